Source: an optimization exercise on an open RTL-to-GDS flow (aim: small area, a short achievable clock period and few clock cycles). Production flows keep margins and buffers that such runs may drop. At most, simulation tests tie the RTL to the original design; equivalence was not proved. The runs stand in the order in which they began. Some may have run side by side, so a run need not build on the results above it, and the first need not be the original design. The series may have gaps, and a smaller design here may also do less where the tests do not look. The RTL of run 2 was laid out without a check of its function. Power figures rest on the tool's default switching activity, not on a simulated workload.

$ cat flow/run.sh
#!/bin/bash
# synth_recipe.tcl (not shown) runs the flow's synth.tcl, then flattens the netlist and writes it again
# the make line also repeats each setting of config.mk as NAME=value (left out here)
make -C /OpenROAD-flow-scripts/flow DESIGN_CONFIG=/design/flow/config.mk WORK_HOME=/design/flow/orfs CLKGATE_MAP_FILE= SYNTH_SCRIPT=/design/flow/synth_recipe.tcl finish
$ cat flow/config.mk
export PLATFORM = sky130hd
export DESIGN_NAME = mips_multicycle_core
export DESIGN_NICKNAME = mips_multicycle_core
export VERILOG_FILES = /design/flow/design.v
export SDC_FILE = /design/flow/constraint.sdc
export NUM_CORES = 4
export LEC_CHECK = 0
export CAP_MARGIN = 20
export CELL_PAD_IN_SITES_DETAIL_PLACEMENT = 1
export CELL_PAD_IN_SITES_GLOBAL_PLACEMENT = 2
export CORE_MARGIN = 2
export CORE_UTILIZATION = 30
export PLACE_DENSITY = 0.4
export SLEW_MARGIN = 20
$ cat flow/constraint.sdc
create_clock -name core_clock -period 10.0 [get_ports {clk}]
set_input_delay 2.0000 -clock core_clock [delete_from_list [all_inputs] [get_ports {clk}]]
set_output_delay 2.0000 -clock core_clock [all_outputs]
set_load 0.01 [all_outputs]
$ cat flow/design.v
module mips_multicycle_core #(
  parameter logic [31:0] RESET_PC        = 32'h0000_0000,
  parameter bit          HALT_ON_ILLEGAL = 1'b1
) (
  input  logic        clk,
  input  logic        reset_n,
  output logic        mem_req,
  output logic        mem_we,
  output logic [31:0] mem_addr,
  output logic [31:0] mem_wdata,
  input  logic [31:0] mem_rdata,
  input  logic        mem_ready,
  input  logic [4:0]  dbg_addr,
  output logic [31:0] dbg_data,
  output logic [31:0] pc_out,
  output logic [31:0] instr_out,
  output logic [3:0]  state_out,
  output logic        retire,
  output logic        halted
);
  typedef enum logic [3:0] {
    FETCH  = 4'd0,  DECODE = 4'd1,  EXEC   = 4'd2,  ALUWB  = 4'd3,
    MEMADR = 4'd4,  MEMRD  = 4'd5,  MEMWB  = 4'd6,  MEMWR  = 4'd7,
    BRANCH = 4'd8,  ADDIEX = 4'd9,  ADDIWB = 4'd10, JUMP   = 4'd11,
    HALT   = 4'd15
  } state_t;
  state_t state, state_nx, ill_nx;
  logic [31:0] pc, ir, a, b, alu_out, mdr, simm, alu_r, wd;
  logic [31:0] regs [32];
  logic [5:0] op, fn;
  logic [4:0] rs, rt, rd, wa;
  logic we, illegal_op, illegal_fn;
  assign op = ir[31:26];
  assign rs = ir[25:21];
  assign rt = ir[20:16];
  assign rd = ir[15:11];
  assign fn = ir[5:0];
  assign simm = {{16{ir[15]}}, ir[15:0]};
  assign illegal_op = !(op == 6'h00 || op == 6'h23 || op == 6'h2B || op == 6'h04 || op == 6'h08 || op == 6'h02);
  assign illegal_fn = !(fn == 6'h20 || fn == 6'h22 || fn == 6'h24 || fn == 6'h25 || fn == 6'h2A);
  assign ill_nx = HALT_ON_ILLEGAL ? HALT : FETCH;
  assign alu_r = fn == 6'h20 ? a + b :
                 fn == 6'h22 ? a - b :
                 fn == 6'h24 ? a & b :
                 fn == 6'h25 ? a | b :
                 {31'd0, $signed(a) < $signed(b)};
  always_comb begin
    state_nx = state;
    case (state)
      FETCH:   state_nx = mem_ready ? DECODE : FETCH;
      DECODE:  state_nx = op == 6'h00 ? EXEC :
                          (op == 6'h23 || op == 6'h2B) ? MEMADR :
                          op == 6'h04 ? BRANCH :
                          op == 6'h08 ? ADDIEX :
                          op == 6'h02 ? JUMP : ill_nx;
      EXEC:    state_nx = illegal_fn ? ill_nx : ALUWB;
      MEMADR:  state_nx = op == 6'h23 ? MEMRD : MEMWR;
      MEMRD:   state_nx = mem_ready ? MEMWB : MEMRD;
      MEMWR:   state_nx = mem_ready ? FETCH : MEMWR;
      ADDIEX:  state_nx = ADDIWB;
      HALT:    state_nx = HALT;
      default: state_nx = FETCH;
    endcase
  end
  assign we = state == ALUWB || state == MEMWB || state == ADDIWB;
  assign wa = state == ALUWB ? rd : rt;
  assign wd = state == MEMWB ? mdr : alu_out;
  assign mem_req   = reset_n && (state == FETCH || state == MEMRD || state == MEMWR);
  assign mem_we    = state == MEMWR;
  assign mem_addr  = state == FETCH ? pc : alu_out;
  assign mem_wdata = b;
  assign dbg_data  = regs[dbg_addr];
  assign pc_out    = pc;
  assign instr_out = ir;
  assign state_out = state;
  assign halted    = state == HALT;
  assign retire    = (state == ALUWB || state == MEMWB || state == BRANCH || state == ADDIWB || state == JUMP) ||
                     (state == MEMWR && mem_ready) ||
                     (!HALT_ON_ILLEGAL && ((state == DECODE && illegal_op) || (state == EXEC && illegal_fn)));
  always_ff @(posedge clk or negedge reset_n)
    if (!reset_n) begin
      state   <= FETCH;
      pc      <= RESET_PC;
      ir      <= '0;
      a       <= '0;
      b       <= '0;
      alu_out <= '0;
      mdr     <= '0;
      for (int i = 0; i < 32; i++) regs[i] <= '0;
    end else begin
      state <= state_nx;
      if (state == FETCH && mem_ready) begin
        ir <= mem_rdata;
        pc <= pc + 32'd4;
      end
      if (state == DECODE) begin
        a       <= regs[rs];
        b       <= regs[rt];
        alu_out <= pc + {simm[29:0], 2'b00};
      end
      if (state == EXEC) alu_out <= alu_r;
      if (state == MEMADR || state == ADDIEX) alu_out <= a + simm;
      if (state == MEMRD && mem_ready) mdr <= mem_rdata;
      if (state == BRANCH && a == b) pc <= alu_out;
      if (state == JUMP) pc <= {pc[31:28], ir[25:0], 2'b00};
      if (we && wa != 5'd0) regs[wa] <= wd;
    end
endmodule
==> impl_results.md, run 1 <==
* Type of the worst setup path: primary input to output port
* CTS tree: built
* Area grow syn2layout at 18.1%
* Setup Fix Bufs, Post-CTS at 0
* Logic pwr share at 0.428
* Area of the die at around 240000 um^2
* Unique masters post-synth at 85
* Non-filler instance count after layout at 10900
* Vias in the first global route at roughly 75000
* Clock Latency Late Sink at ~0.90 ns
* Clock power share at 0.214
* CP max stage cell: nor2_4
* Fmax at 122 MHz
* H-Tree Depth at 4
* GRT Total Usage at 0.441
* Dpl cell area at 76500 um^2
* RSZ-0062 raised after global routing: false
* Flops & latches, synth at 1220
* Least-Margin Pin Slew at about 1.3 ns
* Most instantiated cells after synthesis: dfrtp_1 (1220), nand2_1 (1197), o21ai_0 (1101)
* Total grt overflow at 0
* Top cells by area, synth: dfrtp_1 (44%), o21ai_0 (7.9%), nand2_1 (6.5%)
* Dominant cell type by area after synthesis: dfrtp_1
* Power Density at about 330 nW/um^2
* Worst hold path depth at 0
* Internal at about 13 mW
* Final Max Slew Viols at 0
* TNS Setup at 0 ns
* Yosys warns at 2
* Critical path's top delay family: buffers and inverters
* ANT nets after route at 0
* Initial Util at 0.302
* Status: finished clean
* Place WS at 2.10 ns
* First-pass GRT wire length at 708000 um
* Fraction of layout cells with a size suffix above 1 at 0.110
* Startpoint types: primary input
* Placed Instances at 10600
* Most frequent CP cell: clkdlybuf4s50_1
* CTS buffer count at 155
* Clock sink count at 1220
* Final wirelength at 533000 um
* Critical path required time at 8.00 ns
* Post-route cell area at 82000 um^2
* Worst r2r src: a[0]$_DFFE_PN0P_
* Hold Path Origin: regs[0][4]$_DFFE_PN0P_
* DRC Markers at 0
* Via count at a little under 80000
* Worst Path Buf+Inv at 3
* Row count at ~180
* Gate Count Post-Synth at slightly below 8000
* Crit path time final at approximately 8.2 ns
* Total iterations of the first detailed-routing run at 9
* Total core area at approximately 230000 um^2
* Nets at about 7900
* Hold Path Class: register to register
* Fin crit share at 0.818
* Initial antenna violation count at 57
* Post-synthesis cell area at 69500 um^2
* Top_reg_cell synth: dfrtp_1
* CP Depth at 8
* Drt wl/cell at 48.7 um
* Fillers at ~26000
* Worst r2r dst: alu_out[0]$_DFFE_PN0P_
* I/O Buffers at a little over 200
* Total power at about 27 mW
* Storage element area at 30500 um^2
* Post-synth EDFFs at 0
* Setup slack after layout at 1.82 ns
* Worst Clk Skew at roughly 0.06 ns
* Worst Setup End Kind: output port
* Post-synthesis area per instance at 8.89 um^2
* PostCTS Resize Cnt at 0
* Sw Pwr at 14.0 mW
* Hold_buf cts at 0
* Sequential power share at 0.358
* Maximum vdd ir drop at 0.151 mV
* Reg2reg setup slack at 5.00 ns
* Chip height at 485 um
* Root Driver: clkbuf_16
* Largest net degree at the start of global routing at 141
* DP HPWL at 338000 um
* Max stage delay on crit path at 1.02 ns
* Iter 0 DRT Violations at 13000
* Area of the multi-input gates at 37300 um^2
* Register area share after synthesis at 0.440
* Slew headroom at 0.0986
* GP Congestion at 0.992
* Reg clk slew, reported paths at 0.06 ns
* Most common cell in the netlist: dfrtp_1
* Synth top area share at 0.440
* R2R cell count at 13
* Vias per Instance at 7.09
* CP startpoint: dbg_addr[1]
* Lkg Pwr at 33.5 nW
* Crit-path max FO at 17
* Switching share of power at 0.510
* Fraction of registers with async set/reset at 1.00
* CP endpoint: dbg_data[30]
* CP arrival at between 6 and 7 ns
* Fin. Hold Viols at 0
* Max Cap Viol at 0
* # IOs at 208
* Setup-failing EPs final at 0
* Clock tree buffer depth at 3
* Chip width at a little under 500 um
* CP cell instances: clkdlybuf4s50_1 > or3b_2 > nor2_4 > buf_4 > a221oi_1 > nand4_1 > o32a_1 > clkdlybuf4s50_1
[final cells by class]
cell class / count / area share
clock inverter: 64 / 0.00969
multi-input combinational: 5727 / 0.455
antenna: 47 / 0.00143
timing repair buffer: 515 / 0.0569
tap: 3026 / 0.0462
sequential: 1220 / 0.372
inverter: 119 / 0.00545
clock buffer: 215 / 0.0534
[registers in the layout, indices dropped and copies added, names as in the netlist]
register / count
alu_out: 32
state: 4
b: 32
ir: 32
mdr: 32
a: 32
pc: 32
regs: 1024
[per-layer routing]
| layer | share of wire | up-vias | global-route usage |
|---|---|---|---|
| met1 | 0.38 | 39400 | 0.540 |
| met4 | 0.084 | 33 | 0.297 |
| met2 | 0.41 | 6391 | 0.639 |
| li1 | - | 29500 | - |
| met5 | 0.0013 | - | 0.0133 |
| met3 | 0.12 | 2280 | 0.169 |
[layout by cell type (no fill, tap or decap), drive strengths merged, types with 31 or more instances in the layout]
cell / synthesis / layout
dfrtp: 1220 / 1220
nand2: 1197 / 1197
o21ai: 1112 / 1112
a221oi: 503 / 503
a22oi: 501 / 501
a22o: 485 / 485
nor2: 339 / 339
a21oi: 326 / 326
buf: 73 / 309
clkbuf: 670 / 215
nand4: 208 / 208
clkdlybuf4s50: 0 / 206
ha: 157 / 157
nand3: 145 / 145
inv: 119 / 127
mux2: 70 / 70
xnor2: 65 / 65
o32ai: 65 / 65
diode: 0 / 47
nor3: 41 / 41
clkinv: 0 / 41
mux2i: 38 / 38
a21o: 36 / 36
o32a: 31 / 31
[cells by family after synthesis]
| family | Yosys count | synth area share |
|---|---|---|
| AO/OA/AOI/OAI | 3286 | 0.325 |
| adder cells (fa/ha/maj) | 162 | 0.0296 |
| multiplexers | 108 | 0.0168 |
| buffers and inverters | 862 | 0.0473 |
| flip-flops | 1220 | 0.440 |
| AND/OR/NAND/NOR | 2080 | 0.130 |
| XOR/XNOR | 91 | 0.0115 |
[through the flow]
step	hold slack, ns	util
finish	0.458	0.356
global placement	0.446	0.332
detailed placement	0.436	0.333
CTS	0.454	0.355
floorplan	0.474	-
global route	0.463	0.356
[power by group through the flow]
stage	Combinational (mW)	Clock (mW)	Sequential, mW
finish	11.7	5.86	9.80
CTS	11.2	5.95	9.58
global route	12.2	6.13	9.78
global placement	10.9	0	9.74
detailed placement	11.1	0	9.64
floorplan	5.51	0	8.02
[how the worst min path moves through the flow]
stage / to
6_report: regs[0][4]$_DFFE_PN0P_
5_1_grt: regs[0][4]$_DFFE_PN0P_
4_1_cts: regs[0][4]$_DFFE_PN0P_
3_5_place_dp: regs[0][4]$_DFFE_PN0P_
3_3_place_gp: regs[0][10]$_DFFE_PN0P_
2_1_floorplan: regs[0][15]$_DFFE_PN0P_
Testbench counts, summed over its fixed seeds: cycles 68,303.
==> inputs of run 2 (changes only) <==
==> flow/design.v (replaced) <==
module mips_multicycle_core #(
  parameter logic [31:0] RESET_PC        = 32'h0000_0000,
  parameter bit          HALT_ON_ILLEGAL = 1'b1
) (
  input  logic        clk,
  input  logic        reset_n,
  output logic        mem_req,
  output logic        mem_we,
  output logic [31:0] mem_addr,
  output logic [31:0] mem_wdata,
  input  logic [31:0] mem_rdata,
  input  logic        mem_ready,
  input  logic [4:0]  dbg_addr,
  output logic [31:0] dbg_data,
  output logic [31:0] pc_out,
  output logic [31:0] instr_out,
  output logic [3:0]  state_out,
  output logic        retire,
  output logic        halted
);
  logic [31:2] pc;         
  logic [31:0] ir;         
  logic        ev;         
  logic        ir_ill;     
  logic        pred;       
  logic [31:0] a, b;       
  logic        halt_r;     
  logic        clr;        
  logic [31:0] regs [32];
  logic [5:0]  op, fn;
  logic [4:0]  rt, rd;
  logic [31:0] simm, opb, sum, res;
  logic        is_r, is_addi, is_mem, is_beq, ex, e_mem, eq, mispred, slt, sub;
  assign op   = ir[31:26];
  assign fn   = ir[5:0];
  assign rt   = ir[20:16];
  assign rd   = ir[15:11];
  assign simm = {{16{ir[15]}}, ir[15:0]};
  assign is_r    = op == 6'h00;
  assign is_addi = op == 6'h08;
  assign is_mem  = op == 6'h23 || op == 6'h2B;
  assign is_beq  = op == 6'h04;
  assign ex      = ev && !ir_ill;
  assign e_mem   = ev && is_mem;
  assign halted  = halt_r || (ev && ir_ill);
  assign sub = is_r && fn[1];
  assign opb = is_r ? (sub ? ~b : b) : simm;
  assign sum = a + opb + {31'd0, sub};
  assign slt = (a[31] ^ b[31]) ? a[31] : sum[31];
  always_comb
    case (fn[2:0])
      3'b100:  res = a & b;
      3'b101:  res = a | b;
      3'b010:  res = fn[3] ? {31'd0, slt} : sum;
      default: res = sum;
    endcase
  assign eq      = a == b;
  assign mispred = ex && is_beq && (eq != pred);
  logic [31:2] alt_pc;
  assign alt_pc = pc + (pred ? ~simm[29:0] : simm[29:0]) + {29'd0, pred};
  logic        we;
  logic [4:0]  wa;
  logic [31:0] wd;
  assign we = ex && (is_r || is_addi || (op == 6'h23 && mem_ready)) && wa != 5'd0;
  assign wa = is_r ? rd : rt;
  assign wd = clr ? 32'd0 : is_mem ? mem_rdata : is_r ? res : sum;
  logic [5:0]  f_op;
  logic [4:0]  f_rs, f_rt, sel_a;
  logic        f_j, f_beq, f_ptk, f_ill, f_ok;
  logic [31:2] f_pc4, f_bt, f_next;
  logic [31:0] ra, rb;
  assign f_op  = mem_rdata[31:26];
  assign f_rs  = mem_rdata[25:21];
  assign f_rt  = mem_rdata[20:16];
  assign f_j   = f_op == 6'h02;
  assign f_beq = f_op == 6'h04;
  assign f_ptk = f_rs == f_rt || mem_rdata[15];
  assign f_ill = !(f_op == 6'h00 || f_op == 6'h23 || f_op == 6'h2B || f_op == 6'h04 ||
                   f_op == 6'h08 || f_op == 6'h02) ||
                 (f_op == 6'h00 && !(mem_rdata[5:0] == 6'h20 || mem_rdata[5:0] == 6'h22 ||
                   mem_rdata[5:0] == 6'h24 || mem_rdata[5:0] == 6'h25 || mem_rdata[5:0] == 6'h2A));
  assign f_pc4 = pc + 30'd1;
  assign f_bt  = f_pc4 + {{14{mem_rdata[15]}}, mem_rdata[15:0]};
  assign f_next = f_j ? {f_pc4[31:28], mem_rdata[25:0]} : (f_beq && f_ptk) ? f_bt : f_pc4;
  assign f_ok  = !e_mem && !halted && mem_ready && !mispred;
  assign sel_a = (halt_r || ir_ill) ? dbg_addr : f_rs;
  assign ra = regs[sel_a];
  assign rb = regs[f_rt];
  assign dbg_data = ra;
  assign mem_req   = reset_n && !halt_r;
  assign mem_we    = e_mem && op[3];
  assign mem_addr  = e_mem ? sum : {pc, 2'b00};
  assign mem_wdata = b;
  assign pc_out    = {pc, 2'b00};
  assign instr_out = ir;
  assign state_out = halted ? 4'hF : {3'd0, ev};
  assign retire    = ex && (!is_mem || mem_ready);
  always_ff @(posedge clk or negedge reset_n)
    if (!reset_n) begin
      pc     <= RESET_PC[31:2];
      ev     <= 1'b0;
      ir_ill <= 1'b0;
      halt_r <= 1'b0;
      clr    <= 1'b1;
    end else begin
      clr <= 1'b0;
      if (halted) halt_r <= 1'b1;
      ev <= f_ok || (e_mem && !mem_ready);
      if (f_ok) ir_ill <= f_ill;
      if (mispred) pc <= alt_pc;
      else if (f_ok) pc <= f_next;
    end
  always_ff @(posedge clk)
    if (f_ok) begin
      ir   <= mem_rdata;
      pred <= f_ptk;
      a    <= (clr || (we && wa == f_rs)) ? wd : ra;
      b    <= (clr || (we && wa == f_rt)) ? wd : rb;
    end
  assign regs[0] = 32'd0;
  for (genvar i = 1; i < 32; i++) begin : g_reg
    always_ff @(posedge clk)
      if (clr || (we && wa == 5'(i))) regs[i] <= wd;
  end
endmodule
--- a/flow/config.mk
+++ b/flow/config.mk
@@ -10,5 +10,7 @@
 export CELL_PAD_IN_SITES_GLOBAL_PLACEMENT = 2
 export CORE_MARGIN = 2
-export CORE_UTILIZATION = 30
-export PLACE_DENSITY = 0.4
+export CORE_UTILIZATION = 45
+export PLACE_DENSITY = 0.6
+export SETUP_SLACK_MARGIN = 4.5
 export SLEW_MARGIN = 20
+export TNS_END_PERCENT = 100
==> run 2 against run 1 <==
Net effect:
- highest routed layer unchanged
- now fails the layout checks on max-capacitance violations, max-slew violations
- final cell count is 39% lower
- largest power group is now sequential cells
- sequential share of layout area increased by 9.8 points
- die area decreased by 47%
==> impl_results.md, run 2 <==
* Dominant cell type by area after synthesis: edfxtp_1
* Xor and xnor fraction of the mapped netlist area at 0.0256
* Total power at around 17 mW
* Row count at about 130
* Post-synthesis area per instance at 12.9 um^2
* Root Driver: clkbuf_16
* Final wirelength at 325000 um
* Hold Path Class: register to register
* Fin crit share at 0.714
* Startpoint types: register
* Post-synth EDFFs at between 1000 and 1500
* Fraction of registers with async set/reset at 0.0303
* Iter 0 DRT Violations at 11300
* Crit path time final at 7.14 ns
* Fail Reasons: max-capacitance violations, max-slew violations
* Gate Count Post-Synth at 4306
* Synth top area share at 0.591
* Top cells by area, synth: edfxtp_1 (59%), a221oi_1 (4.9%), a22o_1 (4.8%)
* Biggest register: regs
* DP HPWL at 177000 um
* Total iterations of the first detailed-routing run at 10
* Drt wl/cell at 48.7 um
* Reg clk slew, reported paths at about 0.060 ns
* CTS buffer count at 117
* H-Tree Depth at 3
* Flops & latches, synth at between 1000 and 1500
* Largest register FFs at 992
* Slew headroom at -0.0288
* Worst Setup End Kind: output port
* First-pass GRT wire length at 424000 um
* I/O Buffers at 205
* Placed Instances at 6025
* Nets at 5118
* GP Congestion at ~0.95
* Register area share after synthesis at 0.606
* Unique masters post-synth at 80
* Chip height at 355 um
* Clock Latency Late Sink at 0.79 ns
* Max Cap Viol at 1
* Fin. Hold Viols at 0
* Fmax at between 100 and 150 MHz
* Least-Margin Pin Slew at 1.53 ns
* Vias per Instance at 7.91
* Clock sink count at between 1000 and 1500
* GRT Total Usage at 0.494
* Final Max Slew Viols at 2
* Lkg Pwr at 26.1 nW
* Most instantiated cells after synthesis: edfxtp_1 (1089), a221oi_1 (310), a22o_1 (302)
* Setup slack after layout at 2.86 ns
* Non-filler instance count after layout at 6669
* Post-synthesis cell area at 55400 um^2
* CP arrival at 5.14 ns
* DRC Markers at 0
* Place WS at 1.96 ns
* Maximum vdd ir drop at 0.201 mV
* Top_reg_cell synth: edfxtp_1
* # IOs at 208
* Yosys warns at 2
* Total core area at 122000 um^2
* ANT nets after route at 0
* Chip width at 355 um
* Status: finished with violations
* Type of the worst setup path: register to output port
* Initial antenna violation count at 27
* Largest net degree at the start of global routing at 57
* Fraction of the mapped netlist area in compound gates at 0.219
* TNS Setup at 0 ns
* Largest family of logic cells by synthesized area: compound AO/OA/AOI/OAI gates
* Hold_buf cts at 0
* Clock tree buffer depth at 3
* Total grt overflow at 0
* Adder-cell area share of the yosys netlist at 0.0358
* Power Density at about 240 nW/um^2
* Most common cell in the netlist: edfxtp_1
* Fillers at 11600
* Simple-gate area share of the yosys netlist at 0.0770
* CTS tree: built
* Crit-path max FO at 4
* Vias in the first global route at 49400
* RSZ-0062 raised after global routing: true
* Fraction of layout cells with a size suffix above 1 at 0.251
* Initial Util at 0.454
* Hold_ws at between 0.7 and 0.8 ns
* Via count at 52700
* Worst Clk Skew at 0.0614 ns
* Area grow syn2layout at 28.9%
* Fraction of synthesized area in multiplexers at 0.00651
* Area of the die at 126000 um^2
* Leading cell type in the layout, fill and taps excluded: edfxtp_1
* Most frequent cells in the layout: edfxtp_1 (1089), buf_4 (392), a22o_1 (300), a22oi_1 (278), a221oi_1 (254)
* Setup-failing EPs final at 0
* Critical path required time at 8.00 ns
-- run 2: layout make-up --
class	count	area, um^2	area share
sequential	1123	33600	0.470
multi-input combinational	2764	22800	0.319
timing repair buffer	797	8620	0.121
clock buffer	143	3050	0.0427
tap	1625	2030	0.0285
clock inverter	73	806	0.0113
inverter	117	449	0.00629
antenna	25	62.6	0.000877
timing repair inverter	2	10.0	0.000140
-- run 2: critical path, cell delays in order, from the launching register on --
cell and delay (ns):
edfxtp_1 0.47, nor4_4 0.35, buf_4 0.18, and2_4 0.19, buf_6 0.11, buf_6 0.10, buf_6 0.09, nand2_4 0.04
fa_2 0.40, nor2b_4 0.13, o31a_1 0.22, o21a_1 0.21, o31a_1 0.18, buf_6 0.13, o211ai_1 0.08, buf_4 0.17
buf_6 0.11, buf_6 0.10, buf_6 0.11, a311oi_4 0.30, xor2_2 0.35, mux2_4 0.22, buf_6 0.09
-- run 2: final timing paths --
check / to / slack, ns / startpoint / cells past startpoint
setup / recovery: mem_addr[17] / 2.86 / ir[31]$_DFFE_PP_ / 22
hold / removal: pc[2]$_DFFE_PN0P_ / 0.74 / pc[2]$_DFFE_PN0P_ / 3
setup reg to reg: regs[15][12]$_DFFE_PP_ / 4.45 / ir[31]$_DFFE_PP_ / 22
hold reg to reg: pc[2]$_DFFE_PN0P_ / 0.74 / pc[2]$_DFFE_PN0P_ / 3
max in group asynchronous: halt_r$_DFFE_PN0P_ / 8.23 / reset_n / 2
min in group asynchronous: pc[13]$_DFFE_PN0P_ / 1.31 / reset_n / 2
-- run 2: where the power goes --
group	switching (mW)	leakage [nW]	internal (mW)	total (mW)
clock network	2.03	1.89	2.54	4.57
logic	3.35	12.8	2.08	5.43
registers	0.850	11.4	6.45	7.30
-- run 2: logic make-up after synthesis --
family,after synthesis
flops,1123
compound gates,1578
fa+ha+maj,156
other cells,1
xor+xnor,162
buf+inv,421
simple gates,832
mux,33
-- run 2: layer usage --
| layer | GRT usage | wire length (um) | vias up |
|---|---|---|---|
| met2 | 0.702 | 132000 | 5791 |
| li1 | - | - | 19100 |
| met5 | 0 | 313 | - |
| met4 | 0.387 | 33800 | 30 |
| met3 | 0.209 | 52800 | 1930 |
| met1 | 0.588 | 106000 | 25800 |
-- run 2: stage by stage --
| step | utilization | instance area, um^2 |
|---|---|---|
| 6_report | 0.586 | 71400 |
| 3_5_place_dp | 0.499 | 60800 |
| 2_1_floorplan | - | 55900 |
| 3_3_place_gp | 0.498 | 60700 |
| 4_1_cts | 0.568 | 69200 |
| 5_1_grt | 0.585 | 71300 |
-- run 2: repair_timing --
item | 4_1_cts | 5_1_grt
gates resized for setup | 717 | 173
setup buffers | 257 | 119
gates cloned | 18 | 8
setup endpoints to repair | 427 | 169
pin swaps | 185 | 159
==> inputs of run 3 (changes only) <==
==> flow/design.v (replaced) <==
module mips_multicycle_core #(
  parameter logic [31:0] RESET_PC        = 32'h0000_0000,
  parameter bit          HALT_ON_ILLEGAL = 1'b1
) (
  input  logic        clk,
  input  logic        reset_n,
  output logic        mem_req,
  output logic        mem_we,
  output logic [31:0] mem_addr,
  output logic [31:0] mem_wdata,
  input  logic [31:0] mem_rdata,
  input  logic        mem_ready,
  input  logic [4:0]  dbg_addr,
  output logic [31:0] dbg_data,
  output logic [31:0] pc_out,
  output logic [31:0] instr_out,
  output logic [3:0]  state_out,
  output logic        retire,
  output logic        halted
);
  logic [31:2] pc;         
  logic [31:0] ir;         
  logic        ev;         
  logic        ir_ill;     
  logic        pred;       
  logic [31:0] a, b;       
  logic        halt_r;     
  logic        clr;        
  logic [31:0] regs [32];
  logic        d_r, d_mem, d_sw, d_beq, d_wr, d_sub, d_and, d_or, d_slt;
  logic [4:0]  wa;         
  logic [31:0] simm, ea, rsum, res;
  logic        ex, e_mem, mispred, slt;
  assign simm    = {{16{ir[15]}}, ir[15:0]};
  assign ex      = ev && !ir_ill;
  assign e_mem   = ev && d_mem;
  assign halted  = halt_r || (ev && ir_ill);
  assign ea   = a + simm;
  assign rsum = a + (d_sub ? ~b : b) + {31'd0, d_sub};
  assign slt  = (a[31] ^ b[31]) ? a[31] : rsum[31];
  assign res  = d_and ? a & b : d_or ? a | b : d_slt ? {31'd0, slt} : rsum;
  assign mispred = ex && d_beq && ((a == b) != pred);
  logic [31:2] alt_pc;
  assign alt_pc = pc + (pred ? ~simm[29:0] : simm[29:0]) + {29'd0, pred};
  logic        we;
  logic [31:0] wd;
  assign we = ev && d_wr && (!d_mem || mem_ready);
  assign wd = clr ? 32'd0 : d_mem ? mem_rdata : d_r ? res : ea;
  logic [5:0]  f_op, f_fn;
  logic [4:0]  f_rs, f_rt, f_wa, sel_a;
  logic        f_r, f_j, f_beq, f_ptk, f_ill, f_ok;
  logic [31:2] f_pc4, f_bt, f_next;
  logic [31:0] ra, rb;
  assign f_op  = mem_rdata[31:26];
  assign f_fn  = mem_rdata[5:0];
  assign f_rs  = mem_rdata[25:21];
  assign f_rt  = mem_rdata[20:16];
  assign f_r   = f_op == 6'h00;
  assign f_j   = f_op == 6'h02;
  assign f_beq = f_op == 6'h04;
  assign f_ptk = f_rs == f_rt || mem_rdata[15];
  assign f_ill = !(f_r || f_op == 6'h23 || f_op == 6'h2B || f_beq || f_op == 6'h08 || f_j) ||
                 (f_r && !(f_fn == 6'h20 || f_fn == 6'h22 || f_fn == 6'h24 || f_fn == 6'h25 ||
                           f_fn == 6'h2A));
  assign f_wa  = (f_r || f_op == 6'h08 || f_op == 6'h23) ? (f_r ? mem_rdata[15:11] : f_rt) : 5'd0;
  assign f_pc4 = pc + 30'd1;
  assign f_bt  = f_pc4 + {{14{mem_rdata[15]}}, mem_rdata[15:0]};
  assign f_next = f_j ? {f_pc4[31:28], mem_rdata[25:0]} : (f_beq && f_ptk) ? f_bt : f_pc4;
  assign f_ok  = !e_mem && !halted && mem_ready && !mispred;
  assign sel_a = (halt_r || ir_ill) ? dbg_addr : f_rs;
  assign ra = regs[sel_a];
  assign rb = regs[f_rt];
  assign dbg_data = ra;
  assign mem_req   = reset_n && !halt_r;
  assign mem_we    = e_mem && d_sw;
  assign mem_addr  = e_mem ? ea : {pc, 2'b00};
  assign mem_wdata = b;
  assign pc_out    = {pc, 2'b00};
  assign instr_out = ir;
  assign state_out = {4{halted}};
  assign retire    = ex && (!d_mem || mem_ready);
  always_ff @(posedge clk or negedge reset_n)
    if (!reset_n) begin
      pc     <= RESET_PC[31:2];
      ev     <= 1'b0;
      ir_ill <= 1'b0;
      halt_r <= 1'b0;
      clr    <= 1'b1;
    end else begin
      clr <= 1'b0;
      if (halted) halt_r <= 1'b1;
      ev <= f_ok || (e_mem && !mem_ready);
      if (f_ok) ir_ill <= f_ill;
      if (mispred) pc <= alt_pc;
      else if (f_ok) pc <= f_next;
    end
  always_ff @(posedge clk)
    if (f_ok) begin
      ir    <= mem_rdata;
      pred  <= f_ptk;
      a     <= (clr || (we && wa == f_rs)) ? wd : ra;
      b     <= (clr || (we && wa == f_rt)) ? wd : rb;
      wa    <= f_wa;
      d_r   <= f_r;
      d_mem <= f_op == 6'h23 || f_op == 6'h2B;
      d_sw  <= f_op == 6'h2B;
      d_beq <= f_beq;
      d_wr  <= f_wa != 5'd0 && !f_ill;
      d_sub <= f_r && f_fn[1];
      d_and <= f_r && f_fn[2:0] == 3'b100;
      d_or  <= f_r && f_fn[2:0] == 3'b101;
      d_slt <= f_r && f_fn[3];
    end
  assign regs[0] = 32'd0;
  for (genvar i = 1; i < 32; i++) begin : g_reg
    always_ff @(posedge clk)
      if (clr || (we && wa == 5'(i))) regs[i] <= wd;
  end
endmodule
==> flow/flow/run.sh (new file) <==
#!/bin/bash
# The standard layout flow (standard.sh), with the port buffers that buffer_ports
# inserts made of plain buffers (sky130_fd_sc_hd__buf_4) instead of the delay cells it
# picks by default. Full tool output goes to standard.log.
set -o pipefail
export BUFFER_PORTS_ARGS="-buffer_cell sky130_fd_sc_hd__buf_4"
bash standard.sh finish > standard.log 2>&1
==> flow/standard.sh (new file) <==
#!/bin/bash
# synth_recipe.tcl (not shown) runs the flow's synth.tcl, then flattens the netlist and writes it again
# the make line also repeats each setting of config.mk as NAME=value (left out here)
make -C /OpenROAD-flow-scripts/flow DESIGN_CONFIG=/design/flow/config.mk WORK_HOME=/design/flow/orfs CLKGATE_MAP_FILE= SYNTH_SCRIPT=/design/flow/synth_recipe.tcl "${@:-finish}"
--- a/flow/config.mk
+++ b/flow/config.mk
@@ -6,11 +6,12 @@
 export NUM_CORES = 4
 export LEC_CHECK = 0
-export CAP_MARGIN = 20
+export CAP_MARGIN = 30
 export CELL_PAD_IN_SITES_DETAIL_PLACEMENT = 1
 export CELL_PAD_IN_SITES_GLOBAL_PLACEMENT = 2
 export CORE_MARGIN = 2
 export CORE_UTILIZATION = 45
+export CTS_BUF_LIST = sky130_fd_sc_hd__clkbuf_4 sky130_fd_sc_hd__clkbuf_8
 export PLACE_DENSITY = 0.6
-export SETUP_SLACK_MARGIN = 4.5
-export SLEW_MARGIN = 20
-export TNS_END_PERCENT = 100
+export SETUP_SLACK_MARGIN = 3.5
+export SLEW_MARGIN = 30
+export TNS_END_PERCENT = 10
removed: flow/run.sh
==> run 3 against run 2 <==
Net effect:
- the run now finishes clean
- largest cell class unchanged
- non-clock buffer count down 358
- highest routed layer unchanged
- worst hold slack got worse by 0.070 ns
- global-route usage is 3.6 points lower
- clock power down about 10%
- first-iteration DRC count down 9.9%
- combinational power decreased by 7.2%
- area after synthesis rose by 3.2%
- via count down 2.6%
- sequential share of layout area rose by 4.0 points
- clock skew rose by 0.0089 ns
- routed wire length fell by 6.2%
- critical path type is now primary input to output port
- largest power group unchanged
- count of clock-buffer cells in the layout increased by 95
==> impl_results.md, run 3 <==
* Fraction of registers with async set/reset at 0.0299
* Chip height at 360 um
* Post-synthesis cell area at 57100 um^2
* Register area share after synthesis at 0.595
* Maximum vdd ir drop at 0.161 mV
* Critical path required time at about 8 ns
* Clock Latency Late Sink at 0.96 ns
* Power Density at 240 nW/um^2
* Clock sink count at 1137
* Fmax at 152 MHz
* Status: finished clean
* Dominant cell type by area after synthesis: edfxtp_1
* Crit path time final at roughly 6.6 ns
* Iter 0 DRT Violations at roughly 10000
* Most instantiated cells after synthesis: edfxtp_1 (1103), a22oi_1 (385), a22o_1 (270)
* CP arrival at 4.59 ns
* Clock power share at 0.257
* Most common cell in the netlist: edfxtp_1
* CTS buffer count at 185
* Fin crit share at 0.659
* Area grow syn2layout at 16.5%
* Largest register FFs at 992
* Drt wl/cell at 45.8 um
* Logic pwr share at 0.315
* Unique masters post-synth at between 90 and 100
* Row count at 130
* Most frequent cells in the layout: edfxtp_1 (1103), buf_4 (390), a22oi_1 (383), a22o_1 (270), a221oi_1 (260)
* Vias per Instance at just under 8
* Total iterations of the first detailed-routing run at 12
* Reg clk slew, reported paths at 0.07 ns
* Worst r2r src: d_sub$_DFFE_PP_
* Initial Util at 0.454
* Gate Count Post-Synth at 4518
* Switching share of power at 0.373
* GRT Total Usage at 0.458
* DRC Markers at 0
* Root Driver: clkbuf_8
* Worst r2r dst: regs[9][25]$_DFFE_PP_
* Final Max Slew Viols at 0
* CTS tree: built
* Least-Margin Pin Slew at ~1.2 ns
* RSZ-0062 raised after global routing: true
* Vias in the first global route at 49600
* ANT nets after route at 0
* Slew headroom at 0.219
* Setup slack after layout at 3.41 ns
* Max Cap Viol at 0
* Non-filler instance count after layout at 6648
* Flops & latches, synth at 1137
* Reg2reg setup slack at 4.31 ns
* CP startpoint: mem_rdata[21]
* Post-synth EDFFs at 1103
* Startpoint types: primary input
* Sw Pwr at 5.95 mW
* Sequential power share at 0.427
* R2R cell count at 15
* Post-synthesis area per instance at 12.6 um^2
* DP HPWL at 180000 um
* Top cells by area, synth: edfxtp_1 (58%), a22oi_1 (5.1%), a22o_1 (4.1%)
* Type of the worst setup path: primary input to output port
* Placed Instances at about 6200
* Crit-path max FO at 17
* H-Tree Depth at 4
* Biggest register: regs
* Yosys warns at 2
* Largest net degree at the start of global routing at 74
* Area of the die at 130000 um^2
* Final wirelength at 305000 um
* Worst Clk Skew at between 0.07 and 0.08 ns
* Setup-failing EPs final at 0
* Initial antenna violation count at 21
* I/O Buffers at 205
* Leading cell type in the layout, fill and taps excluded: edfxtp_1
* Via count at 51400
* Worst Setup End Kind: output port
* Chip width at 360 um
* CP endpoint: dbg_data[15]
* Synth top area share at 0.580
* # IOs at about 210
* Hold_ws at 0.669 ns
* Fraction of layout cells with a size suffix above 1 at 0.188
* Hold Path Class: register to register
* Fin. Hold Viols at 0
* TNS Setup at 0 ns
* Total core area at 126000 um^2
* Place WS at 2.56 ns
* Lkg Pwr at 24.2 nW
* Clock tree buffer depth at 3
* Top_reg_cell synth: edfxtp_1
* Total grt overflow at 0
* Hold_buf cts at 0
* First-pass GRT wire length at slightly above 400000 um
* Nets at about 5100
* Internal at 10.0 mW
* GP Congestion at around 0.94
==> run 3: what timing repair did <==
action                                  in CTS  in global routing
setup buffers                               43                 13
gates cloned                                 0                  0
gates resized for setup                     53                 81
endpoints found under the setup margin      41                 43
pin swaps                                   15                 12
==> run 3: cell families after synthesis <==
family / share of synthesized area
AOI/OAI and AO/OA: 0.219
adders and majority gates: 0.0417
and+or+nand+nor: 0.0800
buffers and inverters: 0.0288
other: 0.0000657
muxes: 0.00675
xor gates and xnor gates: 0.0291
DFF: 0.595
==> run 3: metal layers <==
metal  GRT usage  part of all wire
met5     0.00407           0.00055
met4       0.278             0.077
met3       0.179              0.16
met2       0.667              0.42
met1       0.573              0.35
==> run 3: final cells by class <==
class	instances	area, um^2
Tap cell	1650	2060
Inverter	115	437
Clock buffer	238	2980
Antenna cell	14	35.0
Sequential cell	1137	34000
Clock inverter	89	629
Timing Repair Buffer	439	3780
Multi-Input combinational cell	2966	22600
Fill cell	12600	59200
==> run 3: worst max-delay path, cell delays in order <==
cell and delay [ns]:
buf_4 0.15, or4b_1 0.54, o21ai_2 0.15, nand2_2 0.20
buf_4 0.20, nor2_4 0.12, buf_12 0.17, buf_12 0.23
a22o_1 0.15, a221oi_1 0.05, nand4_1 0.15, or3_1 0.26
buf_4 0.17
==> run 3: per-stage QoR <==
| stage | util | total power, mW | instance area (um^2) |
|---|---|---|---|
| after global placement | 0.490 | 11.5 | 61600 |
| after floorplan | - | 9.29 | 57100 |
| after global routing | 0.529 | 16.4 | 66500 |
| after CTS | 0.525 | 15.7 | 66000 |
| after detailed placement | 0.491 | 11.6 | 61700 |
| final | 0.529 | 16.0 | 66500 |
==> run 3: worst min-delay path by stage <==
stage	start	end	slack [ns]	cells after the start
after CTS	pc[6]$_DFFE_PN0P_	pc[6]$_DFFE_PN0P_	0.68	2
after global placement	pc[6]$_DFFE_PN0P_	pc[6]$_DFFE_PN0P_	0.68	2
after global routing	pc[31]$_DFFE_PN0P_	pc[31]$_DFFE_PN0P_	0.68	1
after floorplan	pc[31]$_DFFE_PN0P_	pc[31]$_DFFE_PN0P_	0.52	1
after detailed placement	pc[31]$_DFFE_PN0P_	pc[31]$_DFFE_PN0P_	0.67	1
final	pc[31]$_DFFE_PN0P_	pc[31]$_DFFE_PN0P_	0.67	1
==> run 3: power by group through the flow <==
| stage | registers, mW | logic (mW) | clock network [mW] |
|---|---|---|---|
| final | 6.83 | 5.04 | 4.11 |
| after global routing | 6.86 | 5.29 | 4.30 |
| after CTS | 6.79 | 4.79 | 4.11 |
| after detailed placement | 6.87 | 4.69 | 0 |
| after global placement | 6.87 | 4.64 | 0 |
| after floorplan | 6.57 | 2.72 | 0 |
Testbench counts for the RTL of run 3, summed over its fixed seeds: cycles 22,519.
==> inputs of run 4 (changes only) <==
--- a/flow/config.mk
+++ b/flow/config.mk
@@ -11,5 +11,7 @@
 export CORE_MARGIN = 2
 export CORE_UTILIZATION = 45
-export CTS_BUF_LIST = sky130_fd_sc_hd__clkbuf_4 sky130_fd_sc_hd__clkbuf_8
+export CTS_BUF_LIST = sky130_fd_sc_hd__clkbuf_8 sky130_fd_sc_hd__clkbuf_16
+export CTS_CLUSTER_DIAMETER = 70
+export CTS_CLUSTER_SIZE = 25
 export PLACE_DENSITY = 0.6
 export SETUP_SLACK_MARGIN = 3.5
==> run 4 against run 3 <==
Net effect:
- critical endpoint is now dbg_data[27]
- global-route usage down 0.36 points
- critical path type unchanged
- routed wire length decreased by 0.59%
- sequential cell count unchanged
- area after synthesis did not move
- still clean
- register-to-register slack gained 0.07 ns
- clock skew about the same
- count of clock-buffer cells in the layout fell by 155
==> impl_results.md, run 4 <==
* Post-synthesis cell area at approximately 57000 um^2
* Initial antenna violation count at 22
* Post-synth EDFFs at around 1100
* CTS tree: built
* Most instantiated cells after synthesis: edfxtp_1 (1103), a22oi_1 (385), a22o_1 (270)
* Clock Latency Late Sink at 0.77 ns
* Setup-failing EPs final at 0
* Total core area at 126000 um^2
* Slew headroom at 0.225
* Largest net degree at the start of global routing at 74
* GRT Total Usage at 0.454
* DP HPWL at about 180000 um
* Status: finished clean
* Chip height at 360 um
* Clock sink count at 1137
* Startpoint types: primary input
* Chip width at about 360 um
* Dominant cell type by area after synthesis: edfxtp_1
* Crit-path max FO at 32
* Type of the worst setup path: primary input to output port
* Worst Setup End Kind: output port
* Most frequent cells in the layout: edfxtp_1 (1103), buf_4 (393), a22oi_1 (385), a22o_1 (270), a221oi_1 (263)
* Max Cap Viol at 0
* Drt wl/cell at 46.8 um
* Row count at 130
* Fin util at 0.522
* Area of the die at 130000 um^2
* First-pass GRT wire length at 408000 um
* Crit path time final at about 6.8 ns
* H-Tree Depth at 3
* TNS Setup at 0 ns
* I/O Buffers at 205
* Clock tree buffer depth at 3
* Flops & latches, synth at 1137
* Final wirelength at about 300000 um
* Reg clk slew, reported paths at 0.06 ns
* CP arrival at 4.75 ns
* Fraction of layout cells with a size suffix above 1 at 0.163
* Hold Path Class: register to register
* Hold Path Origin: pc[31]$_DFFE_PN0P_
* Total iterations of the first detailed-routing run at 13
* DRC Markers at 0
* Gate Count Post-Synth at 4518
* Register area share after synthesis at 0.595
* Root Driver: clkbuf_16
* Fin. Hold Viols at 0
* Nets at between 4000 and 5000
* Lkg Pwr at 23.7 nW
* Vias in the first global route at just under 50000
* CTS buffer count at a little over 80
* Power Density at 237 nW/um^2
* Worst Clk Skew at 0.0707 ns
* Via count at around 50000
* Leading cell type in the layout, fill and taps excluded: edfxtp_1
* CP startpoint: mem_rdata[23]
* Maximum vdd ir drop at 0.209 mV
* Total grt overflow at 0
* Yosys warns at 2
* ANT nets after route at 0
* Vias per Instance at 7.80
* Worst r2r src: d_sub$_DFFE_PP_
* # IOs at 208
* Fin crit share at 0.675
* Least-Margin Pin Slew at between 1 and 1.5 ns
* Top cells by area, synth: edfxtp_1 (58%), a22oi_1 (5.1%), a22o_1 (4.1%)
* Iter 0 DRT Violations at 9936
* Largest register FFs at a little under 1000
* Top_reg_cell synth: edfxtp_1
* Post-synthesis area per instance at between 10 and 15 um^2
* Fraction of registers with async set/reset at 0.0299
* Fillers at 12500
* GP Congestion at 0.940
* Synth top area share at 0.580
* Area grow syn2layout at 15.0%
* RSZ-0062 raised after global routing: true
* Unique masters post-synth at between 90 and 100
* Biggest register: regs
* Most common cell in the netlist: edfxtp_1
* Final Max Slew Viols at 0
* Critical path required time at 8.00 ns
* Fmax at 148 MHz
* Initial Util at 0.454
## run 4: cell counts after synthesis
Identical to the previous run, type by type.
## run 4: layout make-up
cell class,instances,area (um^2),area share
well taps,1650,2060,0.0314
repair buffers,438,3690,0.0563
flip-flops and latches,1137,34000,0.517
multi-input cells,2966,22500,0.343
clock buffers,83,2080,0.0316
inverters,115,437,0.00665
clock inverters,66,861,0.0131
diodes,13,32.5,0.000495
## run 4: power breakdown
part / leakage, nW / total [mW] / switching, mW / internal, mW
clock: 1.43 / 3.73 / 2.04 / 1.69
combinational: 10.7 / 5.00 / 3.25 / 1.75
sequential: 11.5 / 6.81 / 0.709 / 6.11
## run 4: per-stage QoR
step | hold slack, ns | setup slack [ns] | cell area [um^2] | power (mW) | instances
global route | 0.684 | 3.33 | 65600 | 16.0 | 6456
CTS | 0.684 | 3.34 | 65400 | 15.3 | 6444
floorplan | 0.517 | 3.95 | 57100 | 9.29 | 4520
global placement | 0.676 | 2.56 | 61600 | 11.5 | 6246
finish | 0.668 | 3.25 | 65700 | 15.5 | 6468
detailed placement | 0.675 | 2.56 | 61700 | 11.6 | 6248
## run 4: final timing paths
kind,endpoint,slack [ns],cells after the start
worst max-delay path,dbg_data[27],3.25,11
worst min-delay path,pc[31]$_DFFE_PN0P_,0.67,1
worst max register to register,regs[4][25]$_DFFE_PP_,4.38,15
worst min register to register,pc[31]$_DFFE_PN0P_,0.67,1
max in group asynchronous,clr$_DFF_PN1_,8.36,1
min in group asynchronous,pc[2]$_DFFE_PN0P_,1.21,1
## run 4: per-layer routing
layer / wire [um] / global-route usage / vias up
met5: 146 / 0 / -
met4: 22600 / 0.265 / 22
met3: 45600 / 0.164 / 1293
met2: 128000 / 0.673 / 4820
met1: 106000 / 0.572 / 25300
li1: - / - / 19000
## run 4: cells by family after synthesis
| logic type | synth area share |
|---|---|
| other | 0.0000657 |
| adders and majority gates | 0.0417 |
| AOI/OAI and AO/OA | 0.219 |
| xor gates and xnor gates | 0.0291 |
| muxes | 0.00675 |
| buffers and inverters | 0.0288 |
| DFF | 0.595 |
| and+or+nand+nor | 0.0800 |
## run 4: repair_timing
action / CTS / global route
gates cloned: 0 / 0
gates resized for setup: 51 / 43
hold buffers: 0 / 0
pin swaps: 16 / 6
endpoints found under the hold margin: 0 / 0
setup endpoints to repair: 35 / 38
setup buffers: 47 / 10
## run 4: critical path, stage by stage
cell and delay [ns]:
buf_4 0.16, nor4b_1 0.17, a31oi_4 0.26, buf_4 0.20, nor2_4 0.04, buf_6 0.23, a22o_1 0.37, a221oi_1 0.30
nand4_1 0.13, or3_1 0.50, buf_4 0.19
==> inputs of run 5 (changes only) <==
--- a/flow/design.v
+++ b/flow/design.v
@@ -24,5 +24,9 @@
   logic        ir_ill;     
   logic        pred;       
-  logic [31:0] a, b;       
+  logic        mcyc;       
+  logic        m_st;       
+  logic        m_wr;       
+  logic [4:0]  m_rt;       
+  logic [31:0] maddr;      
   logic        halt_r;     
   logic        clr;        
@@ -30,26 +34,31 @@
   logic        d_r, d_mem, d_sw, d_beq, d_wr, d_sub, d_and, d_or, d_slt;
   logic [4:0]  wa;         
-  logic [31:0] simm, ea, rsum, res;
-  logic        ex, e_mem, mispred, slt;
+  logic [4:0]  sel_a, sel_b;
+  logic [31:0] a, b, simm, sum, res;
+  logic        ex, mispred, slt;
   assign simm    = {{16{ir[15]}}, ir[15:0]};
-  assign ex      = ev && !ir_ill;
-  assign e_mem   = ev && d_mem;
-  assign halted  = halt_r || (ev && ir_ill);
-  assign ea   = a + simm;
-  assign rsum = a + (d_sub ? ~b : b) + {31'd0, d_sub};
-  assign slt  = (a[31] ^ b[31]) ? a[31] : rsum[31];
-  assign res  = d_and ? a & b : d_or ? a | b : d_slt ? {31'd0, slt} : rsum;
+  assign ex      = ev && !mcyc && !ir_ill;
+  assign halted  = halt_r || (ev && !mcyc && ir_ill);
+  assign sel_a = (halt_r || ir_ill) ? dbg_addr : ir[25:21];
+  assign sel_b = mcyc ? m_rt : ir[20:16];
+  assign a = regs[sel_a];
+  assign b = regs[sel_b];
+  assign dbg_data = a;
+  assign sum  = a + (d_r ? (d_sub ? ~b : b) : simm) + {31'd0, d_sub};
+  assign slt  = (a[31] ^ b[31]) ? a[31] : sum[31];
+  assign res  = d_and ? a & b : d_or ? a | b : d_slt ? {31'd0, slt} : sum;
   assign mispred = ex && d_beq && ((a == b) != pred);
   logic [31:2] alt_pc;
   assign alt_pc = pc + (pred ? ~simm[29:0] : simm[29:0]) + {29'd0, pred};
   logic        we;
+  logic [4:0]  wsel;
   logic [31:0] wd;
-  assign we = ev && d_wr && (!d_mem || mem_ready);
-  assign wd = clr ? 32'd0 : d_mem ? mem_rdata : d_r ? res : ea;
+  assign we   = mcyc ? (m_wr && mem_ready) : (ex && d_wr && !d_mem);
+  assign wsel = mcyc ? m_rt : wa;
+  assign wd   = clr ? 32'd0 : mcyc ? mem_rdata : d_r ? res : sum;
   logic [5:0]  f_op, f_fn;
-  logic [4:0]  f_rs, f_rt, f_wa, sel_a;
+  logic [4:0]  f_rs, f_rt, f_wa;
   logic        f_r, f_j, f_beq, f_ptk, f_ill, f_ok;
   logic [31:2] f_pc4, f_bt, f_next;
-  logic [31:0] ra, rb;
   assign f_op  = mem_rdata[31:26];
   assign f_fn  = mem_rdata[5:0];
@@ -67,17 +76,13 @@
   assign f_bt  = f_pc4 + {{14{mem_rdata[15]}}, mem_rdata[15:0]};
   assign f_next = f_j ? {f_pc4[31:28], mem_rdata[25:0]} : (f_beq && f_ptk) ? f_bt : f_pc4;
-  assign f_ok  = !e_mem && !halted && mem_ready && !mispred;
-  assign sel_a = (halt_r || ir_ill) ? dbg_addr : f_rs;
-  assign ra = regs[sel_a];
-  assign rb = regs[f_rt];
-  assign dbg_data = ra;
+  assign f_ok  = !mcyc && !halted && mem_ready && !mispred;
   assign mem_req   = reset_n && !halt_r;
-  assign mem_we    = e_mem && d_sw;
-  assign mem_addr  = e_mem ? ea : {pc, 2'b00};
+  assign mem_we    = mcyc && m_st;
+  assign mem_addr  = mcyc ? maddr : {pc, 2'b00};
   assign mem_wdata = b;
   assign pc_out    = {pc, 2'b00};
   assign instr_out = ir;
   assign state_out = {4{halted}};
-  assign retire    = ex && (!d_mem || mem_ready);
+  assign retire    = mcyc ? mem_ready : (ex && !d_mem);
   always_ff @(posedge clk or negedge reset_n)
     if (!reset_n) begin
@@ -85,4 +90,5 @@
       ev     <= 1'b0;
       ir_ill <= 1'b0;
+      mcyc   <= 1'b0;
       halt_r <= 1'b0;
       clr    <= 1'b1;
@@ -90,15 +96,24 @@
       clr <= 1'b0;
       if (halted) halt_r <= 1'b1;
-      ev <= f_ok || (e_mem && !mem_ready);
-      if (f_ok) ir_ill <= f_ill;
-      if (mispred) pc <= alt_pc;
-      else if (f_ok) pc <= f_next;
+      if (mcyc) begin
+        if (mem_ready) mcyc <= 1'b0;
+      end else begin
+        ev <= f_ok;
+        if (ex && d_mem) mcyc <= 1'b1;
+        if (f_ok) ir_ill <= f_ill;
+        if (mispred) pc <= alt_pc;
+        else if (f_ok) pc <= f_next;
+      end
     end
-  always_ff @(posedge clk)
+  always_ff @(posedge clk) begin
+    if (ex && d_mem) begin
+      maddr <= sum;
+      m_rt  <= ir[20:16];
+      m_st  <= d_sw;
+      m_wr  <= d_wr;
+    end
     if (f_ok) begin
       ir    <= mem_rdata;
       pred  <= f_ptk;
-      a     <= (clr || (we && wa == f_rs)) ? wd : ra;
-      b     <= (clr || (we && wa == f_rt)) ? wd : rb;
       wa    <= f_wa;
       d_r   <= f_r;
@@ -112,8 +127,9 @@
       d_slt <= f_r && f_fn[3];
     end
+  end
   assign regs[0] = 32'd0;
   for (genvar i = 1; i < 32; i++) begin : g_reg
     always_ff @(posedge clk)
-      if (clr || (we && wa == 5'(i))) regs[i] <= wd;
+      if (clr || (we && wsel == 5'(i))) regs[i] <= wd;
   end
 endmodule
--- a/flow/config.mk
+++ b/flow/config.mk
@@ -15,5 +15,5 @@
 export CTS_CLUSTER_SIZE = 25
 export PLACE_DENSITY = 0.6
-export SETUP_SLACK_MARGIN = 3.5
+export SETUP_SLACK_MARGIN = 4.0
 export SLEW_MARGIN = 30
 export TNS_END_PERCENT = 10
==> run 5 against run 4 <==
Net effect:
- die area down 3.5%
- sequential cell count shrank 24
- worst setup slack got worse by 0.013 ns
- clock skew shrank 0.0095 ns
- sequential share of layout area is 2.5 points lower
- non-clock buffer count rose by 266
- clock power about the same
- worst hold slack lost 0.22 ns
- maximum frequency shrank 0.19%
- area after synthesis is 3.5% lower
- critical path depth grew 18
- total power up 56%
- critical path type is now register to register
- critical endpoint is now regs[29][18]$_DFFE_PP_
- largest cell class unchanged
- highest routed layer unchanged
==> impl_results.md, run 5 <==
* Reg clk slew, reported paths at around 0.090 ns
* Worst Clk Skew at 0.0612 ns
* Gate Count Post-Synth at 4267
* Fin crit share at 0.676
* Least-Margin Pin Slew at 1.18 ns
* Fraction of registers with async set/reset at 0.0314
* I/O Buffers at 205
* Worst hold path depth at 0
* CP max stage cell: dfrtp_4
* Maximum vdd ir drop at 0.232 mV
* Most common cell in the netlist: edfxtp_1
* Total core area at between 100000 and 150000 um^2
* Post-synth EDFFs at 1078
* Row count at 128
* Sw Pwr at 10.2 mW
* CP arrival at slightly above 7 ns
* Via count at 49900
* GRT Total Usage at 0.472
* Biggest register: regs
* Largest register FFs at 992
* Nets at 4978
* Iter 0 DRT Violations at ~10000
* Max stage delay on crit path at between 0.5 and 0.6 ns
* Fraction of layout cells with a size suffix above 1 at 0.258
* Highest routed layer: met5
* Chip height at 354 um
* Chip width at 354 um
* Crit path time final at between 6 and 7 ns
* Final Max Slew Viols at 0
* Total power at ~24 mW
* Dominant cell type by area after synthesis: edfxtp_1
* Final wirelength at 306000 um
* Post-synthesis cell area at around 55000 um^2
* RSZ-0062 raised after global routing: true
* DR WL met2 at ~130000 um
* First-pass GRT wire length at 405000 um
* Logic pwr share at 0.436
* Leading cell type in the layout, fill and taps excluded: edfxtp_1
* Initial Util at 0.453
* Area grow syn2layout at 22.6%
* Max Cap Viol at 0
* Status: finished clean
* Register area share after synthesis at 0.603
* Hold_buf cts at 0
* Critical path required time at 10.50 ns
* DP HPWL at 181000 um
* Clock Latency Late Sink at between 0.7 and 0.8 ns
* Lkg Pwr at 24.8 nW
* CTS buffer count at 81
* Non-filler instance count after layout at 6479
* DRC Markers at 0
* Flops & latches, synth at approximately 1100
* Biggest regs: regs: 992 flops, ir: 32 flops, maddr: 32 flops
* Clock sink count at 1113
* Unique masters post-synth at 108
* Crit-path max FO at 12
* M1 WL at 103000 um
* Top_reg_cell synth: edfxtp_1
* Internal at around 14 mW
* TNS Setup at 0 ns
* H-Tree Depth at 3
* Vias per Instance at 7.71
* Most instantiated cells after synthesis: edfxtp_1 (1078), a22oi_1 (573), nor2_1 (209)
* Clock tree buffer depth at 3
* Hold Path Origin: d_sw$_DFFE_PP_
* CTS tree: built
* Total iterations of the first detailed-routing run at 12
* Largest net degree at the start of global routing at 61
* Clock power share at 0.153
* Worst r2r dst: regs[29][18]$_DFFE_PP_
* Yosys warns at 2
* # IOs at 208
* Fin util at 0.555
* Type of the worst setup path: register to register
* Startpoint types: register
* Placed Instances at 6019
* Power Density at 358 nW/um^2
* Drt wl/cell at 47.2 um
* Routed wl met3 at 48900 um
* Worst r2r src: mcyc$_DFF_PN0_
* Sequential power share at 0.410
* ANT nets after route at 0
* Slew headroom at 0.211
* Top cells by area, synth: edfxtp_1 (59%), a22oi_1 (7.8%), ha_1 (3.5%)
* Hold Path Class: register to register
* Destination of the worst hold path: m_st$_DFFE_PP_
* Initial antenna violation count at 9
* Most frequent cells in the layout: edfxtp_1 (1078), a22oi_1 (569), buf_4 (553), nand3_1 (188), nand2_1 (177)
* Reg2reg setup slack at 3.24 ns
* GP Congestion at 0.952
* Setup-failing EPs final at 0
* Worst Setup End Kind: register
* Area of the die at between 100000 and 150000 um^2
* Fin. Hold Viols at 0
* Vias in the first global route at 47400
* Total grt overflow at 0
* Synth top area share at 0.587
* R2R cell count at 29
* Fmax at roughly 150 MHz
* Switching share of power at 0.421
* Root Driver: clkbuf_16
* Post-synthesis area per instance at about 13 um^2
[run 5: cell count changes after synthesis, sizes merged, moves of 74 or more]
cell,previous run,this run
a221oi,269,159
a22o,270,138
a22oi,385,573
buf,63,140
clkbuf,239,138
o21ai,186,112
[run 5: power by group through the flow]
stage / clock network, mW / logic [mW] / registers (mW)
finish: 3.70 / 10.6 / 9.92
global placement: 0 / 8.15 / 9.83
CTS: 3.69 / 9.47 / 9.73
detailed placement: 0 / 8.27 / 9.82
floorplan: 0 / 4.59 / 9.16
global route: 3.84 / 10.9 / 9.99
[run 5: layout make-up]
type | count | area [um^2]
Antenna cell | 9 | 22.5
Timing Repair Buffer | 704 | 6730
Fill cell | 11900 | 54100
Multi-Input combinational cell | 2796 | 22300
Sequential cell | 1113 | 33300
Clock inverter | 63 | 842
Inverter | 86 | 334
Tap cell | 1625 | 2030
Clock buffer | 83 | 2080
[run 5: kinds of logic (layout without fill, tap and decap cells)]
group           count (synthesis)  after routing  share of synthesized area
fa+ha+maj                     156            156                     0.0360
other cells                     1             12                  0.0000680
compound gates               1445           1446                      0.202
flops                        1113           1113                      0.603
buf+inv                       364            936                     0.0289
xor+xnor                      154            154                     0.0245
mux                            70             70                     0.0138
simple gates                  964            967                     0.0914
[run 5: per-stage QoR]
step,setup WS (ns),hold WS [ns],area (um^2)
4_1_cts,3.41,0.447,66300
3_5_place_dp,1.14,0.426,59900
6_report,3.24,0.444,67600
2_1_floorplan,3.40,0.400,55400
5_1_grt,3.14,0.454,67600
3_3_place_gp,1.29,0.401,59700
[run 5: how the worst max path moves through the flow]
| stage | from | end | slack, ns | cells past startpoint |
|---|---|---|---|---|
| floorplan | dbg_addr[3] | regs[10][30]$_DFFE_PP_ | 3.40 | 22 |
| global placement | dbg_addr[3] | regs[3][31]$_DFFE_PP_ | 1.29 | 20 |
| detailed placement | dbg_addr[3] | regs[25][31]$_DFFE_PP_ | 1.14 | 20 |
| CTS | dbg_addr[2] | dbg_data[16] | 3.41 | 13 |
| global route | mcyc$_DFF_PN0_ | regs[8][18]$_DFFE_PP_ | 3.14 | 29 |
| finish | mcyc$_DFF_PN0_ | regs[29][18]$_DFFE_PP_ | 3.24 | 29 |
[run 5: layer usage]
layer  global-route usage  vias up
met3                0.191     1528
met2                0.689     5175
met1                0.576    24600
li1                     -    18600
met4                0.310       20
met5             0.000377        -
[run 5: timing repair]
action | CTS | global route
pin swaps | 112 | 48
endpoints found under the setup margin | 1128 | 981
gates cloned | 8 | 8
setup buffers | 231 | 58
gates resized for setup | 239 | 116
[run 5: worst max-delay path, delay by kind of cell, from the launching register on]
kind	cells	cell delay, ns
compound gates	9	1.78
buf+inv	9	1.65
simple gates	6	1.22
fa+ha+maj	2	0.75
flops	1	0.54
mux	1	0.31
xor+xnor	2	0.25
Testbench counts for the RTL of run 5, summed over its fixed seeds: cycles 22,519.
==> inputs of run 6 (changes only) <==
--- a/flow/design.v
+++ b/flow/design.v
@@ -27,5 +27,5 @@
   logic        m_st;       
   logic        m_wr;       
-  logic [4:0]  m_rt;       
+  logic [4:0]  sel_b;      
   logic [31:0] maddr;      
   logic        halt_r;     
@@ -34,5 +34,5 @@
   logic        d_r, d_mem, d_sw, d_beq, d_wr, d_sub, d_and, d_or, d_slt;
   logic [4:0]  wa;         
-  logic [4:0]  sel_a, sel_b;
+  logic [4:0]  sel_a;
   logic [31:0] a, b, simm, sum, res;
   logic        ex, mispred, slt;
@@ -41,5 +41,4 @@
   assign halted  = halt_r || (ev && !mcyc && ir_ill);
   assign sel_a = (halt_r || ir_ill) ? dbg_addr : ir[25:21];
-  assign sel_b = mcyc ? m_rt : ir[20:16];
   assign a = regs[sel_a];
   assign b = regs[sel_b];
@@ -55,5 +54,5 @@
   logic [31:0] wd;
   assign we   = mcyc ? (m_wr && mem_ready) : (ex && d_wr && !d_mem);
-  assign wsel = mcyc ? m_rt : wa;
+  assign wsel = mcyc ? sel_b : wa;
   assign wd   = clr ? 32'd0 : mcyc ? mem_rdata : d_r ? res : sum;
   logic [5:0]  f_op, f_fn;
@@ -93,6 +92,9 @@
       halt_r <= 1'b0;
       clr    <= 1'b1;
+      sel_b  <= 5'd0;
     end else begin
       clr <= 1'b0;
+      if ((ex && d_mem) || (mcyc && mem_ready)) sel_b <= ir[20:16];
+      else if (f_ok) sel_b <= f_rt;
       if (halted) halt_r <= 1'b1;
       if (mcyc) begin
@@ -109,5 +111,4 @@
     if (ex && d_mem) begin
       maddr <= sum;
-      m_rt  <= ir[20:16];
       m_st  <= d_sw;
       m_wr  <= d_wr;
==> run 6 against run 5 <==
Net effect:
- still clean on timing, DRC and antenna
- register-to-register slack better by 0.05 ns
- total power grew 11%
- first-iteration DRC count fell by 4.5%
- sequential power is 4% higher
- via count rose by 0.75%
- routed wire length is 0.31% higher
- clock skew is 0.0069 ns lower
- highest routed layer unchanged
==> impl_results.md, run 6 <==
* Nets at 5040
* Startpoint types: primary input
* Leading cell type in the layout, fill and taps excluded: edfxtp_1
* Most instantiated cells after synthesis: edfxtp_1 (1073), a22oi_1 (528), nand2_1 (240)
* Worst Setup End Kind: register
* Flops & latches, synth at 1113
* Top cells by area, synth: edfxtp_1 (59%), a22oi_1 (7.2%), ha_1 (3.4%)
* Fin crit share at 0.676
* Crit-path max FO at 10
* Critical path required time at 10.55 ns
* Logic pwr share at 0.478
* Largest register FFs at just under 1000
* Sequential power share at 0.386
* Drt wl/cell at roughly 47 um
* Storage element area at ~33000 um^2
* Worst r2r dst: regs[2][28]$_DFFE_PP_
* GRT Total Usage at 0.472
* Power Density at 398 nW/um^2
* DP HPWL at approximately 180000 um
* ANT nets after route at 0
* Sw Pwr at 11.9 mW
* Top_reg_cell synth: edfxtp_1
* Max stage delay on crit path at 0.49 ns
* Total iterations of the first detailed-routing run at 8
* Iter 0 DRT Violations at roughly 10000
* CP max stage cell: o21ai_4
* Hold_ws at 0.425 ns
* Maximum vdd ir drop at roughly 0.24 mV
* Final wirelength at approximately 300000 um
* H-Tree Depth at 3
* Most frequent cells in the layout: edfxtp_1 (1073), buf_4 (541), a22oi_1 (525), nand3_1 (192), nand2_1 (189)
* CTS tree: built
* I/O Buffers at 205
* Lkg Pwr at 24.6 nW
* Clock Latency Late Sink at 0.72 ns
* Worst hold path depth at 0
* Clock power share at 0.136
* Status: finished clean
* Chip height at 353 um
* Most common cell in the netlist: edfxtp_1
* RSZ-0062 raised after global routing: true
* Largest net degree at the start of global routing at 59
* CTS buffer count at 81
* Vias per Instance at 7.68
* Worst Clk Skew at 0.0544 ns
* Clock sink count at roughly 1100
* Clock tree buffer depth at 3
* CP arrival at 7.32 ns
* Max Cap Viol at 0
* Row count at 128
* Biggest register: regs
* Total grt overflow at 0
* Hold Path Origin: d_sw$_DFFE_PP_
* Fraction of layout cells with a size suffix above 1 at 0.246
* Area of the die at 125000 um^2
* Area grow syn2layout at 22.4%
* Reg clk slew, reported paths at ~0.080 ns
* Post-synthesis cell area at 54900 um^2
* Setup-failing EPs final at 0
* Type of the worst setup path: primary input to register
* Vias in the first global route at roughly 48000
* Hold_buf cts at 0
* Fin. Hold Viols at 0
* Hold Path Class: register to register
* Switching share of power at 0.445
* # IOs at 208
* Chip width at 353 um
* Least-Margin Pin Slew at 1.18 ns
* Unique masters post-synth at 98
* Fillers at between 10000 and 15000
* GP Congestion at 0.964
* Post-synth EDFFs at 1073
* Fraction of registers with async set/reset at 0.0359
* Internal at 14.9 mW
* Area of the multi-input gates at 22300 um^2
* Total core area at 121000 um^2
* Slew headroom at 0.214
* Worst r2r src: sel_b[3]$_DFFE_PN0P_
* Register area share after synthesis at 0.605
* Final Max Slew Viols at 0
* Yosys warns at 2
* Initial antenna violation count at 17
* Biggest regs: regs: 992 flops, ir: 32 flops, maddr: 32 flops
* Destination of the worst hold path: m_st$_DFFE_PP_
* Dominant cell type by area after synthesis: edfxtp_1
* Post-synthesis area per instance at 12.6 um^2
* Synth top area share at 0.587
* Initial Util at 0.452
* Via count at 50300
* DRC Markers at 0
* Gate Count Post-Synth at roughly 4400
* TNS Setup at 0 ns
* Root Driver: clkbuf_16
* Crit path time final at between 6 and 7 ns
* Reg2reg setup slack at 3.29 ns
* R2R cell count at 28
* Fmax at 148 MHz
* First-pass GRT wire length at 405000 um
==> run 6: cells by family (layout without fill, tap and decap cells) <==
family / Yosys count / in the layout / share of synthesized area
mux: 70 / 71 / 0.0139
simple gates: 1012 / 1014 / 0.0912
compound gates: 1464 / 1468 / 0.202
other cells: 1 / 13 / 0.0000683
buf+inv: 386 / 936 / 0.0272
xor+xnor: 152 / 152 / 0.0244
flops: 1113 / 1113 / 0.605
fa+ha+maj: 154 / 154 / 0.0355
==> run 6: timing repair <==
item / 4_1_cts / 5_1_grt
cloned: 9 / 13
setup endpoints to repair: 1166 / 1096
pin swaps: 77 / 90
setup buffers: 155 / 97
resized for setup: 126 / 186
==> run 6: power by group through the flow <==
stage / registers [mW] / logic [mW] / clock network, mW
finish: 10.3 / 12.8 / 3.64
global route: 10.4 / 13.2 / 3.79
CTS: 10.1 / 11.2 / 3.64
detailed placement: 10.2 / 10.4 / 0
global placement: 10.2 / 10.3 / 0
floorplan: 9.46 / 5.76 / 0
==> run 6: metal layers <==
metal  wire [um]  up-vias  GRT usage
met5         219        -    0.00604
li1            -    18700          -
met2      127000     4989      0.683
met3       46700     1567      0.190
met4       28400       10      0.330
met1      104000    25000      0.573
==> run 6: worst max-delay path by stage <==
stage / startpoint / endpoint / depth (start not counted)
finish: dbg_addr[2] / regs[2][28]$_DFFE_PP_ / 29
global route: dbg_addr[2] / regs[2][28]$_DFFE_PP_ / 29
CTS: dbg_addr[3] / regs[17][22]$_DFFE_PP_ / 25
detailed placement: dbg_addr[4] / pc[24]$_DFFE_PN0P_ / 19
global placement: dbg_addr[4] / pc[24]$_DFFE_PN0P_ / 19
floorplan: dbg_addr[4] / regs[10][28]$_DFFE_PP_ / 23
==> run 6: critical path: cells and delay by family <==
family | cells | cell delay [ns]
AO/OA/AOI/OAI | 12 | 2.34
adder cells (fa/ha/maj) | 1 | 0.21
buffers and inverters | 10 | 1.67
AND/OR/NAND/NOR | 6 | 1.06
==> run 6: final cells by class <==
| cell class | instances | share of cell area |
|---|---|---|
| Timing Repair Buffer | 678 | 0.0934 |
| Multi-Input combinational cell | 2862 | 0.332 |
| Timing Repair inverter | 2 | 0.000298 |
| Antenna cell | 10 | 0.000372 |
| Clock buffer | 84 | 0.0313 |
| Tap cell | 1625 | 0.0303 |
| Sequential cell | 1113 | 0.495 |
| Inverter | 108 | 0.00639 |
| Clock inverter | 64 | 0.0110 |
==> run 6: stage by stage <==
step / utilization / instance area (um^2) / power (mW) / setup WS [ns] / instances
2_1_floorplan: - / 55500 / 15.2 / 3.36 / 4354
3_3_place_gp: 0.494 / 60000 / 20.6 / 1.10 / 6110
3_5_place_dp: 0.495 / 60100 / 20.7 / 1.03 / 6114
4_1_cts: 0.536 / 65100 / 24.9 / 3.31 / 6426
5_1_grt: 0.553 / 67200 / 27.4 / 3.26 / 6537
6_report: 0.554 / 67200 / 26.8 / 3.24 / 6546
Testbench counts for the RTL of run 6, summed over its fixed seeds: cycles 22,519.
==> inputs of run 7 (changes only) <==
==> flow/design.v: back to that of run 3 <==
--- a/flow/config.mk
+++ b/flow/config.mk
@@ -11,7 +11,5 @@
 export CORE_MARGIN = 2
 export CORE_UTILIZATION = 45
-export CTS_BUF_LIST = sky130_fd_sc_hd__clkbuf_8 sky130_fd_sc_hd__clkbuf_16
-export CTS_CLUSTER_DIAMETER = 70
-export CTS_CLUSTER_SIZE = 25
+export CTS_BUF_LIST = sky130_fd_sc_hd__clkbuf_4 sky130_fd_sc_hd__clkbuf_8
 export PLACE_DENSITY = 0.6
 export SETUP_SLACK_MARGIN = 4.0
==> run 7 against run 6 <==
Net effect:
- area after synthesis grew 4.1%
- synthesized cell count is 3.8% higher
- sequential power decreased by 33%
- largest power group is now sequential cells
- non-clock buffer count is 136 lower
==> impl_results.md, run 7 <==
* Status: finished clean
* Startpoint types: primary input
* Top_reg_cell synth: edfxtp_1
* Place WS at 2.56 ns
* Synth top area share at 0.580
* Clock Latency Late Sink at 0.98 ns
* CTS buffer count at 185
* Clock sink count at 1137
* I/O Buffers at slightly above 200
* Row count at 130
* Most frequent cells in the layout: edfxtp_1 (1103), buf_4 (413), a22oi_1 (379), a22o_1 (269), a221oi_1 (221)
* Fin crit share at 0.645
* DRC Markers at 0
* CP startpoint: mem_rdata[22]
* Maximum vdd ir drop at 0.157 mV
* Setup slack after layout at ~3.6 ns
* Register area share after synthesis at 0.595
* Fmax at 155 MHz
* H-Tree Depth at 4
* Most common cell in the netlist: edfxtp_1
* Crit-path max FO at 13
* Root Driver: clkbuf_8
* Chip width at 360 um
* Final Max Slew Viols at 0
* Largest register FFs at 992
* Final wirelength at 321000 um
* Total power at about 16 mW
* Hold Path Class: register to register
* Lkg Pwr at between 20 and 30 nW
* Worst r2r src: d_sub$_DFFE_PP_
* Crit path time final at 6.45 ns
* Hold_buf cts at 0
* DR WL met2 at 132000 um
* Chip height at between 300 and 400 um
* Slew headroom at 0.188
* Power Density at 236 nW/um^2
* Nets at ~5200
* First-pass GRT wire length at 427000 um
* Iter 0 DRT Violations at 11500
* Highest routed layer: met5
* Fillers at 12400
* Worst Clk Skew at approximately 0.065 ns
* Area of the die at between 100000 and 150000 um^2
* CTS tree: built
* Fin. Hold Viols at 0
* Type of the worst setup path: primary input to output port
* GRT Total Usage at 0.479
* Largest net degree at the start of global routing at 74
* Drt wl/cell at approximately 48 um
* Area grow syn2layout at 20.7%
* Gate Count Post-Synth at about 4500
* TNS Setup at 0 ns
* Total grt overflow at 0
* Yosys warns at 2
* Total core area at 126000 um^2
* Fraction of registers with async set/reset at 0.0299
* Worst Setup End Kind: output port
* Post-synthesis area per instance at 12.6 um^2
* M1 WL at between 100000 and 150000 um
* Routed wl met3 at approximately 50000 um
* ANT nets after route at 0
* Reg clk slew, reported paths at around 0.070 ns
* Least-Margin Pin Slew at 1.22 ns
* Initial antenna violation count at 26
* Via count at 53100
* RSZ-0062 raised after global routing: true
* Flops & latches, synth at 1137
* Vias per Instance at 7.86
* Setup-failing EPs final at 0
* Leading cell type in the layout, fill and taps excluded: edfxtp_1
* Biggest register: regs
* Fraction of layout cells with a size suffix above 1 at 0.219
* Vias in the first global route at 50400
* Critical path required time at 8.00 ns
* Post-synth EDFFs at between 1000 and 1500
* Post-synthesis cell area at roughly 57000 um^2
* # IOs at 208
* Hold Path Origin: pc[31]$_DFFE_PN0P_
* Max Cap Viol at 0
* Total iterations of the first detailed-routing run at 11
* Dominant cell type by area after synthesis: edfxtp_1
* Unique masters post-synth at 94
* Most instantiated cells after synthesis: edfxtp_1 (1103), a22oi_1 (385), a22o_1 (270)
* CP arrival at 4.45 ns
* DP HPWL at 180000 um
* Initial Util at 0.454
* Clock tree buffer depth at 3
* GP Congestion at around 0.94
* Top cells by area, synth: edfxtp_1 (58%), a22oi_1 (5.1%), a22o_1 (4.1%)
==> run 7: metal layers <==
metal / track usage / vias to the layer above
li1: - / 19500
met1: 0.588 / 26300
met2: 0.689 / 5574
met3: 0.201 / 1663
met4: 0.318 / 26
met5: 0.0152 / -
==> run 7: repair_timing <==
item | 4_1_cts | 5_1_grt
setup buffers | 109 | 28
pin swaps | 71 | 44
resized for setup | 231 | 68
setup endpoints to repair | 51 | 50
gates cloned | 16 | 6
==> run 7: worst max-delay path: stages <==
cell and delay [ns]:
buf_12 0.11, nor4bb_4 0.16, a31oi_2 0.25, buf_4 0.18
buf_8 0.13, nor2_4 0.08, buf_12 0.18, buf_4 0.23
a22oi_1 0.25, nand3_1 0.14, or4_4 0.58, buf_4 0.16
==> run 7: where the power goes <==
group	total [mW]	switching [mW]	internal, mW
Combinational	5.31	3.38	1.93
Clock	4.13	2.00	2.12
Sequential	6.85	0.727	6.12
==> run 7: final cells by class <==
class | instances | area (um^2) | share of cell area
flip-flops and latches | 1137 | 34000 | 0.493
diodes | 20 | 50.0 | 0.000726
inverters | 115 | 437 | 0.00633
well taps | 1650 | 2060 | 0.0299
multi-input cells | 2966 | 23200 | 0.336
clock inverters | 89 | 629 | 0.00913
clock buffers | 238 | 2980 | 0.0432
repair buffers | 542 | 5640 | 0.0818
==> run 7: cells by family after synthesis <==
group	count (synthesis)	share of synthesized area
AOI/OAI and AO/OA	1646	0.219
xor gates and xnor gates	190	0.0291
adders and majority gates	188	0.0417
buffers and inverters	417	0.0288
DFF	1137	0.595
muxes	36	0.00675
other	1	0.0000657
and+or+nand+nor	903	0.0800
==> run 7: per-stage QoR <==
step                hold slack, ns  cell area (um^2)  cells  utilization
finish                       0.661             68900   6757        0.548
global route                 0.684             68900   6739        0.548
CTS                          0.685             68000   6700        0.541
detailed placement           0.675             61700   6248        0.491
global placement             0.676             61600   6246        0.490
floorplan                    0.517             57100   4520            -
==> run 7: worst paths after layout <==
path,to,slack [ns],cells after the start
min reg2reg,pc[31]$_DFFE_PN0P_,0.66,1
min in group asynchronous,pc[31]$_DFFE_PN0P_,1.02,1
max in group asynchronous,halt_r$_DFFE_PN0P_,8.59,1
max reg2reg,b[25]$_DFFE_PP_,4.22,14
min,pc[31]$_DFFE_PN0P_,0.66,1
max,dbg_data[4],3.55,12
Testbench counts for the RTL of run 7, summed over its fixed seeds: cycles 22,519.
==> inputs of run 8 (changes only) <==
--- a/flow/config.mk
+++ b/flow/config.mk
@@ -10,8 +10,8 @@
 export CELL_PAD_IN_SITES_GLOBAL_PLACEMENT = 2
 export CORE_MARGIN = 2
-export CORE_UTILIZATION = 45
+export CORE_UTILIZATION = 50
 export CTS_BUF_LIST = sky130_fd_sc_hd__clkbuf_4 sky130_fd_sc_hd__clkbuf_8
-export PLACE_DENSITY = 0.6
-export SETUP_SLACK_MARGIN = 4.0
+export PLACE_DENSITY = 0.65
+export SETUP_SLACK_MARGIN = 3.5
 export SLEW_MARGIN = 30
 export TNS_END_PERCENT = 10
==> run 8 against run 7 <==
Net effect:
- register-to-register slack better by 0.07 ns
- critical path type unchanged
- highest routed layer unchanged
- largest power group unchanged
- area after synthesis stayed put
- design area is 3.7% lower
- total power is 1.3% lower
==> impl_results.md, run 8 <==
* Nets at 5064
* Total grt overflow at 0
* Biggest register: regs
* Clock sink count at 1137
* Most frequent cells in the layout: edfxtp_1 (1103), a22oi_1 (385), buf_4 (383), a22o_1 (270), a221oi_1 (258)
* I/O Buffers at 205
* CTS buffer count at 183
* Drt wl/cell at 45.7 um
* Critical path required time at roughly 8.0 ns
* Most frequent CP cell: buf_4
* Clock Latency Late Sink at 0.93 ns
* Unique masters post-synth at 94
* DRC Markers at 0
* R2R cell count at 13
* Slew headroom at 0.183
* Busiest grt layer: met2
* Top_reg_cell synth: edfxtp_1
* Place WS at 2.53 ns
* DP HPWL at 176000 um
* Power Density at ~240 nW/um^2
* Met3 Usage GRT at 0.215
* CP endpoint: dbg_data[14]
* Final Max Slew Viols at 0
* Clock tree buffer depth at 3
* Type of the worst setup path: primary input to output port
* Worst r2r dst: regs[29][15]$_DFFE_PP_
* Setup slack after layout at between 3 and 4 ns
* Total iterations of the first detailed-routing run at 13
* Startpoint types: primary input
* Reg2reg setup slack at 4.29 ns
* H-Tree Depth at 4
* Fraction of layout cells with a size suffix above 1 at 0.190
* M2 GR Usage at 0.709
* GRT Total Usage at 0.496
* RSZ-0062 raised after global routing: true
* Leading cell type in the layout, fill and taps excluded: edfxtp_1
* Met1 GRT Util at 0.599
* Dominant cell type by area after synthesis: edfxtp_1
* Largest net degree at the start of global routing at 79
* Max Cap Viol at 0
* Synth top area share at 0.580
* Top cells by area, synth: edfxtp_1 (58%), a22oi_1 (5.1%), a22o_1 (4.1%)
* Critical path's top delay family: simple AND/OR/NAND/NOR gates
* ANT nets after route at 0
* Worst Setup End Kind: output port
* Largest register FFs at 992
* # IOs at 208
* Final wirelength at 296000 um
* Hold_buf cts at 0
* Crit-path max FO at 32
* CTS tree: built
* Flops & latches, synth at 1137
* Most common cell in the netlist: edfxtp_1
* Fillers at around 11000
* Row count at 123
* Worst r2r src: d_sub$_DFFE_PP_
* Post-route cell area at ~66000 um^2
* Crit path time final at 6.63 ns
* CP max stage cell: or4_4
* Area grow syn2layout at 16.2%
* Lkg Pwr at 24.2 nW
* Hold Path Origin: pc[31]$_DFFE_PN0P_
* TNS Setup at 0 ns
* CP startpoint: mem_rdata[22]
* Total core area at 113000 um^2
* Status: finished clean
* Initial antenna violation count at 24
* Register area share after synthesis at 0.595
* Vias per Instance at 7.97
* Vias in the first global route at between 40000 and 50000
* Most instantiated cells after synthesis: edfxtp_1 (1103), a22oi_1 (385), a22o_1 (270)
* Maximum vdd ir drop at 0.151 mV
* Iter 0 DRT Violations at 10400
* Max stage delay on crit path at about 0.62 ns
* Root Driver: clkbuf_8
* Reg clk slew, reported paths at approximately 0.050 ns
* Fraction of registers with async set/reset at 0.0299
* Setup-failing EPs final at 0
* CP arrival at 4.63 ns
* GP Congestion at 0.963
* Dpl cell area at slightly above 60000 um^2
* Hold Path Class: register to register
* Chip width at 342 um
* Post-synthesis area per instance at 12.6 um^2
* CP Depth at 11
* Least-Margin Pin Slew at 1.21 ns
* First-pass GRT wire length at 400000 um
* Gate Count Post-Synth at 4518
* Area of the die at 117000 um^2
* Fin crit share at 0.663
* Yosys warns at 2
* Worst Path Buf+Inv at 5
* Fin. Hold Viols at 0
* Worst Clk Skew at 0.0576 ns
* Post-synth EDFFs at between 1000 and 1500
* Via count at 51700
* CP cell instances: buf_4 > nor4bb_2 > a31oi_2 > buf_4 > buf_4 > nor2_4 > buf_6 > a222oi_1 > nand3_1 > or4_4 > buf_4
* Fmax at 151 MHz
* Post-synthesis cell area at 57100 um^2
* Initial Util at 0.506
* Chip height at between 300 and 400 um
## run 8: cell types whose count changed in the layout (fill, tap and decap cells not counted), sizes merged
cell    previous run  this run
buf              530       432
clkinv            75        57
diode             20        10
inv              118       126
bufbuf             5         0
bufinv             7        11
clkbuf           245       243
## run 8: cell type report
class	instances	area (um^2)	share of cell area
clock buffers	242	2980	0.0449
clock inverters	83	753	0.0113
well taps	1500	1880	0.0283
diodes	10	25.0	0.000377
inverters	115	437	0.00658
multi-input cells	2966	22600	0.341
repair buffers	433	3690	0.0556
flip-flops and latches	1137	34000	0.512
## run 8: repair_timing
| action | in CTS | in global routing |
|---|---|---|
| endpoints found under the hold margin | 0 | 0 |
| setup buffers | 41 | 12 |
| pin swaps | 18 | 17 |
| gates resized for setup | 62 | 60 |
| cloned | 0 | 0 |
| setup endpoints to repair | 41 | 40 |
## run 8: kinds of logic (layout without fill, tap and decap cells)
family                     count (synthesis)  count (layout)  share of synthesized area
muxes                                     36              36                    0.00675
adders and majority gates                188             188                     0.0417
and+or+nand+nor                          903             903                     0.0800
other                                      1              13                  0.0000657
DFF                                     1137            1137                      0.595
xor gates and xnor gates                 190             190                     0.0291
buffers and inverters                    417             873                     0.0288
AOI/OAI and AO/OA                       1646            1646                      0.219
## run 8: stage by stage
| stage | util | power [mW] | hold WS [ns] | cells |
|---|---|---|---|---|
| finish | 0.588 | 16.1 | 0.673 | 6486 |
| global route | 0.587 | 16.5 | 0.692 | 6478 |
| CTS | 0.583 | 15.7 | 0.684 | 6461 |
| detailed placement | 0.545 | 11.5 | 0.675 | 6095 |
| global placement | 0.543 | 11.4 | 0.658 | 6091 |
| floorplan | - | 9.29 | 0.517 | 4520 |
## run 8: power breakdown
part           internal, mW  total, mW  switching (mW)
clock                  2.24       4.23            1.99
sequential             6.12       6.84           0.726
combinational          1.77       5.01            3.23
total                  10.1       16.1            5.95
## run 8: per-layer routing
metal / wire, um / vias to the layer above
met4: 27500 / 38
met1: 98200 / 25100
met3: 48800 / 1686
li1: - / 19300
met2: 121000 / 5609
met5: 517 / -
## run 8: worst min-delay path by stage
stage,to,slack [ns],depth (start not counted)
6_report,pc[31]$_DFFE_PN0P_,0.67,1
5_1_grt,pc[31]$_DFFE_PN0P_,0.69,1
4_1_cts,pc[11]$_DFFE_PN0P_,0.68,2
3_5_place_dp,pc[11]$_DFFE_PN0P_,0.68,2
3_3_place_gp,pc[11]$_DFFE_PN0P_,0.66,2
2_1_floorplan,pc[31]$_DFFE_PN0P_,0.52,1
## run 8: worst reg2reg max path: stages (launching register included)
cell      delay, ns
edfxtp_1       0.32
buf_4          0.49
xor2_1         0.17
ha_1           0.37
a21oi_1        0.17
nor2b_1        0.11
or4_1          0.53
a221oi_2       0.53
o21ai_1        0.20
xor2_1         0.19
a21oi_1        0.17
o22ai_1        0.20
o21ai_0        1.01
inv_1          0.77

## static timing again, ports no longer ideal
The flow's constraints put no driver on any port. The routed layouts listed below were extracted and timed again, unchanged, in two steps. Step 1: set_driving_cell puts a clkbuf_16 on clk and a buf_2 on each other input, an assumption about the parent block. Step 2, shift: input delay + t, output delay - t, t = (earliest + latest rising clock arrival at the registers) / 2. This alone moves slack from input paths to output paths. Slacks: ideal / step 1 / step 2; pairs: ideal / step 1.
run | shift t [ns] | setup slack, ns | worst register clock-pin slew, ns | worst data-port slew with drivers (ns)
run 1 | 0.955 | 1.817 / 1.686 / 1.686 | 0.07 / 0.07 | 0.15
run 2 | 0.841 | 2.858 / 2.776 / 3.221 | 0.08 / 0.08 | 0.07
run 3 | 1.006 | 3.409 / 3.371 / 3.371 | 0.07 / 0.07 | 0.15
run 4 | 0.812 | 3.249 / 3.228 / 3.228 | 0.10 / 0.10 | 0.14
run 5 | 0.796 | 3.236 / 3.188 / 2.470 | 0.11 / 0.11 | 0.08
run 6 | 0.776 | 3.238 / 3.254 / 2.491 | 0.10 / 0.10 | 0.06
run 7 | 1.031 | 3.553 / 3.501 / 3.501 | 0.07 / 0.07 | 0.14
run 8 | 0.976 | 3.366 / 3.342 / 3.342 | 0.07 / 0.07 | 0.14
The setup slack of run 5, which loses most, moves by -0.048 ns with the drivers and by -0.766 ns with both steps.
